Source: an optimization exercise on an open RTL-to-GDS flow (aim: small area, a short achievable clock period and few clock cycles per item). Production flows keep margins and buffers that such runs may drop.
Only simulation tests tie the RTL to the original design; equivalence was not proved.
Order is by start time. A run may have started before the one above it ended, and the first run may already hold edits.
Not every run is shown, and edits may drop behaviour that the tests do not exercise.

$ cat flow/design.v
package rhsv_pkg;
    localparam int CHANNEL_BITS  = 8;
    localparam int FRACTION_BITS = 16;
    localparam int DIV_BITS      = CHANNEL_BITS + 3;
    localparam int DIV_STAGES    = FRACTION_BITS;
    localparam int QUEUE_DEPTH   = 2;
    localparam int QPTR_BITS     = (QUEUE_DEPTH > 1) ? $clog2(QUEUE_DEPTH) : 1;
    localparam int QCNT_BITS     = $clog2(QUEUE_DEPTH + 1);
    typedef struct packed {
        logic [DIV_BITS-1:0]     hue_num;
        logic [DIV_BITS-1:0]     hue_div;
        logic [CHANNEL_BITS-1:0] sat_num;
        logic [CHANNEL_BITS-1:0] sat_div;
        logic [CHANNEL_BITS-1:0] value;
        logic                    hue_zero;
        logic                    sat_zero;
        logic                    sat_full;
    } t_job;
    typedef struct packed {
        logic [DIV_BITS-1:0]      hue_rem;
        logic [DIV_BITS-1:0]      hue_div;
        logic [FRACTION_BITS-1:0] hue_quot;
        logic [CHANNEL_BITS-1:0]  sat_rem;
        logic [CHANNEL_BITS-1:0]  sat_div;
        logic [FRACTION_BITS-1:0] sat_quot;
        logic [CHANNEL_BITS-1:0]  value;
        logic                     hue_zero;
        logic                     sat_zero;
        logic                     sat_full;
    } t_div_stage;
    function automatic t_div_stage div_load(input t_job job);
        t_div_stage s;
        s.hue_rem  = job.hue_num;
        s.hue_div  = job.hue_div;
        s.hue_quot = '0;
        s.sat_rem  = job.sat_num;
        s.sat_div  = job.sat_div;
        s.sat_quot = '0;
        s.value    = job.value;
        s.hue_zero = job.hue_zero;
        s.sat_zero = job.sat_zero;
        s.sat_full = job.sat_full;
        div_load = s;
    endfunction
    function automatic t_div_stage div_step(input t_div_stage s);
        t_div_stage            r;
        logic [DIV_BITS:0]     hue_sh;
        logic [CHANNEL_BITS:0] sat_sh;
        logic                  hue_bit;
        logic                  sat_bit;
        r       = s;
        hue_sh  = {s.hue_rem, 1'b0};
        sat_sh  = {s.sat_rem, 1'b0};
        hue_bit = (hue_sh >= {1'b0, s.hue_div});
        sat_bit = (sat_sh >= {1'b0, s.sat_div});
        r.hue_rem  = hue_bit ? DIV_BITS'(hue_sh - {1'b0, s.hue_div}) : DIV_BITS'(hue_sh);
        r.sat_rem  = sat_bit ? CHANNEL_BITS'(sat_sh - {1'b0, s.sat_div})
                             : CHANNEL_BITS'(sat_sh);
        r.hue_quot = {s.hue_quot[FRACTION_BITS-2:0], hue_bit};
        r.sat_quot = {s.sat_quot[FRACTION_BITS-2:0], sat_bit};
        div_step = r;
    endfunction
endpackage
module rhsv_front (
    input  logic                                i_clk,
    input  logic                                i_rst_n,
    input  logic                                i_valid,
    output logic                                o_ready,
    input  logic [rhsv_pkg::CHANNEL_BITS-1:0]   i_red,
    input  logic [rhsv_pkg::CHANNEL_BITS-1:0]   i_green,
    input  logic [rhsv_pkg::CHANNEL_BITS-1:0]   i_blue,
    output logic                                o_valid,
    input  logic                                i_ready,
    output rhsv_pkg::t_job                      o_job
);
    logic                      r_valid;
    logic                      n_valid;
    rhsv_pkg::t_job                      r_job;
    rhsv_pkg::t_job                      n_job;
    logic [rhsv_pkg::CHANNEL_BITS-1:0]   mx;
    logic [rhsv_pkg::CHANNEL_BITS-1:0]   mn;
    logic [rhsv_pkg::CHANNEL_BITS-1:0]   delta;
    logic signed [rhsv_pkg::DIV_BITS:0]  num;
    logic [rhsv_pkg::DIV_BITS-1:0]       turn;
    logic                      take;
    assign o_ready = !r_valid || i_ready;
    assign take    = i_valid && o_ready;
    always_comb begin
        mx = (i_red >= i_green) ? i_red : i_green;
        mx = (mx >= i_blue) ? mx : i_blue;
        mn = (i_red <= i_green) ? i_red : i_green;
        mn = (mn <= i_blue) ? mn : i_blue;
        delta = mx - mn;
        turn  = rhsv_pkg::DIV_BITS'({delta, 2'b00}) + rhsv_pkg::DIV_BITS'({delta, 1'b0});
        priority if (i_red == mx) begin
            num = $signed({1'b0, rhsv_pkg::DIV_BITS'(i_green)}) - $signed({1'b0, rhsv_pkg::DIV_BITS'(i_blue)});
        end else if (i_green == mx) begin
            num = $signed({1'b0, rhsv_pkg::DIV_BITS'({delta, 1'b0})})
                + $signed({1'b0, rhsv_pkg::DIV_BITS'(i_blue)}) - $signed({1'b0, rhsv_pkg::DIV_BITS'(i_red)});
        end else begin
            num = $signed({1'b0, rhsv_pkg::DIV_BITS'({delta, 2'b00})})
                + $signed({1'b0, rhsv_pkg::DIV_BITS'(i_red)}) - $signed({1'b0, rhsv_pkg::DIV_BITS'(i_green)});
        end
        if (num < 0) begin
            num = num + $signed({1'b0, turn});
        end
        n_job.hue_num  = rhsv_pkg::DIV_BITS'(num);
        n_job.hue_div  = turn;
        n_job.sat_num  = delta;
        n_job.sat_div  = mx;
        n_job.value    = mx;
        n_job.hue_zero = (delta == '0);
        n_job.sat_zero = (mx == '0);
        n_job.sat_full = (delta == mx);
    end
    always_comb begin
        n_valid = r_valid;
        if (take) begin
            n_valid = 1'b1;
        end else if (i_ready) begin
            n_valid = 1'b0;
        end
    end
    always_ff @(posedge i_clk) begin
        if (!i_rst_n) begin
            r_valid <= 1'b0;
        end else begin
            r_valid <= n_valid;
        end
    end
    always_ff @(posedge i_clk) begin
        if (take) begin
            r_job <= n_job;
        end
    end
    assign o_valid = r_valid;
    assign o_job   = r_job;
endmodule
module rhsv_queue (
    input  logic            i_clk,
    input  logic            i_rst_n,
    input  logic            i_valid,
    output logic            o_ready,
    input  rhsv_pkg::t_job  i_job,
    output logic            o_valid,
    input  logic            i_ready,
    output rhsv_pkg::t_job  o_job
);
    localparam int JOB_BITS = 2 * rhsv_pkg::DIV_BITS + 3 * rhsv_pkg::CHANNEL_BITS + 3;
    logic [JOB_BITS-1:0] r_mem [0:rhsv_pkg::QUEUE_DEPTH-1];
    logic [rhsv_pkg::QPTR_BITS-1:0] r_wr_ptr;
    logic [rhsv_pkg::QPTR_BITS-1:0] n_wr_ptr;
    logic [rhsv_pkg::QPTR_BITS-1:0] r_rd_ptr;
    logic [rhsv_pkg::QPTR_BITS-1:0] n_rd_ptr;
    logic [rhsv_pkg::QCNT_BITS-1:0] r_count;
    logic [rhsv_pkg::QCNT_BITS-1:0] n_count;
    logic                 push;
    logic                 pop;
    localparam logic [rhsv_pkg::QPTR_BITS-1:0] LAST_PTR = rhsv_pkg::QPTR_BITS'(rhsv_pkg::QUEUE_DEPTH - 1);
    logic [rhsv_pkg::QPTR_BITS-1:0] wr_ptr_inc;
    logic [rhsv_pkg::QPTR_BITS-1:0] rd_ptr_inc;
    assign wr_ptr_inc = (r_wr_ptr == LAST_PTR) ? '0 : rhsv_pkg::QPTR_BITS'(r_wr_ptr + 1'b1);
    assign rd_ptr_inc = (r_rd_ptr == LAST_PTR) ? '0 : rhsv_pkg::QPTR_BITS'(r_rd_ptr + 1'b1);
    assign o_ready = (r_count != rhsv_pkg::QCNT_BITS'(rhsv_pkg::QUEUE_DEPTH));
    assign o_valid = (r_count != '0);
    assign o_job   = r_mem[r_rd_ptr];
    assign push    = i_valid && o_ready;
    assign pop     = o_valid && i_ready;
    always_comb begin
        n_wr_ptr = push ? wr_ptr_inc : r_wr_ptr;
        n_rd_ptr = pop ? rd_ptr_inc : r_rd_ptr;
        n_count  = r_count;
        if (push && !pop) begin
            n_count = rhsv_pkg::QCNT_BITS'(r_count + 1'b1);
        end else if (pop && !push) begin
            n_count = rhsv_pkg::QCNT_BITS'(r_count - 1'b1);
        end
    end
    always_ff @(posedge i_clk) begin
        if (!i_rst_n) begin
            r_wr_ptr <= '0;
            r_rd_ptr <= '0;
            r_count  <= '0;
        end else begin
            r_wr_ptr <= n_wr_ptr;
            r_rd_ptr <= n_rd_ptr;
            r_count  <= n_count;
        end
    end
    always_ff @(posedge i_clk) begin
        if (push) begin
            r_mem[r_wr_ptr] <= i_job;
        end
    end
endmodule
module rhsv_back (
    input  logic                                 i_clk,
    input  logic                                 i_rst_n,
    input  logic                                 i_valid,
    output logic                                 o_ready,
    input  rhsv_pkg::t_job                       i_job,
    output logic                                 o_valid,
    input  logic                                 i_ready,
    output logic [rhsv_pkg::FRACTION_BITS-1:0]   o_hue,
    output logic [rhsv_pkg::FRACTION_BITS-1:0]   o_saturation,
    output logic [rhsv_pkg::CHANNEL_BITS-1:0]    o_value
);
    logic [rhsv_pkg::DIV_STAGES-1:0] r_vld;
    logic [rhsv_pkg::DIV_STAGES-1:0] en;
    rhsv_pkg::t_div_stage            last;
    genvar k;
    generate
        for (k = 0; k < rhsv_pkg::DIV_STAGES; k++) begin : g_stage
            rhsv_pkg::t_div_stage r_stg;
            rhsv_pkg::t_div_stage n_stg;
            logic                 n_vld;
            if (k == rhsv_pkg::DIV_STAGES - 1) begin : g_en_last
                assign en[k] = !r_vld[k] || i_ready;
            end else begin : g_en_mid
                assign en[k] = !r_vld[k] || en[k+1];
            end
            rhsv_pkg::t_div_stage          s;
            logic [rhsv_pkg::DIV_BITS:0]     hue_sh;
            logic [rhsv_pkg::CHANNEL_BITS:0] sat_sh;
            logic                            hue_bit;
            logic                            sat_bit;
            if (k == 0) begin : g_first
                assign s.hue_rem  = i_job.hue_num;
                assign s.hue_div  = i_job.hue_div;
                assign s.hue_quot = '0;
                assign s.sat_rem  = i_job.sat_num;
                assign s.sat_div  = i_job.sat_div;
                assign s.sat_quot = '0;
                assign s.value    = i_job.value;
                assign s.hue_zero = i_job.hue_zero;
                assign s.sat_zero = i_job.sat_zero;
                assign s.sat_full = i_job.sat_full;
                assign n_vld = en[k] ? i_valid : r_vld[k];
            end else begin : g_next
                assign s     = g_stage[k-1].r_stg;
                assign n_vld = en[k] ? r_vld[k-1] : r_vld[k];
            end
            assign hue_sh  = {s.hue_rem, 1'b0};
            assign sat_sh  = {s.sat_rem, 1'b0};
            assign hue_bit = (hue_sh >= {1'b0, s.hue_div});
            assign sat_bit = (sat_sh >= {1'b0, s.sat_div});
            assign n_stg.hue_rem  = hue_bit ? rhsv_pkg::DIV_BITS'(hue_sh - {1'b0, s.hue_div})
                                            : rhsv_pkg::DIV_BITS'(hue_sh);
            assign n_stg.sat_rem  = sat_bit ? rhsv_pkg::CHANNEL_BITS'(sat_sh - {1'b0, s.sat_div})
                                            : rhsv_pkg::CHANNEL_BITS'(sat_sh);
            assign n_stg.hue_quot = {s.hue_quot[rhsv_pkg::FRACTION_BITS-2:0], hue_bit};
            assign n_stg.sat_quot = {s.sat_quot[rhsv_pkg::FRACTION_BITS-2:0], sat_bit};
            assign n_stg.hue_div  = s.hue_div;
            assign n_stg.sat_div  = s.sat_div;
            assign n_stg.value    = s.value;
            assign n_stg.hue_zero = s.hue_zero;
            assign n_stg.sat_zero = s.sat_zero;
            assign n_stg.sat_full = s.sat_full;
            always_ff @(posedge i_clk) begin
                if (!i_rst_n) begin
                    r_vld[k] <= 1'b0;
                end else begin
                    r_vld[k] <= n_vld;
                end
            end
            always_ff @(posedge i_clk) begin
                if (en[k]) begin
                    r_stg <= n_stg;
                end
            end
        end
    endgenerate
    assign o_ready = en[0];
    assign last    = g_stage[rhsv_pkg::DIV_STAGES-1].r_stg;
    assign o_valid = r_vld[rhsv_pkg::DIV_STAGES-1];
    assign o_value = last.value;
    assign o_hue   = last.hue_zero ? '0 : last.hue_quot;
    always_comb begin
        priority if (last.sat_zero) begin
            o_saturation = '0;
        end else if (last.sat_full) begin
            o_saturation = '1;
        end else begin
            o_saturation = last.sat_quot;
        end
    end
endmodule
module rgb_to_hsv_converter (
    input  logic                                 i_clk,
    input  logic                                 i_rst_n,
    input  logic                                 i_valid,
    output logic                                 o_ready,
    input  logic [rhsv_pkg::CHANNEL_BITS-1:0]    i_red,
    input  logic [rhsv_pkg::CHANNEL_BITS-1:0]    i_green,
    input  logic [rhsv_pkg::CHANNEL_BITS-1:0]    i_blue,
    output logic                                 o_valid,
    input  logic                                 i_ready,
    output logic [rhsv_pkg::FRACTION_BITS-1:0]   o_hue,
    output logic [rhsv_pkg::FRACTION_BITS-1:0]   o_saturation,
    output logic [rhsv_pkg::CHANNEL_BITS-1:0]    o_value
);
    logic fq_valid;
    logic fq_ready;
    rhsv_pkg::t_job fq_job;
    logic qb_valid;
    logic qb_ready;
    rhsv_pkg::t_job qb_job;
    rhsv_front u_front (
        .i_clk   (i_clk),
        .i_rst_n (i_rst_n),
        .i_valid (i_valid),
        .o_ready (o_ready),
        .i_red   (i_red),
        .i_green (i_green),
        .i_blue  (i_blue),
        .o_valid (fq_valid),
        .i_ready (fq_ready),
        .o_job   (fq_job)
    );
    rhsv_queue u_queue (
        .i_clk   (i_clk),
        .i_rst_n (i_rst_n),
        .i_valid (fq_valid),
        .o_ready (fq_ready),
        .i_job   (fq_job),
        .o_valid (qb_valid),
        .i_ready (qb_ready),
        .o_job   (qb_job)
    );
    rhsv_back u_back (
        .i_clk        (i_clk),
        .i_rst_n      (i_rst_n),
        .i_valid      (qb_valid),
        .o_ready      (qb_ready),
        .i_job        (qb_job),
        .o_valid      (o_valid),
        .i_ready      (i_ready),
        .o_hue        (o_hue),
        .o_saturation (o_saturation),
        .o_value      (o_value)
    );
endmodule
$ cat flow/run.sh
#!/bin/bash
# synth_recipe.tcl (not shown) runs the flow's synth.tcl, then flattens the netlist and writes it again
# the make line also repeats each setting of config.mk as NAME=value (left out here)
make -C /OpenROAD-flow-scripts/flow DESIGN_CONFIG=/design/flow/config.mk WORK_HOME=/design/flow/orfs CLKGATE_MAP_FILE= SYNTH_SCRIPT=/design/flow/synth_recipe.tcl finish
$ cat flow/config.mk
export PLATFORM = sky130hd
export DESIGN_NAME = rgb_to_hsv_converter
export DESIGN_NICKNAME = rgb_to_hsv_converter
export VERILOG_FILES = /design/flow/design.v
export SDC_FILE = /design/flow/constraint.sdc
export NUM_CORES = 4
export LEC_CHECK = 0
export CAP_MARGIN = 20
export CORE_MARGIN = 2
export CORE_UTILIZATION = 40
export SLEW_MARGIN = 20
$ cat flow/constraint.sdc
create_clock -name core_clock -period 10.0 [get_ports {i_clk}]
set_input_delay 2.0000 -clock core_clock [delete_from_list [all_inputs] [get_ports {i_clk}]]
set_output_delay 2.0000 -clock core_clock [all_outputs]
set_load 0.01 [all_outputs]
==> impl_metrics.ini, run 1 <==
[outcome]
outcome = complete, no violations

[grt]
grt_use_total = 0.139
grt_pass1_wl_mm = 145
gr-total-overflow = 0
grt_antenna_before_repair = 0
grt_pass1_vias = 30000
grt_max_degree = 68

[cells_and_area]
seqCellArea_um2 = 30000
nFillCells = 11100
diodes = 0
area_delta_synth_final_pct = 15.4
nNetsFinal = 4703
layout-drive-gt1-share = 0.109
fin_cells = 5992
multiInputGateArea_um2 = 17500

[critical_path]
cp.required_ps = 10510
cp-end-kind = flip-flop
crit_family = adder cells
arrival_ps = 9990
path_class = input pin to flip-flop
cp-start-kind = input pin
rr_worst_depth = 16
worst-path-buf-inv = 6
slowest_stage = fa_1
cp.depth = 40
critPathMostFrequentCell = a21oi_2
crit_fanout = 4
slowest_delay_ps = 530

[yosys]
synth_ff_type = edfxtp_1
netlist_top_cells_count = 985 x edfxtp_1, 538 x inv_1, 377 x ha_1, 295 x o21ai_0, 263 x nand2_1
syn_inst = 3970
synth_area_um2 = 49700
synth_edf_count = 985
synth_top_area_cell = edfxtp_1
synth_cell_types = 73
ys_seq_area_frac = 0.604
synth_seq_cells = 1007
syn-num-nets = 4413
avgSynthCellArea_um2 = 12.5
synth.top_cell.area_share = 0.596
synthTopCellsByArea = edfxtp_1 60%, ha_1 9.5%, inv_1 4.1%
synth_async_sr_flop_share = 0
ys_warn_count = 3
synth.most_common_cell = edfxtp_1

[detailed_routing]
wire_per_inst_um = 14.6
vias = 29100
antenna_left = 0
via_per_inst = 4.86
drc_errors = 0
drtPass1Iterations = 6
drt-total-wl_mm = 87.7
drt_iter0_markers = 1351

[sta]
worstMarginPinSlew_ps = 1010
maxSlewViolCount = 0
setup_violations = 0
slew_headroom = 0.324
max_freq_ghz = 0.106
period_minus_slack_ps = 9470
clock_skew_ps = 50.4
tns_ps = 0
finalCritPeriodShare = 0.947
whs_ps = 394
hold_viol = 0
rsz0062_at_grt = false

[clock_network]
path_clk_slew_ps = 60
cts.sink_count = 1007
tritoncts = built
numCtsBuffers = 107
cts.htree.levels = 3
cts_hold_buffers = 0
clkLatencyLatePin_ps = 680
cts_buffer_depth = 3
cts-root-buf = clkbuf_16

[placed_design]
io_buffers = 69
dp_hpwl_mm = 66.5
gp_congestion = 0.867
dp_cells = 5784

[floorplan]
num_rows = 129
coreArea_um2 = 123000
initial_core_util = 0.402
pin_count = 70
die_w_um = 356
die_h_um = 356
die_area_um2 = 127000

[job]
drv_cap = 0

[min_path]
hold_depth = 0
worstHoldPathType = flip-flop to flip-flop
[layout by cell type, fill, tap and decap left out, types with 39 or more instances in the layout]
| master | count |
|---|---|
| nand2_1 | 257 |
| nor2b_1 | 110 |
| a21oi_1 | 167 |
| a21boi_0 | 73 |
| mux2i_1 | 39 |
| ha_1 | 375 |
| inv_1 | 530 |
| nand4_1 | 45 |
| mux2_2 | 57 |
| clkbuf_16 | 108 |
| xor2_1 | 69 |
| xnor2_1 | 126 |
| buf_4 | 178 |
| nor2_1 | 246 |
| nand2b_1 | 53 |
| a21o_1 | 39 |
| o21ai_0 | 285 |
| edfxtp_1 | 985 |
| o31ai_1 | 50 |
| clkdlybuf4s50_1 | 69 |
[state kept, by name, indices dropped and copies added (netlist names), named ones only]
name and count:
u_queue.r_rd_ptr 1, u_front.r_valid 1, u_queue.r_wr_ptr 1, u_back.g_stage.r_stg 868
u_queue.r_mem 78, u_back.r_vld 16, u_front.r_job 39, u_queue.r_count 2
[final cells by class]
type,count,share of cell area
multi-input combinational,2358,0.305
tap,1637,0.0357
clock buffer,133,0.0497
sequential,1007,0.524
inverter,538,0.0352
clock inverter,71,0.0146
timing repair buffer,248,0.0357
[metal layers]
layer | wire length [µm] | vias up | track usage
met3 | 2620 | 209 | 0.0212
li1 | - | 14700 | -
met2 | 45800 | 402 | 0.264
met1 | 35900 | 13800 | 0.155
met4 | 3280 | 0 | 0.0543
met5 | 0 | - | 0
[worst register-to-register path: stages (launching register included)]
cell      delay [ps]
dfxtp_2          310
buf_4            490
mux2i_1          470
inv_1             90
ha_1             290
nor2b_1          130
o21ai_0          240
a21oi_1          140
o21ai_0          250
a21boi_0         160
o21ai_0          240
a21boi_0         160
o21ai_0          170
inv_1             70
o21ai_0          190
and2_1           560
mux2_2           420
[stage by stage]
step | area [µm²] | setup slack (ps) | utilization
after floorplan | 49700 | 324 | -
after global placement | 53500 | -348 | 0.433
after detailed placement | 53500 | -522 | 0.433
after CTS | 57200 | 181 | 0.463
after global routing | 57300 | 0.00888 | 0.464
final | 57300 | 525 | 0.464
[logic make-up after synthesis]
group,Yosys count,share of synthesized area
multiplexers,96,0.0208
buffers and inverters,605,0.0464
AO/OA/AOI/OAI,775,0.0975
flip-flops,1007,0.604
XOR/XNOR,199,0.0356
AND/OR/NAND/NOR,872,0.0849
adder cells (fa/ha/maj),416,0.110
[final timing paths]
kind | from | endpoint | slack, ps
setup / recovery | i_red[0] | u_front.r_job[48] | 530
hold / removal | u_back.g_stage[7].r_stg[2] | u_back.g_stage[8].r_stg[2] | 390
setup reg to reg | flip-flop | u_back.g_stage[0].r_stg[74] | 5380
hold reg to reg | u_back.g_stage[7].r_stg[2] | u_back.g_stage[8].r_stg[2] | 390
[timing repair]
action                     4_1_cts  5_1_grt
gates resized for setup          0       35
setup endpoints to repair        0        2
setup buffers                    0        3
Testbench counts, summed over its fixed seeds: cycles 16,144, pixels 16,000.
Power of run 1 is not shown: the default activity estimate is doubtful for this run.
==> run 2, diff against run 1 <==
==> flow/design.v (replaced) <==
package rhsv_pkg;
    localparam int CHANNEL_BITS  = 8;
    localparam int FRACTION_BITS = 16;
endpackage
module rgb_to_hsv_converter (
    input  logic        i_clk,
    input  logic        i_rst_n,
    input  logic        i_valid,
    output logic        o_ready,
    input  logic [7:0]  i_red,
    input  logic [7:0]  i_green,
    input  logic [7:0]  i_blue,
    output logic        o_valid,
    input  logic        i_ready,
    output logic [15:0] o_hue,
    output logic [15:0] o_saturation,
    output logic [7:0]  o_value
);
    logic       r_in_vld, r_sk_vld;
    logic [7:0] r_in_r, r_in_g, r_in_b;
    logic [7:0] r_sk_r, r_sk_g, r_sk_b;
    logic       adv;       
    logic       in_en;     
    logic       take;      
    logic [8:0] r_vld;
    assign o_ready = !r_sk_vld;
    assign take    = i_valid && !r_sk_vld;
    assign adv     = i_ready || !r_vld[8];
    assign in_en   = adv || !r_in_vld;
    always_ff @(posedge i_clk) begin
        if (!i_rst_n) begin
            r_in_vld <= 1'b0;
            r_sk_vld <= 1'b0;
        end else if (in_en) begin
            r_in_vld <= r_sk_vld || take;
            r_sk_vld <= 1'b0;
        end else if (take) begin
            r_sk_vld <= 1'b1;
        end
    end
    always_ff @(posedge i_clk) begin
        if (in_en) begin
            r_in_r <= r_sk_vld ? r_sk_r : i_red;
            r_in_g <= r_sk_vld ? r_sk_g : i_green;
            r_in_b <= r_sk_vld ? r_sk_b : i_blue;
        end
        if (!r_sk_vld) begin
            r_sk_r <= i_red;
            r_sk_g <= i_green;
            r_sk_b <= i_blue;
        end
    end
    always_ff @(posedge i_clk) begin
        if (!i_rst_n) begin
            r_vld <= '0;
        end else if (adv) begin
            r_vld <= {r_vld[7:0], r_in_vld};
        end
    end
    logic ge_rg, ge_gr, ge_gb, ge_bg, ge_br, ge_rb;
    rhsv_ge8 u_ge_rg (.x(r_in_r), .y(r_in_g), .ge(ge_rg));
    rhsv_ge8 u_ge_gr (.x(r_in_g), .y(r_in_r), .ge(ge_gr));
    rhsv_ge8 u_ge_gb (.x(r_in_g), .y(r_in_b), .ge(ge_gb));
    rhsv_ge8 u_ge_bg (.x(r_in_b), .y(r_in_g), .ge(ge_bg));
    rhsv_ge8 u_ge_br (.x(r_in_b), .y(r_in_r), .ge(ge_br));
    rhsv_ge8 u_ge_rb (.x(r_in_r), .y(r_in_b), .ge(ge_rb));
    logic [7:0] df_rg, df_gr, df_gb, df_bg, df_br, df_rb;
    assign df_rg = r_in_r - r_in_g;
    assign df_gr = r_in_g - r_in_r;
    assign df_gb = r_in_g - r_in_b;
    assign df_bg = r_in_b - r_in_g;
    assign df_br = r_in_b - r_in_r;
    assign df_rb = r_in_r - r_in_b;
    logic rmax, gmax, bmax, zd, q15;
    logic s0, s1, s2, s3, s4, s5;
    assign rmax = ge_rg && ge_rb;
    assign gmax = !rmax && ge_gb;
    assign bmax = !rmax && !ge_gb;
    assign s0 = rmax && ge_gb;
    assign s5 = rmax && !ge_gb;
    assign s2 = gmax && ge_br;
    assign s1 = gmax && !ge_br;
    assign s4 = bmax && ge_rg;
    assign s3 = bmax && !ge_rg;
    logic [7:0] f_f, f_d, f_mx;
    assign f_f  = ({8{s0}} & df_gb) | ({8{s1}} & df_gr) | ({8{s2}} & df_br)
                | ({8{s3}} & df_bg) | ({8{s4}} & df_rg) | ({8{s5}} & df_rb);
    assign f_d  = ({8{s0}} & df_rb) | ({8{s1}} & df_gb) | ({8{s2}} & df_gr)
                | ({8{s3}} & df_br) | ({8{s4}} & df_bg) | ({8{s5}} & df_rg);
    assign f_mx = ({8{rmax}} & r_in_r) | ({8{gmax}} & r_in_g) | ({8{bmax}} & r_in_b);
    assign zd  = ge_rg && ge_gr && ge_gb && ge_bg;
    assign q15 = !zd && ((rmax && ge_gr) || (gmax && ge_bg));
    logic       f_h15;
    logic [1:0] f_m3;
    assign f_h15 = s3 || s4 || s5 || (s2 && q15);
    assign f_m3  = {s5 || (s2 && !q15), s1 || s4 || (s0 && q15)};
    logic [0:0] r0_hq;
    logic [1:0] r0_m3;
    logic [7:0] r0_hr, r0_hd, r0_sr, r0_mx;
    always_ff @(posedge i_clk) begin
        if (adv) begin
            r0_hq <= f_h15;
            r0_m3 <= f_m3;
            r0_hr <= q15 ? 8'd0 : f_f;
            r0_hd <= {f_d[7:1], f_d[0] | zd};
            r0_sr <= f_d;
            r0_mx <= f_mx;
        end
    end
    logic [7:0] h1_r;
    logic       h1_q;
    rhsv_step u_h1 (.rem(r0_hr), .div(r0_hd), .q(h1_q), .nrem(h1_r));
    logic [7:0] h2_r;
    logic       h2_q;
    rhsv_step u_h2 (.rem(h1_r), .div(r0_hd), .q(h2_q), .nrem(h2_r));
    logic [7:0] s0_r;
    logic       s0_q;
    rhsv_step u_s0 (.rem(r0_sr), .div(r0_mx), .q(s0_q), .nrem(s0_r));
    logic [7:0] s1_r;
    logic       s1_q;
    rhsv_step u_s1 (.rem(s0_r), .div(r0_mx), .q(s1_q), .nrem(s1_r));
    logic [0:0] r1_hq;
    logic [1:0] r1_sq;
    logic [7:0] r1_mx;
    logic [7:0] r1_hr, r1_hd, r1_sr;
    logic [1:0] r1_m3;
    logic [1:0] r1_hz;
    always_ff @(posedge i_clk) begin
        if (adv) begin
            r1_hq <= {r0_hq};
            r1_sq <= {s0_q, s1_q};
            r1_mx <= r0_mx;
            r1_hr <= h2_r;
            r1_m3 <= r0_m3;
            r1_hd <= r0_hd;
            r1_sr <= s1_r;
            r1_hz <= {h1_q, h2_q};
        end
    end
    logic [2:0] d1_u;
    logic [1:0] d1_m;
    logic       d1_b;
    assign d1_u = {r1_m3, r1_hz[1]};
    assign d1_b = d1_u >= 3'd3;
    assign d1_m = d1_b ? 2'(d1_u - 3'd3) : d1_u[1:0];
    logic [2:0] d2_u;
    logic [1:0] d2_m;
    logic       d2_b;
    assign d2_u = {d1_m, r1_hz[0]};
    assign d2_b = d2_u >= 3'd3;
    assign d2_m = d2_b ? 2'(d2_u - 3'd3) : d2_u[1:0];
    logic [7:0] h3_r;
    logic       h3_q;
    rhsv_step u_h3 (.rem(r1_hr), .div(r1_hd), .q(h3_q), .nrem(h3_r));
    logic [7:0] h4_r;
    logic       h4_q;
    rhsv_step u_h4 (.rem(h3_r), .div(r1_hd), .q(h4_q), .nrem(h4_r));
    logic [7:0] s2_r;
    logic       s2_q;
    rhsv_step u_s2 (.rem(r1_sr), .div(r1_mx), .q(s2_q), .nrem(s2_r));
    logic [7:0] s3_r;
    logic       s3_q;
    rhsv_step u_s3 (.rem(s2_r), .div(r1_mx), .q(s3_q), .nrem(s3_r));
    logic [2:0] r2_hq;
    logic [3:0] r2_sq;
    logic [7:0] r2_mx;
    logic [7:0] r2_hr, r2_hd, r2_sr;
    logic [1:0] r2_m3;
    logic [1:0] r2_hz;
    always_ff @(posedge i_clk) begin
        if (adv) begin
            r2_hq <= {r1_hq, d1_b, d2_b};
            r2_sq <= {r1_sq, s2_q, s3_q};
            r2_mx <= r1_mx;
            r2_hr <= h4_r;
            r2_m3 <= d2_m;
            r2_hd <= r1_hd;
            r2_sr <= s3_r;
            r2_hz <= {h3_q, h4_q};
        end
    end
    logic [2:0] d3_u;
    logic [1:0] d3_m;
    logic       d3_b;
    assign d3_u = {r2_m3, r2_hz[1]};
    assign d3_b = d3_u >= 3'd3;
    assign d3_m = d3_b ? 2'(d3_u - 3'd3) : d3_u[1:0];
    logic [2:0] d4_u;
    logic [1:0] d4_m;
    logic       d4_b;
    assign d4_u = {d3_m, r2_hz[0]};
    assign d4_b = d4_u >= 3'd3;
    assign d4_m = d4_b ? 2'(d4_u - 3'd3) : d4_u[1:0];
    logic [7:0] h5_r;
    logic       h5_q;
    rhsv_step u_h5 (.rem(r2_hr), .div(r2_hd), .q(h5_q), .nrem(h5_r));
    logic [7:0] h6_r;
    logic       h6_q;
    rhsv_step u_h6 (.rem(h5_r), .div(r2_hd), .q(h6_q), .nrem(h6_r));
    logic [7:0] s4_r;
    logic       s4_q;
    rhsv_step u_s4 (.rem(r2_sr), .div(r2_mx), .q(s4_q), .nrem(s4_r));
    logic [7:0] s5_r;
    logic       s5_q;
    rhsv_step u_s5 (.rem(s4_r), .div(r2_mx), .q(s5_q), .nrem(s5_r));
    logic [4:0] r3_hq;
    logic [5:0] r3_sq;
    logic [7:0] r3_mx;
    logic [7:0] r3_hr, r3_hd, r3_sr;
    logic [1:0] r3_m3;
    logic [1:0] r3_hz;
    always_ff @(posedge i_clk) begin
        if (adv) begin
            r3_hq <= {r2_hq, d3_b, d4_b};
            r3_sq <= {r2_sq, s4_q, s5_q};
            r3_mx <= r2_mx;
            r3_hr <= h6_r;
            r3_m3 <= d4_m;
            r3_hd <= r2_hd;
            r3_sr <= s5_r;
            r3_hz <= {h5_q, h6_q};
        end
    end
    logic [2:0] d5_u;
    logic [1:0] d5_m;
    logic       d5_b;
    assign d5_u = {r3_m3, r3_hz[1]};
    assign d5_b = d5_u >= 3'd3;
    assign d5_m = d5_b ? 2'(d5_u - 3'd3) : d5_u[1:0];
    logic [2:0] d6_u;
    logic [1:0] d6_m;
    logic       d6_b;
    assign d6_u = {d5_m, r3_hz[0]};
    assign d6_b = d6_u >= 3'd3;
    assign d6_m = d6_b ? 2'(d6_u - 3'd3) : d6_u[1:0];
    logic [7:0] h7_r;
    logic       h7_q;
    rhsv_step u_h7 (.rem(r3_hr), .div(r3_hd), .q(h7_q), .nrem(h7_r));
    logic [7:0] h8_r;
    logic       h8_q;
    rhsv_step u_h8 (.rem(h7_r), .div(r3_hd), .q(h8_q), .nrem(h8_r));
    logic [7:0] s6_r;
    logic       s6_q;
    rhsv_step u_s6 (.rem(r3_sr), .div(r3_mx), .q(s6_q), .nrem(s6_r));
    logic [7:0] s7_r;
    logic       s7_q;
    rhsv_step u_s7 (.rem(s6_r), .div(r3_mx), .q(s7_q), .nrem(s7_r));
    logic [6:0] r4_hq;
    logic [7:0] r4_sq;
    logic [7:0] r4_mx;
    logic [7:0] r4_hr, r4_hd, r4_sr;
    logic [1:0] r4_m3;
    logic [1:0] r4_hz;
    always_ff @(posedge i_clk) begin
        if (adv) begin
            r4_hq <= {r3_hq, d5_b, d6_b};
            r4_sq <= {r3_sq, s6_q, s7_q};
            r4_mx <= r3_mx;
            r4_hr <= h8_r;
            r4_m3 <= d6_m;
            r4_hd <= r3_hd;
            r4_sr <= s7_r;
            r4_hz <= {h7_q, h8_q};
        end
    end
    logic [2:0] d7_u;
    logic [1:0] d7_m;
    logic       d7_b;
    assign d7_u = {r4_m3, r4_hz[1]};
    assign d7_b = d7_u >= 3'd3;
    assign d7_m = d7_b ? 2'(d7_u - 3'd3) : d7_u[1:0];
    logic [2:0] d8_u;
    logic [1:0] d8_m;
    logic       d8_b;
    assign d8_u = {d7_m, r4_hz[0]};
    assign d8_b = d8_u >= 3'd3;
    assign d8_m = d8_b ? 2'(d8_u - 3'd3) : d8_u[1:0];
    logic [7:0] h9_r;
    logic       h9_q;
    rhsv_step u_h9 (.rem(r4_hr), .div(r4_hd), .q(h9_q), .nrem(h9_r));
    logic [7:0] h10_r;
    logic       h10_q;
    rhsv_step u_h10 (.rem(h9_r), .div(r4_hd), .q(h10_q), .nrem(h10_r));
    logic [7:0] s8_r;
    logic       s8_q;
    rhsv_step u_s8 (.rem(r4_sr), .div(r4_mx), .q(s8_q), .nrem(s8_r));
    logic [7:0] s9_r;
    logic       s9_q;
    rhsv_step u_s9 (.rem(s8_r), .div(r4_mx), .q(s9_q), .nrem(s9_r));
    logic [8:0] r5_hq;
    logic [9:0] r5_sq;
    logic [7:0] r5_mx;
    logic [7:0] r5_hr, r5_hd, r5_sr;
    logic [1:0] r5_m3;
    logic [1:0] r5_hz;
    always_ff @(posedge i_clk) begin
        if (adv) begin
            r5_hq <= {r4_hq, d7_b, d8_b};
            r5_sq <= {r4_sq, s8_q, s9_q};
            r5_mx <= r4_mx;
            r5_hr <= h10_r;
            r5_m3 <= d8_m;
            r5_hd <= r4_hd;
            r5_sr <= s9_r;
            r5_hz <= {h9_q, h10_q};
        end
    end
    logic [2:0] d9_u;
    logic [1:0] d9_m;
    logic       d9_b;
    assign d9_u = {r5_m3, r5_hz[1]};
    assign d9_b = d9_u >= 3'd3;
    assign d9_m = d9_b ? 2'(d9_u - 3'd3) : d9_u[1:0];
    logic [2:0] d10_u;
    logic [1:0] d10_m;
    logic       d10_b;
    assign d10_u = {d9_m, r5_hz[0]};
    assign d10_b = d10_u >= 3'd3;
    assign d10_m = d10_b ? 2'(d10_u - 3'd3) : d10_u[1:0];
    logic [7:0] h11_r;
    logic       h11_q;
    rhsv_step u_h11 (.rem(r5_hr), .div(r5_hd), .q(h11_q), .nrem(h11_r));
    logic [7:0] h12_r;
    logic       h12_q;
    rhsv_step u_h12 (.rem(h11_r), .div(r5_hd), .q(h12_q), .nrem(h12_r));
    logic [7:0] s10_r;
    logic       s10_q;
    rhsv_step u_s10 (.rem(r5_sr), .div(r5_mx), .q(s10_q), .nrem(s10_r));
    logic [7:0] s11_r;
    logic       s11_q;
    rhsv_step u_s11 (.rem(s10_r), .div(r5_mx), .q(s11_q), .nrem(s11_r));
    logic [10:0] r6_hq;
    logic [11:0] r6_sq;
    logic [7:0] r6_mx;
    logic [7:0] r6_hr, r6_hd, r6_sr;
    logic [1:0] r6_m3;
    logic [1:0] r6_hz;
    always_ff @(posedge i_clk) begin
        if (adv) begin
            r6_hq <= {r5_hq, d9_b, d10_b};
            r6_sq <= {r5_sq, s10_q, s11_q};
            r6_mx <= r5_mx;
            r6_hr <= h12_r;
            r6_m3 <= d10_m;
            r6_hd <= r5_hd;
            r6_sr <= s11_r;
            r6_hz <= {h11_q, h12_q};
        end
    end
    logic [2:0] d11_u;
    logic [1:0] d11_m;
    logic       d11_b;
    assign d11_u = {r6_m3, r6_hz[1]};
    assign d11_b = d11_u >= 3'd3;
    assign d11_m = d11_b ? 2'(d11_u - 3'd3) : d11_u[1:0];
    logic [2:0] d12_u;
    logic [1:0] d12_m;
    logic       d12_b;
    assign d12_u = {d11_m, r6_hz[0]};
    assign d12_b = d12_u >= 3'd3;
    assign d12_m = d12_b ? 2'(d12_u - 3'd3) : d12_u[1:0];
    logic [7:0] h13_r;
    logic       h13_q;
    rhsv_step u_h13 (.rem(r6_hr), .div(r6_hd), .q(h13_q), .nrem(h13_r));
    logic [7:0] h14_r;
    logic       h14_q;
    rhsv_step u_h14 (.rem(h13_r), .div(r6_hd), .q(h14_q), .nrem(h14_r));
    logic [7:0] s12_r;
    logic       s12_q;
    rhsv_step u_s12 (.rem(r6_sr), .div(r6_mx), .q(s12_q), .nrem(s12_r));
    logic [7:0] s13_r;
    logic       s13_q;
    rhsv_step u_s13 (.rem(s12_r), .div(r6_mx), .q(s13_q), .nrem(s13_r));
    logic [12:0] r7_hq;
    logic [13:0] r7_sq;
    logic [7:0] r7_mx;
    logic [7:0] r7_hr, r7_hd, r7_sr;
    logic [1:0] r7_m3;
    logic [1:0] r7_hz;
    always_ff @(posedge i_clk) begin
        if (adv) begin
            r7_hq <= {r6_hq, d11_b, d12_b};
            r7_sq <= {r6_sq, s12_q, s13_q};
            r7_mx <= r6_mx;
            r7_hr <= h14_r;
            r7_m3 <= d12_m;
            r7_hd <= r6_hd;
            r7_sr <= s13_r;
            r7_hz <= {h13_q, h14_q};
        end
    end
    logic [2:0] d13_u;
    logic [1:0] d13_m;
    logic       d13_b;
    assign d13_u = {r7_m3, r7_hz[1]};
    assign d13_b = d13_u >= 3'd3;
    assign d13_m = d13_b ? 2'(d13_u - 3'd3) : d13_u[1:0];
    logic [2:0] d14_u;
    logic [1:0] d14_m;
    logic       d14_b;
    assign d14_u = {d13_m, r7_hz[0]};
    assign d14_b = d14_u >= 3'd3;
    assign d14_m = d14_b ? 2'(d14_u - 3'd3) : d14_u[1:0];
    logic [7:0] h15_r;
    logic       h15_q;
    rhsv_step u_h15 (.rem(r7_hr), .div(r7_hd), .q(h15_q), .nrem(h15_r));
    logic [2:0] d15_u;
    logic [1:0] d15_m;
    logic       d15_b;
    assign d15_u = {d14_m, h15_q};
    assign d15_b = d15_u >= 3'd3;
    assign d15_m = d15_b ? 2'(d15_u - 3'd3) : d15_u[1:0];
    logic [7:0] s14_r;
    logic       s14_q;
    rhsv_step u_s14 (.rem(r7_sr), .div(r7_mx), .q(s14_q), .nrem(s14_r));
    logic [7:0] s15_r;
    logic       s15_q;
    rhsv_step u_s15 (.rem(s14_r), .div(r7_mx), .q(s15_q), .nrem(s15_r));
    logic [15:0] r8_hq;
    logic [15:0] r8_sq;
    logic [7:0] r8_mx;
    always_ff @(posedge i_clk) begin
        if (adv) begin
            r8_hq <= {r7_hq, d13_b, d14_b, d15_b};
            r8_sq <= {r7_sq, s14_q, s15_q} & {16{r7_mx != 8'd0}};
            r8_mx <= r7_mx;
        end
    end
    assign o_valid      = r_vld[8];
    assign o_hue        = r8_hq;
    assign o_saturation = r8_sq;
    assign o_value      = r8_mx;
endmodule
module rhsv_step (
    input  logic [7:0] rem,
    input  logic [7:0] div,
    output logic       q,
    output logic [7:0] nrem
);
    logic [7:0] sh;
    assign sh = {rem[6:0], 1'b0};
    logic [7:0] g0, a0, g1, a1, g2, a2, g3;
    assign g0 = ~sh & div;
    assign a0 = ~sh | div;
    genvar i;
    generate
        for (i = 0; i < 8; i++) begin : g_l1
            if (i % 2 == 1) begin : g_c
                assign g1[i] = g0[i] | (a0[i] & g0[i-1]);
                assign a1[i] = a0[i] & a0[i-1];
            end else begin : g_p
                assign g1[i] = g0[i];
                assign a1[i] = a0[i];
            end
        end
        for (i = 0; i < 8; i++) begin : g_l2
            if (i % 4 >= 2) begin : g_c
                assign g2[i] = g1[i] | (a1[i] & g1[(i/4)*4+1]);
                assign a2[i] = a1[i] & a1[(i/4)*4+1];
            end else begin : g_p
                assign g2[i] = g1[i];
                assign a2[i] = a1[i];
            end
        end
        for (i = 0; i < 8; i++) begin : g_l3
            if (i >= 4) begin : g_c
                assign g3[i] = g2[i] | (a2[i] & g2[3]);
            end else begin : g_p
                assign g3[i] = g2[i];
            end
        end
    endgenerate
    assign q = rem[7] | ~g3[7];
    assign nrem = sh ^ ({8{q}} & (div ^ {g3[6:0], 1'b0}));
endmodule
module rhsv_ge8 (
    input  logic [7:0] x,
    input  logic [7:0] y,
    output logic       ge
);
    logic [7:0] g0, a0;
    logic [3:0] g1, a1;
    logic [1:0] g2, a2;
    assign g0 = ~x & y;
    assign a0 = ~x | y;
    genvar i;
    generate
        for (i = 0; i < 4; i++) begin : g_l1
            assign g1[i] = g0[2*i+1] | (a0[2*i+1] & g0[2*i]);
            assign a1[i] = a0[2*i+1] & a0[2*i];
        end
        for (i = 0; i < 2; i++) begin : g_l2
            assign g2[i] = g1[2*i+1] | (a1[2*i+1] & g1[2*i]);
            assign a2[i] = a1[2*i+1] & a1[2*i];
        end
    endgenerate
    assign ge = !(g2[1] | (a2[1] & g2[0]));
endmodule
module rhsv_sub8 (
    input  logic [7:0] x,
    input  logic [7:0] y,
    output logic [7:0] d,
    output logic       bo
);
    logic [7:0] g0, a0, g1, a1, g2, a2, g3;
    assign g0 = ~x & y;
    assign a0 = ~x | y;
    genvar i;
    generate
        for (i = 0; i < 8; i++) begin : g_l1
            if (i % 2 == 1) begin : g_c
                assign g1[i] = g0[i] | (a0[i] & g0[i-1]);
                assign a1[i] = a0[i] & a0[i-1];
            end else begin : g_p
                assign g1[i] = g0[i];
                assign a1[i] = a0[i];
            end
        end
        for (i = 0; i < 8; i++) begin : g_l2
            if (i % 4 >= 2) begin : g_c
                assign g2[i] = g1[i] | (a1[i] & g1[(i/4)*4+1]);
                assign a2[i] = a1[i] & a1[(i/4)*4+1];
            end else begin : g_p
                assign g2[i] = g1[i];
                assign a2[i] = a1[i];
            end
        end
        for (i = 0; i < 8; i++) begin : g_l3
            if (i >= 4) begin : g_c
                assign g3[i] = g2[i] | (a2[i] & g2[3]);
            end else begin : g_p
                assign g3[i] = g2[i];
            end
        end
    endgenerate
    assign bo = g3[7];
    assign d  = x ^ (y ^ {g3[6:0], 1'b0});
endmodule
--- a/flow/config.mk
+++ b/flow/config.mk
@@ -9,3 +9,4 @@
 export CORE_MARGIN = 2
 export CORE_UTILIZATION = 40
+export SETUP_SLACK_MARGIN = 5
 export SLEW_MARGIN = 20
==> run 2 against run 1 <==
  * Still clean
  * Hold slack better by 18 ps
  * Sequential share of layout area down 10 points
  * Clock-buffer cell count down 65
  * Via count down 25%
  * Highest routed layer unchanged
==> impl_metrics.ini, run 2 <==
[detailed_routing]
dr_wl_met2_mm = 32.2
wire_per_inst_um = 15.7
top_layer = met4
vias = 21700
drt_iter0_markers = 1260
drc_errors = 0
antenna_left = 0
drt-met1-wl_mm = 26.0
drtPass1Iterations = 5
via_per_inst = 5.44
wl_met3_mm = 2.18
drt-total-wl_mm = 62.6

[yosys]
synth_edf_count = 449
ys_seq_area_frac = 0.471
muxShareOfSynthArea = 0.0275
synthTopCellsByArea = edfxtp_1 45%, xnor2_1 6.2%, a21oi_1 3.2%
synth_compound_area_frac = 0.180
synth_cell_types = 100
synth_async_sr_flop_share = 0
synth_area_um2 = 30100
synth_top_area_cell = edfxtp_1
ys_warn_count = 1
syn-num-nets = 3048
netlist_top_cells_count = 449 x edfxtp_1, 245 x nand2_1, 214 x xnor2_1, 199 x nor2_1, 192 x a21oi_1
synth.top_cell.area_share = 0.448
synthSimpleGateAreaFrac = 0.140
avgSynthCellArea_um2 = 10.2
synth_comb_area_leader = compound AO/OA/AOI/OAI gates
synthAdderAreaFrac = 0.0566
synthXorXnorAreaFrac = 0.0860
synth.most_common_cell = edfxtp_1
synth_seq_cells = 484
synth_ff_type = edfxtp_1
syn_inst = 2945

[clock_network]
cts_buffer_depth = 3
cts.sink_count = 484
numCtsBuffers = 59
clkLatencyLatePin_ps = 640
cts.htree.levels = 2
cts_hold_buffers = 0
cts-root-buf = clkbuf_16
tritoncts = built
path_clk_slew_ps = 60

[critical_path]
crit_fanout = 15
path_class = flip-flop to flip-flop
cp-start-kind = flip-flop
arrival_ps = 4930
cp.required_ps = 10360
cp-end-kind = flip-flop

[floorplan]
initial_core_util = 0.405
die_area_um2 = 77500
num_rows = 100
die_h_um = 278
die_w_um = 278
pin_count = 70
coreArea_um2 = 74400

[cells_and_area]
mostFrequentLayoutCell = edfxtp_1
layout_common_cells = 449 x edfxtp_1, 244 x nand2_1, 214 x xnor2_1
nNetsFinal = 3075
diodes = 0
layout-drive-gt1-share = 0.0864
area_delta_synth_final_pct = 12.0
reg_top3 = r8_hq x16, r8_sq x16, r7_sq x14

[sta]
hold_viol = 0
rsz0062_at_grt = false
finalCritPeriodShare = 0.457
tns_ps = 0
slew_headroom = 0.263
clock_skew_ps = 30.2
whs_ps = 411
max_freq_ghz = 0.219
worstMarginPinSlew_ps = 1080
maxSlewViolCount = 0
setup_violations = 0
period_minus_slack_ps = 4570

[grt]
gr-total-overflow = 0
grt_antenna_before_repair = 0
grt_max_degree = 185
grt_pass1_vias = 21300
grt_pass1_wl_mm = 103
grt_use_total = 0.159

[min_path]
worstHoldPathType = flip-flop to flip-flop

[placed_design]
dp_hpwl_mm = 45.5
gp_congestion = 0.879
io_buffers = 69

[job]
drv_cap = 0

[outcome]
outcome = complete, no violations
-- run 2: cell type report --
cell class,instances,area (µm²)
Timing Repair Buffer,78,774
Clock buffer,68,1550
Clock inverter,42,526
Sequential cell,484,14200
Multi-Input combinational cell,2161,14800
Tap cell,969,1210
Fill cell,6845,40700
Inverter,188,732
-- run 2: worst paths after layout --
check	from	slack, ps	cells past startpoint	endpoint
worst max register to register	r1_mx[0]	5430	13	r2_sr[2]
worst min-delay path	r4_sq[7]	410	0	r5_sq[9]
worst max-delay path	r1_mx[0]	5430	13	r2_sr[2]
worst min register to register	r4_sq[7]	410	0	r5_sq[9]
-- run 2: cells by family after synthesis --
| group | Yosys count |
|---|---|
| fa+ha+maj | 145 |
| buf+inv | 300 |
| compound gates | 781 |
| flops | 484 |
| xor+xnor | 296 |
| mux | 78 |
| simple gates | 861 |
-- run 2: timing repair --
item,4_1_cts,5_1_grt
endpoints found under the setup margin,0,3
gates resized for setup,0,2
endpoints found under the hold margin,0,0
setup buffers,0,0
-- run 2: critical path: stages, from the launching register on --
cell	delay (ps)
edfxtp_1	600
a21boi_0	210
o311ai_1	450
o221ai_1	290
a2111o_1	490
a21oi_4	410
o211ai_1	190
nand3_1	170
a41oi_2	160
maj3_1	420
o21ai_2	230
a21o_1	350
mux2i_1	250
xnor2_1	90
-- run 2: routing by layer --
| metal | GRT usage | vias to the layer above |
|---|---|---|
| li1 | - | 10800 |
| met1 | 0.181 | 10300 |
| met2 | 0.296 | 411 |
| met3 | 0.0232 | 144 |
| met4 | 0.0667 | 0 |
| met5 | 0 | - |
-- run 2: per-stage QoR --
step	std cells	area (µm²)	util	setup slack, ps
after global placement	3880	31700	0.425	5420
final	3990	33800	0.453	5430
after global routing	3990	33800	0.453	5030
after floorplan	2945	30100	-	5760
after CTS	3990	33700	0.453	5310
after detailed placement	3880	31700	0.425	5300
Testbench counts for the RTL of run 2, summed over its fixed seeds: cycles 16,080, pixels 16,000.
Power of run 2 is not shown: the default activity estimate is doubtful for this run.
==> run 3, diff against run 2 <==
==> flow/flow/run.sh (new file) <==
#!/bin/bash
# Standard synthesis, then the standard layout steps with repair_timing aiming at a
# setup slack of SETUP_MARGIN ns (the clock and constraints are the design's).
set -euo pipefail
SETUP_MARGIN=${SETUP_MARGIN:-6}
bash standard.sh synth > synth.log 2>&1
bash standard.sh SETUP_SLACK_MARGIN=$SETUP_MARGIN finish > layout.log 2>&1
==> flow/standard.sh (new file) <==
#!/bin/bash
# synth_recipe.tcl (not shown) runs the flow's synth.tcl, then flattens the netlist and writes it again
# the make line also repeats each setting of config.mk as NAME=value (left out here)
make -C /OpenROAD-flow-scripts/flow DESIGN_CONFIG=/design/flow/config.mk WORK_HOME=/design/flow/orfs CLKGATE_MAP_FILE= SYNTH_SCRIPT=/design/flow/synth_recipe.tcl "${@:-finish}"
--- a/flow/config.mk
+++ b/flow/config.mk
@@ -8,5 +8,4 @@
 export CAP_MARGIN = 20
 export CORE_MARGIN = 2
-export CORE_UTILIZATION = 40
-export SETUP_SLACK_MARGIN = 5
+export CORE_UTILIZATION = 60
 export SLEW_MARGIN = 20
removed: flow/run.sh
==> run 3 against run 2 <==
  * Non-clock buffer count increased by 195
  * Utilization increased by 26 points
  * Routed wire length increased by 3.9%
  * Synthesized area unchanged
  * Setup slack improved by 540 ps
  * Design area increased by 5.1%
  * Sequential share of layout area decreased by 2.0 points
  * Clock-buffer cell count increased by 7
  * Via count increased by 5.6%
  * Final cell count decreased by 2.7%
  * Critical path type unchanged
  * Highest routed layer unchanged
==> impl_metrics.ini, run 3 <==
[detailed_routing]
drt_iter0_markers = 1622
drc_errors = 0
dr_wl_met2_mm = 33.0
drt-total-wl_mm = 65.0
drt-met1-wl_mm = 27.4
wire_per_inst_um = 16.8
top_layer = met4
wl_met3_mm = 2.48
antenna_left = 0
vias = 22900
drtPass1Iterations = 7
via_per_inst = 5.90

[sta]
worstMarginPinSlew_ps = 933
tns_ps = 0
rsz0062_at_grt = true
clock_skew_ps = 14.5
hold_viol = 0
maxSlewViolCount = 0
slew_headroom = 0.371
max_freq_ghz = 0.248
setup_violations = 0
period_minus_slack_ps = 4030
finalCritPeriodShare = 0.403

[critical_path]
arrival_ps = 4370
startpoint = r2_hr[1]
path_class = flip-flop to flip-flop
timing.rr.start = r2_hr[1]
cp-end-kind = flip-flop
cp-start-kind = flip-flop
cp.required_ps = 10340
crit_fanout = 6
rrSetupSlack_ps = 5970

[cells_and_area]
mostFrequentLayoutCell = edfxtp_1
area_delta_synth_final_pct = 17.7
layout_common_cells = 449 x edfxtp_1, 239 x nand2_1, 208 x xnor2_1
diodes = 0
nFillCells = 3613
layout-drive-gt1-share = 0.174
reg_top3 = r8_hq x16, r8_sq x16, r7_sq x14
nNetsFinal = 3268

[yosys]
synth_top_area_cell = edfxtp_1
synth_area_um2 = 30100
synth.top_cell.area_share = 0.448
syn_inst = 2945
avgSynthCellArea_um2 = 10.2
ys_warn_count = 1
ys_seq_area_frac = 0.471
syn-num-nets = 3048
synth_cell_types = 100
synth_ff_type = edfxtp_1
synth_seq_cells = 484
netlist_top_cells_count = 449 x edfxtp_1, 245 x nand2_1, 214 x xnor2_1, 199 x nor2_1, 192 x a21oi_1
synth_async_sr_flop_share = 0
synth_edf_count = 449
synth.most_common_cell = edfxtp_1
synthTopCellsByArea = edfxtp_1 45%, xnor2_1 6.2%, a21oi_1 3.2%

[grt]
gr-total-overflow = 0
grt_pass1_vias = 21400
grt_max_degree = 102
grt_antenna_before_repair = 0
grt_pass1_wl_mm = 102
grt_use_total = 0.234

[job]
drv_cap = 0

[placed_design]
io_buffers = 69
dp_hpwl_mm = 43.6
gp_congestion = 0.939

[clock_network]
tritoncts = built
cts_buffer_depth = 3
cts.htree.levels = 2
numCtsBuffers = 52
cts.sink_count = 484
clkLatencyLatePin_ps = 600
cts-root-buf = clkbuf_16
path_clk_slew_ps = 60
cts_hold_buffers = 0

[floorplan]
die_h_um = 228
die_w_um = 228
coreArea_um2 = 49900
num_rows = 82
die_area_um2 = 52000
pin_count = 70
initial_core_util = 0.604

[outcome]
outcome = complete, no violations

[min_path]
worstHoldPathType = flip-flop to flip-flop
min_from = r5_hq[0]
==> run 3: per-stage QoR <==
stage | hold slack (ps) | instance area, µm² | util | worst slack (ps) | cells
2_1_floorplan | 400 | 30200 | - | 6160 | 2945
3_3_place_gp | 401 | 31300 | 0.627 | 5170 | 3582
3_5_place_dp | 405 | 31300 | 0.627 | 5080 | 3582
4_1_cts | 402 | 33800 | 0.677 | 5810 | 3739
5_1_grt | 418 | 35500 | 0.711 | 5830 | 3881
6_report | 410 | 35500 | 0.711 | 5970 | 3881
==> run 3: worst paths after layout <==
path         endpoint  cells after the start
min reg2reg  r6_hq[2]                      0
max reg2reg  r3_hr[2]                     13
min          r6_hq[2]                      0
max          r3_hr[2]                     13
==> run 3: area by class of cell <==
cell class,instances,area [µm²],share of cell area
clock inverter,23,265,0.00748
clock buffer,75,1460,0.0411
sequential,484,14200,0.400
timing repair inverter,1,16.3,0.000459
inverter,188,734,0.0207
timing repair buffer,273,2290,0.0646
multi-input combinational,2165,15700,0.442
tap,672,841,0.0237
==> run 3: cell families (layout without fill, tap and decap cells) <==
| kind of cell | count (synthesis) | count (layout) | share of synthesized area |
|---|---|---|---|
| AO/OA/AOI/OAI | 781 | 785 | 0.180 |
| XOR/XNOR | 296 | 296 | 0.0860 |
| adder cells (fa/ha/maj) | 145 | 145 | 0.0566 |
| buffers and inverters | 300 | 560 | 0.0397 |
| flip-flops | 484 | 484 | 0.471 |
| multiplexers | 78 | 78 | 0.0275 |
| AND/OR/NAND/NOR | 861 | 861 | 0.140 |
==> run 3: metal layers <==
metal,up-vias,GRT usage
li1,11200,-
met1,11000,0.291
met2,547,0.415
met3,140,0.0300
met4,0,0.0933
met5,-,0
==> run 3: what timing repair did <==
action,CTS,global route
cloned,1,5
resized for setup,62,132
setup endpoints to repair,344,117
setup buffers,58,136
pin swaps,15,66
==> run 3: critical path, cell delays in order (launching register included) <==
cell and delay, ps:
edfxtp_1 480, nor2b_2 220, o31ai_4 270, o311ai_4 140
a311o_1 370, a31oi_4 320, o31ai_4 140, o41ai_4 410
a31oi_2 160, maj3_2 350, maj3_2 350, a21o_4 260
mux2i_2 160, xnor2_1 130
Power of run 3 is not shown: the default activity estimate is doubtful for this run.
==> run 4, diff against run 3 <==
--- a/flow/config.mk
+++ b/flow/config.mk
@@ -8,4 +8,5 @@
 export CAP_MARGIN = 20
 export CORE_MARGIN = 2
-export CORE_UTILIZATION = 60
+export CORE_UTILIZATION = 40
 export SLEW_MARGIN = 20
+export SYNTH_HIERARCHICAL = 1
==> run 4 against run 3 <==
  * Still clean on timing, DRC and antenna
  * Global-route usage is 7.7 points lower
  * First-iteration DRC count is 40% lower
  * Via count is 4.9% lower
  * Non-clock buffer count is 20 higher
  * Register-to-register slack worse by 20 ps
  * Design area is 4.0% higher
  * Maximum frequency is 0.49% lower
  * Setup slack worse by 20 ps
  * Critical path type unchanged
  * Critical endpoint is now r5_hr[7]
  * Largest cell class unchanged
  * Highest routed layer unchanged
==> impl_metrics.ini, run 4 <==
[outcome]
outcome = complete, no violations

[clock_network]
clkLatencyLatePin_ps = 630
cts-root-buf = clkbuf_16
cts.htree.levels = 2
cts.sink_count = 484
path_clk_slew_ps = 60
cts_hold_buffers = 0
tritoncts = built
cts_buffer_depth = 3
numCtsBuffers = 55

[grt]
grt_max_degree = 93
grt_use_total = 0.157
grt_pass1_vias = 21500
gr-total-overflow = 0
grt_pass1_wl_mm = 103
grt_antenna_before_repair = 0

[cells_and_area]
layout_common_cells = 449 x edfxtp_1, 343 x inv_1, 278 x xnor2_1
nFillCells = 6730
seqCellArea_um2 = 14200
mostFrequentLayoutCell = edfxtp_1
multiInputGateArea_um2 = 15800
area_delta_synth_final_pct = 20.9
layout-drive-gt1-share = 0.206
reg_top3 = r8_hq x16, r8_sq x16, r7_sq x14
diodes = 0
nNetsFinal = 3274

[sta]
maxSlewViolCount = 0
tns_ps = 0
worstMarginPinSlew_ps = 997
hold_viol = 0
rsz0062_at_grt = true
finalCritPeriodShare = 0.405
clock_skew_ps = 43.3
max_freq_ghz = 0.247
setup_violations = 0
slew_headroom = 0.328
period_minus_slack_ps = 4050

[placed_design]
gp_congestion = 0.913
io_buffers = 69
dp_hpwl_mm = 42.7

[critical_path]
cp-start-kind = flip-flop
arrival_ps = 4430
cp-end-kind = flip-flop
slowest_delay_ps = 450
cp.required_ps = 10380
path_class = flip-flop to flip-flop
cp_cell_sequence = o21bai_2, nand3_1, a221o_1, a21bo_2, o311a_4, nor2_4, xor2_2, nor2b_1, o21ai_1, a221o_1, a21bo_2, maj3_2, xnor2_2, mux2_4
crit_fanout = 7
slowest_stage = edfxtp_1

[detailed_routing]
drt-total-wl_mm = 63.7
drc_errors = 0
via_per_inst = 5.17
wire_per_inst_um = 15.1
drtPass1Iterations = 5
drt_iter0_markers = 978
vias = 21800
antenna_left = 0

[floorplan]
initial_core_util = 0.403
coreArea_um2 = 75700
pin_count = 70
die_area_um2 = 78400
die_h_um = 280
die_w_um = 280
num_rows = 101

[min_path]
worstHoldPathType = flip-flop to flip-flop

[yosys]
avgSynthCellArea_um2 = 10.6
syn-num-nets = 2962
synth_area_um2 = 30500
ys_warn_count = 7
syn_inst = 2872

[job]
drv_cap = 0
run 4: final timing paths:
kind	start	to	slack, ps	depth (start not counted)
setup / recovery	r4_hd[1]	r5_hr[7]	5950	14
hold / removal	r3_hq[2]	r4_hq[4]	400	0
setup reg to reg	r4_hd[1]	r5_hr[7]	5950	14
hold reg to reg	r3_hq[2]	r4_hq[4]	400	0
run 4: timing repair:
item	CTS	global route
endpoints found under the setup margin	374	186
gates cloned	1	0
setup buffers	159	58
pin swaps	113	148
gates resized for setup	101	129
run 4: cell type report:
cell class / count / share of cell area
clock buffers: 70 / 0.0397
clock inverters: 34 / 0.0120
inverters: 344 / 0.0357
multi-input cells: 2005 / 0.429
flip-flops and latches: 484 / 0.385
well taps: 978 / 0.0332
repair buffers: 293 / 0.0658
repair inverters: 1 / 0.000441
run 4: worst max-delay path, delay by kind of cell (launching register included):
kind            cells  cell delay, ps
compound gates      7            1950
xor+xnor            2             390
fa+ha+maj           1             330
flops               1             450
mux                 1             310
simple gates        3             370
run 4: stage by stage:
stage | area, µm² | worst slack (ps) | hold slack, ps | std cells | utilization
finish | 36900 | 5950 | 402 | 4209 | 0.487
global placement | 32300 | 4650 | 403 | 3887 | 0.427
detailed placement | 32300 | 4540 | 405 | 3887 | 0.427
CTS | 36000 | 5890 | 408 | 4151 | 0.475
floorplan | 30500 | 6010 | 400 | 2872 | -
global route | 36900 | 5800 | 415 | 4209 | 0.487
run 4: routing by layer:
layer / up-vias / global-route usage / share of wire
met2: 301 / 0.300 / 0.53
met3: 112 / 0.0211 / 0.032
met4: 0 / 0.0562 / 0.031
met5: - / 0 / 0
li1: 10900 / - / -
met1: 10500 / 0.176 / 0.41
Power of run 4 is not shown: the default activity estimate is doubtful for this run.
==> run 5, diff against run 4 <==
--- a/flow/config.mk
+++ b/flow/config.mk
@@ -10,3 +10,2 @@
 export CORE_UTILIZATION = 40
 export SLEW_MARGIN = 20
-export SYNTH_HIERARCHICAL = 1
==> run 5 against run 4 <==
  * Non-clock buffer count is 1 higher
  * Die area is 1.2% lower
  * First-iteration DRC count is 41% higher
  * Clock skew fell by 20 ps
  * Setup slack better by 9.0 ps
  * Synthesized cell count grew 2.5%
  * Critical path depth is 1 lower
  * Register-to-register slack about the same
==> impl_metrics.ini, run 5 <==
[outcome]
outcome = complete, no violations

[critical_path]
cp-start-kind = flip-flop
path_class = flip-flop to flip-flop
rr_worst_depth = 13
slowest_stage = edfxtp_1
critPathMostFrequentCell = maj3_2
cp_cell_sequence = o21ba_4, o311ai_4, nor2_2, o31ai_4, a41oi_2, xor2_2, maj3_2, maj3_2, maj3_2, maj3_2, o21a_4, mux2i_2, xor2_1
crit_family = adder cells
arrival_ps = 4410
slowest_delay_ps = 480
rrSetupSlack_ps = 5960
cp.required_ps = 10370
cp-end-kind = flip-flop
timing.rr.start = r3_hd[1]
crit_fanout = 5
worst-path-buf-inv = 0
r2r-end = r4_hr[2]

[detailed_routing]
drt-total-wl_mm = 68.0
drtPass1Iterations = 7
drc_errors = 0
via_per_inst = 5.44
drt_iter0_markers = 1383
wire_per_inst_um = 16.2
antenna_left = 0
vias = 22900

[sta]
max_freq_ghz = 0.248
slew_headroom = 0.361
clock_skew_ps = 23.0
whs_ps = 407
setup_violations = 0
tns_ps = 0
worstMarginPinSlew_ps = 948
period_minus_slack_ps = 4040
maxSlewViolCount = 0
rsz0062_at_grt = true
finalCritPeriodShare = 0.404
hold_viol = 0

[yosys]
synth_edf_count = 449
ys_warn_count = 1
synth.top_cell.area_share = 0.448
synth_async_sr_flop_share = 0
avgSynthCellArea_um2 = 10.2
synth.most_common_cell = edfxtp_1
syn_inst = 2945
ys_seq_area_frac = 0.471
synth_ff_type = edfxtp_1
syn-num-nets = 3048
synth_seq_cells = 484
netlist_top_cells_count = 449 x edfxtp_1, 245 x nand2_1, 214 x xnor2_1, 199 x nor2_1, 192 x a21oi_1
synthTopCellsByArea = edfxtp_1 45%, xnor2_1 6.2%, a21oi_1 3.2%
synth_area_um2 = 30100
synth_cell_types = 100
synth_top_area_cell = edfxtp_1

[placed_design]
io_buffers = 69
gp_congestion = 0.882
dp_hpwl_mm = 44.6

[clock_network]
cts-root-buf = clkbuf_16
numCtsBuffers = 56
tritoncts = built
clkLatencyLatePin_ps = 630
cts_buffer_depth = 3
path_clk_slew_ps = 60
cts.sink_count = 484
cts.htree.levels = 2

[cells_and_area]
nNetsFinal = 3294
multiInputGateArea_um2 = 15700
layout-drive-gt1-share = 0.187
diodes = 0
mostFrequentLayoutCell = edfxtp_1
reg_top3 = r8_hq x16, r8_sq x16, r7_sq x14
utilization = 0.487
seqCellArea_um2 = 14200
nFillCells = 6625
area_delta_synth_final_pct = 20.3
layout_common_cells = 449 x edfxtp_1, 240 x nand2_1, 217 x buf_4

[grt]
gr-total-overflow = 0
grt_antenna_before_repair = 0
grt_max_degree = 144
grt_pass1_vias = 22300
grt_use_total = 0.165
grt_pass1_wl_mm = 108

[job]
drv_cap = 0

[min_path]
hold_depth = 0
holdPathEnd = r6_hq[7]
worstHoldPathType = flip-flop to flip-flop
min_from = r5_hq[5]

[floorplan]
num_rows = 100
initial_core_util = 0.405
pin_count = 70
coreArea_um2 = 74400
die_area_um2 = 77500
die_w_um = 278
die_h_um = 278
[run 5: worst max-delay path by stage]
stage             start  endpoint  slack [ps]  cells after the start
6_report       r3_hd[1]  r4_hr[2]        5960                     13
5_1_grt        r2_mx[1]  r3_sr[1]        5800                     13
4_1_cts        r2_hd[3]  r3_hr[2]        6000                     15
3_5_place_dp    i_ready  r4_mx[1]        4830                      4
3_3_place_gp    i_ready  r7_sq[8]        4940                      4
2_1_floorplan  r4_mx[4]  r5_sr[2]        6160                     13
[run 5: metrics by stage]
step / cells / setup WS, ps / cell area [µm²]
3_3_place_gp: 3881 / 4940 / 31700
2_1_floorplan: 2945 / 6160 / 30200
3_5_place_dp: 3881 / 4830 / 31700
5_1_grt: 4206 / 5800 / 36200
6_report: 4206 / 5960 / 36200
4_1_cts: 4070 / 6000 / 34700
[run 5: timing repair]
item / in CTS / in global routing
hold buffers: 0 / 0
setup buffers: 84 / 130
gates cloned: 1 / 6
setup endpoints to repair: 275 / 203
pin swaps: 18 / 62
gates resized for setup: 85 / 121
[run 5: cell type report]
cell class,count,share of cell area
multi-input combinational,2166,0.435
sequential,484,0.391
timing repair buffer,294,0.0670
clock buffer,63,0.0400
tap,969,0.0335
inverter,188,0.0205
clock inverter,41,0.0127
timing repair inverter,1,0.000449
[run 5: cells by family after synthesis]
family / share of synthesized area
xor+xnor: 0.0860
compound gates: 0.180
buf+inv: 0.0397
mux: 0.0275
flops: 0.471
simple gates: 0.140
fa+ha+maj: 0.0566
[run 5: layer usage]
layer,GRT usage,wire (µm),vias to the layer above
li1,-,-,11200
met1,0.185,27500,11000
met2,0.313,35900,474
met3,0.0268,2480,152
met4,0.0612,2090,0
met5,0,0,-
Power of run 5 is not shown: the default activity estimate is doubtful for this run.
==> run 6, diff against run 5 <==
==> flow/flow/run.sh (replaced) <==
#!/bin/bash
# Standard synthesis, then the standard layout steps with repair_timing aiming at a
# setup slack of SETUP_MARGIN ns (the clock and constraints are the design's).
set -euo pipefail
SETUP_MARGIN=${SETUP_MARGIN:-6.5}
bash standard.sh synth > synth.log 2>&1
bash standard.sh SETUP_SLACK_MARGIN=$SETUP_MARGIN finish > layout.log 2>&1
--- a/flow/config.mk
+++ b/flow/config.mk
@@ -8,4 +8,4 @@
 export CAP_MARGIN = 20
 export CORE_MARGIN = 2
-export CORE_UTILIZATION = 40
+export CORE_UTILIZATION = 65
 export SLEW_MARGIN = 20
==> run 6 against run 5 <==
  * Critical path depth increased by 1
  * Still clean on timing, DRC and antenna
  * Largest cell class unchanged
  * Design area increased by 11%
  * Via count increased by 24%
  * Routed wire length increased by 51%
  * Setup slack got worse by 190 ps
  * Maximum frequency decreased by 4.6%
  * Utilization increased by 40 points
  * Final cell count decreased by 1.7%
  * Synthesized area unchanged
==> impl_metrics.ini, run 6 <==
[outcome]
outcome = complete, no violations

[yosys]
synth_ff_type = edfxtp_1
synth_edf_count = 449
netlist_top_cells_count = 449 x edfxtp_1, 245 x nand2_1, 214 x xnor2_1, 199 x nor2_1, 192 x a21oi_1
syn-num-nets = 3048
synth.top_cell.area_share = 0.448
synth_seq_cells = 484
synthTopCellsByArea = edfxtp_1 45%, xnor2_1 6.2%, a21oi_1 3.2%
avgSynthCellArea_um2 = 10.2
syn_inst = 2945
synth_top_area_cell = edfxtp_1
synth_async_sr_flop_share = 0
ys_warn_count = 1
synth.most_common_cell = edfxtp_1
ys_seq_area_frac = 0.471
synth_cell_types = 100
synth_area_um2 = 30100

[grt]
grt_max_degree = 98
gr-total-overflow = 0
grt_antenna_before_repair = 1
grt_pass1_wl_mm = 125
grt_pass1_vias = 24800
grt_use_total = 0.320

[floorplan]
num_rows = 78
die_w_um = 219
die_area_um2 = 48100
pin_count = 70
coreArea_um2 = 45600
initial_core_util = 0.661
die_h_um = 219

[detailed_routing]
drt-total-wl_mm = 103
wire_per_inst_um = 24.9
drc_errors = 0
via_per_inst = 6.83
vias = 28300
antenna_left = 0
drtPass1Iterations = 9
drt_iter0_markers = 3955

[sta]
max_freq_ghz = 0.236
whs_ps = 414
maxSlewViolCount = 0
slew_headroom = 0.175
hold_viol = 0
tns_ps = 0
setup_violations = 0
period_minus_slack_ps = 4230
rsz0062_at_grt = true
clock_skew_ps = 17.7
worstMarginPinSlew_ps = 1220
finalCritPeriodShare = 0.423

[critical_path]
cp_cell_sequence = nor2b_1, o31ai_4, o21ai_1, a21oi_2, o21a_4, inv_4, nand3_1, xnor2_2, nor2_2, or4_4, maj3_2, o211ai_4, mux2_4, xnor2_1
slowest_stage = edfxtp_1
worst-path-buf-inv = 1
slowest_delay_ps = 570
arrival_ps = 4600
crit_fanout = 8
cp-end-kind = flip-flop
path_class = flip-flop to flip-flop
crit_family = simple AND/OR/NAND/NOR gates
cp.required_ps = 10370
cp-start-kind = flip-flop

[clock_network]
cts.sink_count = 484
cts-root-buf = clkbuf_16
tritoncts = built
clkLatencyLatePin_ps = 620
numCtsBuffers = 52
cts.htree.levels = 2
cts_buffer_depth = 3
cts_hold_buffers = 0
path_clk_slew_ps = 70

[cells_and_area]
nNetsFinal = 3596
seqCellArea_um2 = 14200
layout_common_cells = 449 x edfxtp_1, 439 x buf_4, 202 x nand2_1
reg_top3 = r8_hq x16, r8_sq x16, r7_sq x14
diodes = 0
mostFrequentLayoutCell = edfxtp_1
utilization = 0.886
layout-drive-gt1-share = 0.341
area_delta_synth_final_pct = 34.0
multiInputGateArea_um2 = 17900
nFillCells = 1823

[placed_design]
dp_hpwl_mm = 45.8
gp_congestion = 0.880
io_buffers = 69

[min_path]
worstHoldPathType = flip-flop to flip-flop

[job]
drv_cap = 0
==> run 6: changes by cell type in the layout (fill, tap and decap cells not counted), sizes merged, moves of 3 or more <==
cell,before,now
dlygate4sd2,0,12
dlymetal6s2s,0,18
bufinv,8,5
clkinv,29,25
inv,188,183
buf,224,532
clkinvlp,5,11
clkdlybuf4s50,69,39
==> run 6: final timing paths <==
check / startpoint / to / slack, ps / cells after the start
max: r4_mx[2] / r5_sr[2] / 5770 / 14
min: r3_sq[4] / r4_sq[6] / 410 / 0
max reg2reg: r4_mx[2] / r5_sr[2] / 5770 / 14
min reg2reg: r3_sq[4] / r4_sq[6] / 410 / 0
==> run 6: timing repair <==
item / in CTS / in global routing
gates cloned: 5 / 1
pin swaps: 198 / 228
setup endpoints to repair: 427 / 307
setup buffers: 328 / 194
resized for setup: 325 / 383
endpoints found under the hold margin: 0 / 0
==> run 6: area by class of cell <==
type	count	share of cell area
Clock buffer	61	0.0336
Tap cell	600	0.0186
Multi-Input combinational cell	2165	0.442
Timing Repair inverter	1	0.000403
Sequential cell	484	0.351
Timing Repair Buffer	601	0.127
Inverter	188	0.0190
Clock inverter	35	0.00818
==> run 6: kinds of logic (layout without fill, tap and decap cells) <==
group | after synthesis | in the layout | synth area share
multiplexers | 78 | 78 | 0.0275
AO/OA/AOI/OAI | 781 | 785 | 0.180
XOR/XNOR | 296 | 296 | 0.0860
AND/OR/NAND/NOR | 861 | 861 | 0.140
flip-flops | 484 | 484 | 0.471
buffers and inverters | 300 | 886 | 0.0397
adder cells (fa/ha/maj) | 145 | 145 | 0.0566
==> run 6: per-layer routing <==
layer / wire [µm] / up-vias / track usage
li1: - / 11800 / -
met1: 34900 / 13500 / 0.375
met2: 51500 / 2186 / 0.591
met3: 8990 / 745 / 0.0424
met4: 7560 / 2 / 0.124
met5: 11 / - / 0
==> run 6: through the flow <==
| step | cells | area (µm²) | worst slack, ps |
|---|---|---|---|
| floorplan | 2945 | 30600 | 6250 |
| global placement | 3511 | 31600 | 5460 |
| detailed placement | 3511 | 31600 | 5370 |
| CTS | 3940 | 37200 | 6140 |
| global route | 4135 | 40400 | 5740 |
| finish | 4135 | 40400 | 5770 |
Power of run 6 is not shown: the default activity estimate is doubtful for this run.
==> run 7, diff against run 6 <==
==> flow/flow/run.sh (replaced) <==
#!/bin/bash
# Standard synthesis, then the standard layout steps with repair_timing aiming at a
# setup slack of SETUP_MARGIN ns (the clock and constraints are the design's).
set -euo pipefail
SETUP_MARGIN=${SETUP_MARGIN:-6}
bash standard.sh synth > synth.log 2>&1
bash standard.sh SETUP_SLACK_MARGIN=$SETUP_MARGIN finish > layout.log 2>&1
--- a/flow/config.mk
+++ b/flow/config.mk
@@ -8,4 +8,6 @@
 export CAP_MARGIN = 20
 export CORE_MARGIN = 2
-export CORE_UTILIZATION = 65
+export CORE_UTILIZATION = 60
+export CTS_BUF_LIST = sky130_fd_sc_hd__clkbuf_8
+export CTS_CLUSTER_SIZE = 30
 export SLEW_MARGIN = 20
==> run 7 against run 6 <==
  * Still clean on timing, DRC and antenna
  * Routed wire length down 37%
  * Critical path depth unchanged
  * First-iteration DRC count down 63%
  * Die area up 8.2%
  * Hold slack worse by 7.9 ps
  * Setup slack better by 200 ps
  * Synthesized cell count unchanged
  * Maximum frequency up 5.0%
  * Via count down 18%
  * Sequential cell count unchanged
  * Register-to-register slack better by 200 ps
  * Clock-buffer cell count up 24
  * Critical path type unchanged
  * Largest cell class unchanged
==> impl_metrics.ini, run 7 <==
[cells_and_area]
nFillCells = 3701
utilization = 0.706
layout_common_cells = 449 x edfxtp_1, 239 x nand2_1, 208 x xnor2_1
area_delta_synth_final_pct = 16.9
layout-drive-gt1-share = 0.181
fin_cells = 3931
fin_area_um2 = 35200
reg_top3 = r8_hq x16, r8_sq x16, r7_sq x14
mostFrequentLayoutCell = edfxtp_1
nNetsFinal = 3294

[critical_path]
arrival_ps = 4430
slowest_stage = edfxtp_1
crit_fanout = 6
cp_cell_sequence = a21boi_4, o31ai_4, o311ai_4, a41o_1, a31oi_4, buf_6, o211a_4, o41ai_4, a31oi_2, maj3_2, maj3_2, a21o_4, mux2i_2, xnor2_1
path_class = flip-flop to flip-flop
critPathMostFrequentCell = maj3_2
cp-end-kind = flip-flop
worst-path-buf-inv = 1
crit_family = compound AO/OA/AOI/OAI gates
slowest_delay_ps = 500
cp.required_ps = 10400
cp-start-kind = flip-flop

[yosys]
netlist_top_cells_count = 449 x edfxtp_1, 245 x nand2_1, 214 x xnor2_1, 199 x nor2_1, 192 x a21oi_1
synth_area_um2 = 30100
synth.top_cell.area_share = 0.448
synth_ff_type = edfxtp_1
syn_inst = 2945
avgSynthCellArea_um2 = 10.2
synth_async_sr_flop_share = 0
ys_warn_count = 1
synth.most_common_cell = edfxtp_1
synth_top_area_cell = edfxtp_1
synth_cell_types = 100
synth_seq_cells = 484
synth_edf_count = 449
ys_seq_area_frac = 0.471
syn-num-nets = 3048
synthTopCellsByArea = edfxtp_1 45%, xnor2_1 6.2%, a21oi_1 3.2%

[detailed_routing]
drt-total-wl_mm = 64.7
via_per_inst = 5.87
antenna_left = 0
drt_iter0_markers = 1472
vias = 23100
wire_per_inst_um = 16.5
drc_errors = 0
drtPass1Iterations = 7

[placed_design]
place_area_um2 = 31300
dp_hpwl_mm = 43.6
gp_congestion = 0.939
io_buffers = 69
dp_cells = 3582

[sta]
hold_viol = 0
worstMarginPinSlew_ps = 945
tns_ps = 0
period_minus_slack_ps = 4030
setup_violations = 0
slew_headroom = 0.363
finalCritPeriodShare = 0.403
maxSlewViolCount = 0
max_freq_ghz = 0.248
rsz0062_at_grt = true
clock_skew_ps = 33.0

[grt]
grt_use_met2 = 0.420
grt_pass1_vias = 21700
use_met3 = 0.0321
use_met1 = 0.292
grt_use_total = 0.237
grt_antenna_before_repair = 1
grt_pass1_wl_mm = 103
grt_max_degree = 102
gr-total-overflow = 0
busiest_layer = met2

[floorplan]
num_rows = 82
die_area_um2 = 52000
initial_core_util = 0.604
coreArea_um2 = 49900
die_h_um = 228
die_w_um = 228
pin_count = 70

[clock_network]
cts.sink_count = 484
tritoncts = built
path_clk_slew_ps = 60
cts.htree.levels = 3
cts_buffer_depth = 3
clkLatencyLatePin_ps = 670
cts-root-buf = clkbuf_8
numCtsBuffers = 82
cts_hold_buffers = 0

[job]
drv_cap = 0

[outcome]
outcome = complete, no violations

[min_path]
worstHoldPathType = flip-flop to flip-flop
## run 7: changes by cell type in the layout (fill, tap and decap cells not counted), moves of 30 or more
| cell | change |
|---|---|
| clkbuf_16 | -52 |
| o21ai_0 | +43 |
| nor2_1 | +30 |
| nand2_1 | +37 |
| xnor2_1 | +37 |
| buf_6 | -83 |
| clkdlybuf4s50_1 | +30 |
| buf_4 | -244 |
| xnor2_2 | -32 |
| clkbuf_8 | +85 |
## run 7: through the flow
stage                     hold slack, ps  setup WS [ps]
after floorplan                      400           6160
after global placement               401           5170
after detailed placement             405           5080
after CTS                            390           5790
after global routing                 397           5850
final                                406           5970
## run 7: final timing paths
kind	startpoint	slack, ps	cells past startpoint	end
worst max-delay path	r2_hd[0]	5970	14	r3_hr[2]
worst min register to register	r6_sq[4]	410	0	r7_sq[6]
worst min-delay path	r6_sq[4]	410	0	r7_sq[6]
worst max register to register	r2_hd[0]	5970	14	r3_hr[2]
## run 7: timing repair
action,in CTS,in global routing
setup endpoints to repair,322,117
setup buffers,53,139
pin swaps,16,66
endpoints found under the hold margin,0,0
cloned,1,3
resized for setup,64,118
## run 7: cells by family after synthesis
kind of cell | Yosys count | share of synthesized area
flops | 484 | 0.471
mux | 78 | 0.0275
fa+ha+maj | 145 | 0.0566
simple gates | 861 | 0.140
buf+inv | 300 | 0.0397
compound gates | 781 | 0.180
xor+xnor | 296 | 0.0860
## run 7: area by class of cell
class / count / area, µm² / area share
inverters: 188 / 734 / 0.0209
clock buffers: 85 / 1170 / 0.0332
multi-input cells: 2163 / 15600 / 0.442
repair buffers: 271 / 2270 / 0.0644
well taps: 672 / 841 / 0.0239
repair inverters: 1 / 16.3 / 0.000462
clock inverters: 66 / 424 / 0.0120
flip-flops and latches: 484 / 14200 / 0.403
diodes: 1 / 2.50 / 0.0000710
## run 7: routing by layer
metal  vias up  part of all wire  wire, µm
met5         -                 0         0
met4         0             0.030      1940
met3       140             0.039      2540
met2       561              0.51     32700
met1     11100              0.43     27500
li1      11300                 -         -
Power of run 7 is not shown: the default activity estimate is doubtful for this run.
==> run 8, diff against run 7 <==
--- a/flow/config.mk
+++ b/flow/config.mk
@@ -9,5 +9,4 @@
 export CORE_MARGIN = 2
 export CORE_UTILIZATION = 60
-export CTS_BUF_LIST = sky130_fd_sc_hd__clkbuf_8
-export CTS_CLUSTER_SIZE = 30
+export CTS_BUF_LIST = sky130_fd_sc_hd__clkbuf_4 sky130_fd_sc_hd__clkbuf_8
 export SLEW_MARGIN = 20
==> run 8 against run 7 <==
  * Hold slack gained 1.1 ps
  * Maximum frequency grew 0.13%
  * Final cell count is essentially flat
  * Critical path type unchanged
  * Still clean on timing, DRC and antenna
  * Highest routed layer unchanged
  * Via count is essentially flat
  * Largest cell class unchanged
==> impl_metrics.ini, run 8 <==
[outcome]
outcome = complete, no violations

[clock_network]
cts_hold_buffers = 0
path_clk_slew_ps = 60
cts.sink_count = 484
cts-root-buf = clkbuf_8
cts_buffer_depth = 3
cts.htree.levels = 3
tritoncts = built
numCtsBuffers = 82
clkLatencyLatePin_ps = 670

[sta]
setup_violations = 0
finalCritPeriodShare = 0.403
slew_headroom = 0.360
rsz0062_at_grt = true
maxSlewViolCount = 0
clock_skew_ps = 31.6
tns_ps = 0
max_freq_ghz = 0.248
period_minus_slack_ps = 4030
worstMarginPinSlew_ps = 951
hold_viol = 0

[detailed_routing]
via_per_inst = 5.87
antenna_left = 0
drt-total-wl_mm = 65.0
drc_errors = 0
vias = 23100
drtPass1Iterations = 9
wire_per_inst_um = 16.5
drt_iter0_markers = 1466

[grt]
grt_max_degree = 102
grt_use_total = 0.237
grt_pass1_wl_mm = 103
grt_antenna_before_repair = 1
grt_pass1_vias = 21700
gr-total-overflow = 0

[floorplan]
num_rows = 82
initial_core_util = 0.604
die_w_um = 228
die_area_um2 = 52000
die_h_um = 228
pin_count = 70
coreArea_um2 = 49900

[yosys]
synth_async_sr_flop_share = 0
netlist_top_cells_count = 449 x edfxtp_1, 245 x nand2_1, 214 x xnor2_1, 199 x nor2_1, 192 x a21oi_1
synthTopCellsByArea = edfxtp_1 45%, xnor2_1 6.2%, a21oi_1 3.2%
synth_area_um2 = 30100
synth_ff_type = edfxtp_1
synth_top_area_cell = edfxtp_1
synth_cell_types = 100
syn-num-nets = 3048
synth.most_common_cell = edfxtp_1
synth_edf_count = 449
ys_seq_area_frac = 0.471
syn_inst = 2945
synth.top_cell.area_share = 0.448
synth_seq_cells = 484
ys_warn_count = 1
avgSynthCellArea_um2 = 10.2

[critical_path]
arrival_ps = 4430
cp.required_ps = 10400
crit_fanout = 6
cp-start-kind = flip-flop
cp-end-kind = flip-flop
rr_worst_depth = 14
path_class = flip-flop to flip-flop

[min_path]
worstHoldPathType = flip-flop to flip-flop
hold_depth = 0

[cells_and_area]
layout-drive-gt1-share = 0.187
nNetsFinal = 3296
area_delta_synth_final_pct = 17.2
layout_common_cells = 449 x edfxtp_1, 239 x nand2_1, 208 x xnor2_1
reg_top3 = r8_hq x16, r8_sq x16, r7_sq x14
mostFrequentLayoutCell = edfxtp_1

[placed_design]
dp_hpwl_mm = 43.6
gp_congestion = 0.939
io_buffers = 69

[job]
drv_cap = 0
-- run 8: cell counts after synthesis --
No cell type changed its count.
-- run 8: what timing repair did --
item | CTS | global route
pin swaps | 16 | 68
gates cloned | 1 | 4
setup endpoints to repair | 322 | 117
setup buffers | 53 | 140
resized for setup | 64 | 119
-- run 8: final timing paths --
kind | slack, ps | from | endpoint
min | 410 | r5_hq[0] | r6_hq[2]
max | 5980 | r2_hd[0] | r3_hr[2]
min reg2reg | 410 | r5_hq[0] | r6_hq[2]
max reg2reg | 5980 | r2_hd[0] | r3_hr[2]
-- run 8: cells by family after synthesis --
kind of cell / count (synthesis) / share of synthesized area
AND/OR/NAND/NOR: 861 / 0.140
multiplexers: 78 / 0.0275
AO/OA/AOI/OAI: 781 / 0.180
flip-flops: 484 / 0.471
adder cells (fa/ha/maj): 145 / 0.0566
XOR/XNOR: 296 / 0.0860
buffers and inverters: 300 / 0.0397
-- run 8: area by class of cell --
class | instances | area [µm²]
Inverter | 188 | 734
Clock buffer | 102 | 1300
Sequential cell | 484 | 14200
Tap cell | 672 | 841
Timing Repair inverter | 1 | 16.3
Antenna cell | 1 | 2.50
Multi-Input combinational cell | 2164 | 15600
Clock inverter | 49 | 360
Fill cell | 3685 | 14600
Timing Repair Buffer | 272 | 2270
-- run 8: critical path: stages (launching register included) --
cell and delay [ps]:
edfxtp_1 490, a21boi_4 240, o31ai_4 110, o311ai_4 330, a41o_1 280, a31oi_4 140, buf_6 150, o211a_4 240
o41ai_4 390, a31oi_2 160, maj3_2 350, maj3_2 340, a21o_4 260, mux2i_2 160, xnor2_1 130
-- run 8: stage by stage --
stage	utilization	std cells	hold WS [ps]	cell area, µm²	setup WS [ps]
finish	0.708	3933	407	35300	5980
global route	0.708	3933	400	35300	5850
floorplan	-	2945	400	30200	6160
detailed placement	0.627	3582	405	31300	5080
CTS	0.675	3787	394	33700	5790
global placement	0.627	3582	401	31300	5170
-- run 8: metal layers --
metal  GRT usage  vias up  wire, µm
met3      0.0319      135      2430
met5           0        -         0
met2       0.420      552     33100
li1            -    11300         -
met4      0.0968        0      1930
met1       0.294    11100     27600
Power of run 8 is not shown: the default activity estimate is doubtful for this run.
==> run 9, diff against run 8 <==
--- a/flow/design.v
+++ b/flow/design.v
@@ -24,5 +24,6 @@
     logic       take;      
     logic [8:0] r_vld;
-    assign o_ready = !r_sk_vld;
+    logic       r_rdy, r_nov;
+    assign o_ready = r_rdy;
     assign take    = i_valid && !r_sk_vld;
     assign adv     = i_ready || !r_vld[8];
@@ -32,9 +33,12 @@
             r_in_vld <= 1'b0;
             r_sk_vld <= 1'b0;
+            r_rdy    <= 1'b1;
         end else if (in_en) begin
             r_in_vld <= r_sk_vld || take;
             r_sk_vld <= 1'b0;
+            r_rdy    <= 1'b1;
         end else if (take) begin
             r_sk_vld <= 1'b1;
+            r_rdy    <= 1'b0;
         end
     end
@@ -54,6 +58,8 @@
         if (!i_rst_n) begin
             r_vld <= '0;
+            r_nov <= 1'b1;
         end else if (adv) begin
             r_vld <= {r_vld[7:0], r_in_vld};
+            r_nov <= !r_vld[7];
         end
     end
@@ -427,5 +433,5 @@
         end
     end
-    assign o_valid      = r_vld[8];
+    assign o_valid      = !r_nov;
     assign o_hue        = r8_hq;
     assign o_saturation = r8_sq;
@@ -474,27 +480,4 @@
     assign nrem = sh ^ ({8{q}} & (div ^ {g3[6:0], 1'b0}));
 endmodule
-module rhsv_ge8 (
-    input  logic [7:0] x,
-    input  logic [7:0] y,
-    output logic       ge
-);
-    logic [7:0] g0, a0;
-    logic [3:0] g1, a1;
-    logic [1:0] g2, a2;
-    assign g0 = ~x & y;
-    assign a0 = ~x | y;
-    genvar i;
-    generate
-        for (i = 0; i < 4; i++) begin : g_l1
-            assign g1[i] = g0[2*i+1] | (a0[2*i+1] & g0[2*i]);
-            assign a1[i] = a0[2*i+1] & a0[2*i];
-        end
-        for (i = 0; i < 2; i++) begin : g_l2
-            assign g2[i] = g1[2*i+1] | (a1[2*i+1] & g1[2*i]);
-            assign a2[i] = a1[2*i+1] & a1[2*i];
-        end
-    endgenerate
-    assign ge = !(g2[1] | (a2[1] & g2[0]));
-endmodule
 module rhsv_sub8 (
     input  logic [7:0] x,
@@ -537,2 +520,25 @@
     assign d  = x ^ (y ^ {g3[6:0], 1'b0});
 endmodule
+module rhsv_ge8 (
+    input  logic [7:0] x,
+    input  logic [7:0] y,
+    output logic       ge
+);
+    logic [7:0] g0, a0;
+    logic [3:0] g1, a1;
+    logic [1:0] g2, a2;
+    assign g0 = ~x & y;
+    assign a0 = ~x | y;
+    genvar i;
+    generate
+        for (i = 0; i < 4; i++) begin : g_l1
+            assign g1[i] = g0[2*i+1] | (a0[2*i+1] & g0[2*i]);
+            assign a1[i] = a0[2*i+1] & a0[2*i];
+        end
+        for (i = 0; i < 2; i++) begin : g_l2
+            assign g2[i] = g1[2*i+1] | (a1[2*i+1] & g1[2*i]);
+            assign a2[i] = a1[2*i+1] & a1[2*i];
+        end
+    endgenerate
+    assign ge = !(g2[1] | (a2[1] & g2[0]));
+endmodule
==> flow/flow/run.sh (replaced) <==
#!/bin/bash
# Standard synthesis, then the standard layout steps with repair_timing aiming at a
# setup slack of SETUP_MARGIN ns (the clock and constraints are the design's).
set -euo pipefail
SETUP_MARGIN=${SETUP_MARGIN:-6.6}
bash standard.sh synth > synth.log 2>&1
bash standard.sh SETUP_SLACK_MARGIN=$SETUP_MARGIN finish > layout.log 2>&1
--- a/flow/config.mk
+++ b/flow/config.mk
@@ -6,7 +6,7 @@
 export NUM_CORES = 4
 export LEC_CHECK = 0
+export ABC_AREA = 1
 export CAP_MARGIN = 20
 export CORE_MARGIN = 2
 export CORE_UTILIZATION = 60
-export CTS_BUF_LIST = sky130_fd_sc_hd__clkbuf_4 sky130_fd_sc_hd__clkbuf_8
 export SLEW_MARGIN = 20
==> run 9 against run 8 <==
  * Routed wire length grew 1.6%
  * Global-route usage is 1.3 points higher
  * Hold slack got worse by 0.76 ps
  * Register-to-register slack improved by 850 ps
  * Utilization fell by 4.5 points
==> impl_metrics.ini, run 9 <==
[sta]
slew_headroom = 0.476
tns_ps = 0
max_freq_ghz = 0.299
period_minus_slack_ps = 3350
hold_viol = 0
worstMarginPinSlew_ps = 777
maxSlewViolCount = 0
finalCritPeriodShare = 0.335
whs_ps = 406
clock_skew_ps = 20.2
setup_violations = 0
rsz0062_at_grt = false

[grt]
gr-total-overflow = 0
grt_use_total = 0.250
grt_pass1_wl_mm = 111
grt_max_degree = 127
grt_pass1_vias = 23900
grt_antenna_before_repair = 0

[critical_path]
cp-end-kind = flip-flop
path_class = input pin to flip-flop
cp-start-kind = input pin
crit_fanout = 126
cp.required_ps = 10230
arrival_ps = 3580

[clock_network]
tritoncts = built
cts_hold_buffers = 0
path_clk_slew_ps = 60
clkLatencyLatePin_ps = 600
cts_buffer_depth = 3
cts.htree.levels = 2
numCtsBuffers = 51
cts-root-buf = clkbuf_16
cts.sink_count = 486

[yosys]
synth.top_cell.area_share = 0.435
avgSynthCellArea_um2 = 7.93
ys_warn_count = 1
synth_ff_type = edfxtp_1
syn-num-nets = 4017
synth_area_um2 = 31000
synth_top_area_cell = edfxtp_1
ys_seq_area_frac = 0.458
synth.most_common_cell = nand2_1
synth_seq_cells = 486
synthTopCellsByArea = edfxtp_1 43%, nand2_1 16%, nand3_1 7.3%
synth_edf_count = 449
netlist_top_cells_count = 1342 x nand2_1, 544 x inv_1, 453 x nand3_1, 449 x edfxtp_1, 194 x nor2_1
synth_cell_types = 54
syn_inst = 3914
synth_async_sr_flop_share = 0

[placed_design]
gp_congestion = 0.934
dp_hpwl_mm = 48.9
io_buffers = 69
place_area_um2 = 32200

[cells_and_area]
nFillCells = 4229
utilization = 0.663
reg_top3 = r8_hq x16, r8_sq x16, r7_sq x14
mostFrequentLayoutCell = nand2_1
nNetsFinal = 4097
layout-drive-gt1-share = 0.0808
layout_common_cells = 1340 x nand2_1, 541 x inv_1, 453 x nand3_1
area_delta_synth_final_pct = 9.39
diodes = 0
fin_area_um2 = 33900

[detailed_routing]
antenna_left = 0
drt-total-wl_mm = 66.0
drt_iter0_markers = 1589
vias = 25300
via_per_inst = 5.37
drtPass1Iterations = 6
wire_per_inst_um = 14.0
drc_errors = 0

[floorplan]
die_w_um = 231
pin_count = 70
die_h_um = 231
num_rows = 83
initial_core_util = 0.606
die_area_um2 = 53500
coreArea_um2 = 51200

[min_path]
worstHoldPathType = flip-flop to flip-flop

[job]
drv_cap = 0

[outcome]
outcome = complete, no violations
-- run 9: cells by family (layout without fill, tap and decap cells) --
kind of cell,Yosys count,count (layout),share of synthesized area
and+or+nand+nor,2230,2230,0.315
buffers and inverters,655,777,0.0867
DFF,486,486,0.458
AOI/OAI and AO/OA,279,279,0.0514
xor gates and xnor gates,165,165,0.0475
adders and majority gates,75,75,0.0317
muxes,24,24,0.00871
-- run 9: critical path, cell delays in order --
cell             delay, ps
clkdlybuf4s50_1        500
nor2_4                  50
buf_12                 140
clkinv_16              230
buf_12                 450
-- run 9: through the flow --
| step | cells | worst slack (ps) |
|---|---|---|
| CTS | 4709 | 6640 |
| finish | 4716 | 6650 |
| detailed placement | 4610 | 5270 |
| global route | 4716 | 6600 |
| global placement | 4610 | 5330 |
| floorplan | 3914 | 6430 |
-- run 9: final timing paths --
kind | slack [ps] | startpoint | to | depth (start not counted)
worst max register to register | 6820 | r_in_g[2] | r0_hd[2] | 15
worst min register to register | 410 | r6_hq[6] | r7_hq[8] | 0
worst max-delay path | 6650 | i_ready | r6_mx[3] | 5
worst min-delay path | 410 | r6_hq[6] | r7_hq[8] | 0
-- run 9: area by class of cell --
class | instances | area (µm²) | share of cell area
Clock inverter | 32 | 253 | 0.00745
Sequential cell | 486 | 14200 | 0.419
Inverter | 598 | 2280 | 0.0671
Tap cell | 680 | 851 | 0.0251
Timing Repair Buffer | 83 | 781 | 0.0230
Multi-Input combinational cell | 2773 | 14200 | 0.418
Clock buffer | 63 | 1360 | 0.0402
Timing Repair inverter | 1 | 16.3 | 0.000479
-- run 9: metal layers --
layer  track usage  part of all wire  vias up  wire length, µm
met1         0.317              0.44    11600            29200
met3        0.0285             0.040      137             2650
li1              -                 -    12900                -
met4        0.0833             0.031        0             2020
met2         0.444              0.49      584            32200
met5             0                 0        -                0
-- run 9: timing repair --
action                                  in CTS  in global routing
setup buffers                                3                  7
resized for setup                           54                  8
pin swaps                                    1                  1
cloned                                       1                  0
endpoints found under the setup margin     278                 18
Testbench counts for the RTL of run 9, summed over its fixed seeds: cycles 16,080, pixels 16,000.
Power of run 9 is not shown: the default activity estimate is doubtful for this run.
==> run 10, diff against run 9 <==
--- a/flow/config.mk
+++ b/flow/config.mk
@@ -9,4 +9,5 @@
 export CAP_MARGIN = 20
 export CORE_MARGIN = 2
-export CORE_UTILIZATION = 60
+export CORE_UTILIZATION = 70
+export CTS_BUF_LIST = sky130_fd_sc_hd__clkbuf_4 sky130_fd_sc_hd__clkbuf_8
 export SLEW_MARGIN = 20
==> run 10 against run 9 <==
  * Design area about the same
  * Global-route usage increased by 4.9 points
  * Sequential share of layout area about the same
  * Register-to-register slack got worse by 110 ps
  * Sequential cell count unchanged
  * Hold slack improved by 4.3 ps
  * Critical endpoint is now o_hue[13]
  * Highest routed layer unchanged
==> impl_metrics.ini, run 10 <==
[grt]
grt_max_degree = 97
grt_pass1_vias = 25300
grt_use_total = 0.299
grt_pass1_wl_mm = 114
gr-total-overflow = 0
grt_antenna_before_repair = 1

[detailed_routing]
wire_per_inst_um = 14.8
drt_iter0_markers = 2381
via_per_inst = 5.62
drtPass1Iterations = 7
drt-total-wl_mm = 69.2
vias = 26300
drc_errors = 0
antenna_left = 0

[critical_path]
cp.required_ps = 8000
crit_family = flip-flops
cp-end-kind = primary output
path_class = flip-flop to primary output
slowest_stage = edfxtp_1
worst-path-buf-inv = 1
cp_cell_sequence = dlygate4sd2_1
slowest_delay_ps = 370
cp-start-kind = flip-flop
arrival_ps = 1330
crit_fanout = 1

[floorplan]
coreArea_um2 = 44000
initial_core_util = 0.705
die_area_um2 = 46000
pin_count = 70
num_rows = 77
die_w_um = 215
die_h_um = 215

[yosys]
syn-num-nets = 4017
ys_seq_area_frac = 0.458
synth_ff_type = edfxtp_1
avgSynthCellArea_um2 = 7.93
synth_area_um2 = 31000
synth_cell_types = 54
synth.most_common_cell = nand2_1
syn_inst = 3914
synth_seq_cells = 486
synthTopCellsByArea = edfxtp_1 43%, nand2_1 16%, nand3_1 7.3%
ys_warn_count = 1
netlist_top_cells_count = 1342 x nand2_1, 544 x inv_1, 453 x nand3_1, 449 x edfxtp_1, 194 x nor2_1
synth_async_sr_flop_share = 0
synth_edf_count = 449
synth.top_cell.area_share = 0.435
synth_top_area_cell = edfxtp_1

[sta]
worstMarginPinSlew_ps = 1070
slew_headroom = 0.284
setup_violations = 0
period_minus_slack_ps = 3330
clock_skew_ps = 22.3
finalCritPeriodShare = 0.333
maxSlewViolCount = 0
max_freq_ghz = 0.300
tns_ps = 0
hold_viol = 0
rsz0062_at_grt = false

[clock_network]
path_clk_slew_ps = 60
cts.htree.levels = 3
numCtsBuffers = 81
cts_hold_buffers = 0
cts_buffer_depth = 3
cts-root-buf = clkbuf_8
cts.sink_count = 486
tritoncts = built
clkLatencyLatePin_ps = 670

[cells_and_area]
nNetsFinal = 4129
layout-drive-gt1-share = 0.0935
mostFrequentLayoutCell = nand2_1
area_delta_synth_final_pct = 9.35
reg_top3 = r8_hq x16, r8_sq x16, r7_sq x14
layout_common_cells = 1340 x nand2_1, 541 x inv_1, 453 x nand3_1

[min_path]
worstHoldPathType = flip-flop to flip-flop

[placed_design]
io_buffers = 69
dp_hpwl_mm = 49.7
gp_congestion = 0.916

[outcome]
outcome = complete, no violations

[job]
drv_cap = 0
-- run 10: cell counts after synthesis --
No cell type changed its count.
-- run 10: layer usage --
metal	up-vias	part of all wire	GRT usage
li1	13000	-	-
met1	12100	0.40	0.353
met2	990	0.50	0.537
met3	231	0.061	0.0462
met4	0	0.040	0.139
met5	-	0	0
-- run 10: cell families (layout without fill, tap and decap cells) --
kind of cell	Yosys count	count (layout)	share of synthesized area
buffers and inverters	655	828	0.0867
xor gates and xnor gates	165	165	0.0475
AOI/OAI and AO/OA	279	279	0.0514
DFF	486	486	0.458
other	0	1	0
muxes	24	24	0.00871
and+or+nand+nor	2230	2230	0.315
adders and majority gates	75	75	0.0317
-- run 10: worst paths after layout --
kind	slack (ps)	endpoint	cells after the start	startpoint
setup / recovery	6670	o_hue[13]	1	r8_hq[13]
hold / removal	410	r6_hq[3]	0	r5_hq[1]
setup reg to reg	6710	r0_hr[7]	11	r_in_b[1]
hold reg to reg	410	r6_hq[3]	0	r5_hq[1]
-- run 10: cell type report --
cell class | instances | area (µm²)
Tap cell | 592 | 741
Sequential cell | 486 | 14200
Timing Repair Buffer | 84 | 783
Inverter | 598 | 2280
Timing Repair inverter | 2 | 23.8
Clock buffer | 103 | 1310
Multi-Input combinational cell | 2773 | 14200
Antenna cell | 1 | 2.50
Fill cell | 3067 | 10100
Clock inverter | 41 | 390
-- run 10: what timing repair did --
item | CTS | global route
endpoints found under the hold margin | 0 | 0
setup endpoints to repair | 321 | 183
setup buffers | 6 | 5
resized for setup | 53 | 11
pin swaps | 2 | 0
gates cloned | 1 | 1
-- run 10: through the flow --
stage | setup WS [ps] | cell area, µm² | cells | util | hold slack, ps
after floorplan | 6430 | 31100 | 3914 | - | 394
after global placement | 5580 | 32100 | 4522 | 0.729 | 400
after detailed placement | 5510 | 32100 | 4522 | 0.729 | 405
after CTS | 6600 | 33900 | 4673 | 0.769 | 401
after global routing | 6560 | 33900 | 4680 | 0.771 | 417
final | 6670 | 33900 | 4680 | 0.771 | 410
Power of run 10 is not shown: the default activity estimate is doubtful for this run.

[separate check: timing with driven ports]
The flow's constraints put no driver on any port. The routed layouts listed below were extracted and timed again, unchanged, in two steps.
Step 1 assumes that a clkbuf_16 drives the clock port and a buf_2 every other input.
Step 2 times the ports against the registers' clock, not the clock port: input delays grow and output delays shrink by t, the midpoint of the rising clock arrivals with the driver on.
a / b / c = ideal ports / drivers / drivers and shift; a / b = the first two.
| run | shift t [ns] | setup slack, ns | latest minus earliest clock arrival (ns) | worst register clock-pin slew, ns |
|---|---|---|---|---|
| run 1 | 0.718 | 0.525 / 0.565 / -0.154 | 0.051 / 0.051 | 0.06 / 0.06 |
| run 2 | 0.690 | 5.429 / 5.429 / 5.429 | 0.033 / 0.033 | 0.07 / 0.07 |
| run 3 | 0.653 | 5.972 / 5.972 / 5.491 | 0.018 / 0.018 | 0.06 / 0.06 |
| run 4 | 0.669 | 5.952 / 5.952 / 5.572 | 0.048 / 0.048 | 0.06 / 0.06 |
| run 5 | 0.681 | 5.961 / 5.961 / 5.675 | 0.025 / 0.024 | 0.06 / 0.06 |
| run 6 | 0.663 | 5.767 / 5.767 / 5.767 | 0.024 / 0.025 | 0.08 / 0.08 |
| run 7 | 0.713 | 5.970 / 5.970 / 5.516 | 0.034 / 0.034 | 0.07 / 0.07 |
| run 8 | 0.718 | 5.975 / 5.975 / 5.514 | 0.033 / 0.033 | 0.07 / 0.07 |
| run 9 | 0.655 | 6.652 / 6.666 / 6.030 | 0.021 / 0.021 | 0.07 / 0.07 |
| run 10 | 0.718 | 6.668 / 6.612 / 5.995 | 0.022 / 0.022 | 0.07 / 0.07 |
Met with ideal ports but missed after step 2: setup timing in run 1. The setup slack of run 1, which loses most, moves by +0.040 ns with the drivers and by -0.679 ns with both steps.
